From an optimization exercise on the open Yosys and OpenROAD flow, aimed at a short achievable clock period and few clock cycles; shortcuts taken in it are not production practice. Where RTL was checked, it was by simulation tests only, not by an equivalence proof against the original. Runs are listed by start time; runs that overlapped did not see each other's results, and the first one shown may already differ from the original design. Some runs may be left out. An edit can pass the tests and still lose a function that they never use. For runs 2 to 5, only the layout was checked, not whether the RTL still works. No driver is modelled on the clock port, so clocking that relies on it looks cheaper here than on a real chip. No activity file was given, so power comes from the tool's default toggle rates.

--- design.v ---
package cache_pkg;
  typedef enum logic [1:0] {C_IDLE, C_WB, C_FILL} cache_state_e;
endpackage
module cache_victim_sel
#(
  parameter int WAYS = 2,
  parameter int WB = (WAYS > 1) ? $clog2(WAYS) : 1
) (
  input  logic [WAYS-1:0] valid_i,
  input  logic [WB-1:0]   rr_i,
  output logic [WB-1:0]   victim_o,
  output logic            from_rr_o
);
  always_comb begin
    victim_o = rr_i;
    from_rr_o = 1'b1;
    for (int w = WAYS - 1; w >= 0; w--)
      if (!valid_i[w]) begin
        victim_o = WB'(w);
        from_rr_o = 1'b0;
      end
  end
endmodule
module assoc_cache
#(
  parameter int ADDR_SIZE = 30,
  parameter int WORD_SIZE = 32,
  parameter int BLOCK_OFFSET_BITS = 2,
  parameter int INDEX_BITS = 3,
  parameter int WAYS = 2
) (
  input  logic                                          clk,
  input  logic                                          rst_n,
  input  logic                                          req,
  input  logic                                          we,
  input  logic [WORD_SIZE/8-1:0]                        be,
  input  logic [ADDR_SIZE-1:0]                          addr,
  input  logic [WORD_SIZE-1:0]                          data_w,
  output logic [WORD_SIZE-1:0]                          data_r,
  output logic                                          stall,
  output logic [ADDR_SIZE-BLOCK_OFFSET_BITS-1:0]        mem_addr,
  output logic                                          mem_r,
  output logic                                          mem_w,
  output logic [(WORD_SIZE<<BLOCK_OFFSET_BITS)-1:0]     mem_wdata,
  input  logic [(WORD_SIZE<<BLOCK_OFFSET_BITS)-1:0]     mem_rdata,
  input  logic                                          mem_ready
);
  localparam int TAG_BITS = ADDR_SIZE - BLOCK_OFFSET_BITS - INDEX_BITS;
  localparam int LINE_BITS = WORD_SIZE << BLOCK_OFFSET_BITS;
  localparam int LA = ADDR_SIZE - BLOCK_OFFSET_BITS;
  localparam int SETS = 1 << INDEX_BITS;
  localparam int WB = (WAYS > 1) ? $clog2(WAYS) : 1;
  localparam int BYTES = WORD_SIZE / 8;
  logic [LINE_BITS-1:0] data_q [SETS][WAYS];
  logic [TAG_BITS-1:0]  tag_q [SETS][WAYS];
  logic [WAYS-1:0]      valid_q [SETS];
  logic [WAYS-1:0]      dirty_q [SETS];
  logic [WB-1:0]        rr_q [SETS];
  cache_pkg::cache_state_e         state_q, state_d;
  logic                 mem_r_d, mem_w_d;
  logic [LA-1:0]        mem_addr_d;
  logic [WB-1:0]        victim_q, victim_d, sel_way, hit_way;
  logic                 from_rr_q, from_rr_d, sel_rr, hit, need_wb;
  logic                 miss, wr_hit, wb_done, fill_done;
  logic [TAG_BITS-1:0]  tag;
  logic [INDEX_BITS-1:0] idx;
  logic [BLOCK_OFFSET_BITS-1:0] off;
  assign tag = addr[ADDR_SIZE-1 -: TAG_BITS];
  assign idx = addr[BLOCK_OFFSET_BITS +: INDEX_BITS];
  assign off = addr[BLOCK_OFFSET_BITS-1:0];
  cache_victim_sel #(.WAYS(WAYS), .WB(WB)) u_victim (
    .valid_i  (valid_q[idx]),
    .rr_i     (rr_q[idx]),
    .victim_o (sel_way),
    .from_rr_o(sel_rr)
  );
  always_comb begin
    hit = 1'b0;
    hit_way = '0;
    for (int w = 0; w < WAYS; w++)
      if (valid_q[idx][w] && tag_q[idx][w] == tag) begin
        hit = 1'b1;
        hit_way = WB'(w);
      end
  end
  assign data_r    = data_q[idx][hit_way][off*WORD_SIZE +: WORD_SIZE];
  assign mem_wdata = data_q[idx][victim_q];
  assign stall     = (state_q != cache_pkg::C_IDLE) | (req & ~hit);
  assign need_wb   = valid_q[idx][sel_way] & dirty_q[idx][sel_way];
  assign miss      = (state_q == cache_pkg::C_IDLE) & req & ~hit;
  assign wr_hit    = (state_q == cache_pkg::C_IDLE) & req & we & hit;
  assign wb_done   = (state_q == cache_pkg::C_WB) & mem_ready;
  assign fill_done = (state_q == cache_pkg::C_FILL) & mem_ready;
  always_comb begin
    state_d = state_q;
    mem_r_d = mem_r;
    mem_w_d = mem_w;
    mem_addr_d = mem_addr;
    victim_d = victim_q;
    from_rr_d = from_rr_q;
    if (miss) begin
      victim_d = sel_way;
      from_rr_d = sel_rr;
      state_d = need_wb ? cache_pkg::C_WB : cache_pkg::C_FILL;
      mem_w_d = need_wb;
      mem_r_d = ~need_wb;
      mem_addr_d = need_wb ? {tag_q[idx][sel_way], idx} : addr[ADDR_SIZE-1:BLOCK_OFFSET_BITS];
    end else if (wb_done) begin
      state_d = cache_pkg::C_FILL;
      mem_w_d = 1'b0;
      mem_r_d = 1'b1;
      mem_addr_d = addr[ADDR_SIZE-1:BLOCK_OFFSET_BITS];
    end else if (fill_done) begin
      state_d = cache_pkg::C_IDLE;
      mem_r_d = 1'b0;
    end
  end
  always_ff @(posedge clk or negedge rst_n)
    if (!rst_n) begin
      state_q <= cache_pkg::C_IDLE;
      mem_r <= 1'b0;
      mem_w <= 1'b0;
      mem_addr <= '0;
      victim_q <= '0;
      from_rr_q <= 1'b0;
      for (int s = 0; s < SETS; s++) begin
        valid_q[s] <= '0;
        dirty_q[s] <= '0;
        rr_q[s] <= '0;
      end
    end else begin
      state_q <= state_d;
      mem_r <= mem_r_d;
      mem_w <= mem_w_d;
      mem_addr <= mem_addr_d;
      victim_q <= victim_d;
      from_rr_q <= from_rr_d;
      if (wr_hit && |be) dirty_q[idx][hit_way] <= 1'b1;
      if (wb_done) dirty_q[idx][victim_q] <= 1'b0;
      if (fill_done) begin
        valid_q[idx][victim_q] <= 1'b1;
        dirty_q[idx][victim_q] <= 1'b0;
        if (from_rr_q && WAYS > 1) rr_q[idx] <= rr_q[idx] + 1'b1;
      end
    end
  always_ff @(posedge clk) begin
    if (fill_done) begin
      data_q[idx][victim_q] <= mem_rdata;
      tag_q[idx][victim_q] <= tag;
    end
    for (int b = 0; b < BYTES; b++)
      if (wr_hit && be[b]) data_q[idx][hit_way][off*WORD_SIZE + b*8 +: 8] <= data_w[b*8 +: 8];
  end
endmodule
--- config.mk ---
export PLATFORM = sky130hd
export DESIGN_NAME = assoc_cache
export DESIGN_NICKNAME = assoc_cache
export VERILOG_FILES = /design/flow/design.v
export SDC_FILE = /design/flow/constraint.sdc
export NUM_CORES = 4
export LEC_CHECK = 0
export CAP_MARGIN = 20
export CORE_MARGIN = 2
export CORE_UTILIZATION = 35
export SLEW_MARGIN = 20
--- run.sh ---
#!/bin/bash
# synth_recipe.tcl (not shown) runs the flow's synth.tcl, then flattens the netlist and writes it again
# the make line also repeats each setting of config.mk as NAME=value (left out here)
make -C /OpenROAD-flow-scripts/flow DESIGN_CONFIG=/design/flow/config.mk WORK_HOME=/design/flow/orfs CLKGATE_MAP_FILE= SYNTH_SCRIPT=/design/flow/synth_recipe.tcl finish
--- constraint.sdc ---
create_clock -name core_clock -period 10.0 [get_ports {clk}]
set_input_delay 2.0000 -clock core_clock [delete_from_list [all_inputs] [get_ports {clk}]]
set_output_delay 2.0000 -clock core_clock [all_outputs]
set_load 0.01 [all_outputs]
==> metrics.yaml, run 1 <==
clock_network:
  cts_htree_levels: 5
  clockBufferDepth: 4
  postCtsSetupRepairBufs: 0
  cts_tree: "done"
  clk_pin_slew_worst_paths_ns: 0.06
  clock-sinks: 2521
  clockRootBuffer: "clkbuf_16"
  hold_buffers: 0
  post_cts_resized: 0
  numCtsBuffers: 280
  clock_insertion_delay_worst_skew_ns: 0.92
synth:
  syn_area_sq_um: 116900
  synthCells: 5960
  synth_edf_count: 2448
  muxShareOfSynthArea_pct: 27.79
  syn_nets: 6159
  async_reset_ff_share_pct: 2.896
  synth_ff_type: "edfxtp_1"
  yosysUniqueCellTypes: 79
  ys_ff_latch: 2521
  yosys.area_share.xor_xnor_pct: 0.2172
  synthAdderAreaFrac_pct: 0
  synth_warnings: 8
  seq_area_frac_synth_pct: 64.42
  synth_comb_area_leader: "multiplexers"
  synth_compound_area_share_pct: 2.875
  synthSimpleGateAreaFrac_pct: 2.879
  avgSynthCellArea_sq_um: 19.62
floorplan:
  core_sq_um: 332900
  num_io_pins: 390
  rows: 212
  initial_core_util_pct: 35.13
  die_area_sq_um: 338800
  die_x_um: 582.0
  dieHeight_um: 582.0
timing:
  rsz0062_at_grt: "no"
  setup_ws_ns: 0.6222
  layout_min_cycle_time_ns: 9.378
  holdWs_ns: 0.4687
  period_share_pct: 93.78
  setup_viol: 0
  report.final.slew_viol_count: 0
  slew_headroom_pct: 16.46
  tns_ns: 0
  fin_skew_ns: 0.09062
  tightest_slew_ns: 1.218
  max_freq_mhz: 106.6
  finalHoldViolations: 0
run:
  drv_cap: 0
finish:
  syn2layout_area_growth_pct: 17.86
  fin_nets: 6831
  mostFrequentLayoutCells: "edfxtp_1 (2448), mux4_2 (1268), buf_4 (437)"
  final_common_cell: "edfxtp_1"
  drive_gt1_share_pct: 34.60
  final_core_util_pct: 41.41
placement:
  dp_slack_ns: 0.7191
  gp_congestion: 0.8982
  io_buffers: 389
  dp_hpwl_um: 283300
drt:
  wl_per_cell_um: 36.10
  vias_per_cell: 6.010
  drc: 0
  drtIter0Drc: 9323
  ant_nets: 0
  vias: 67740
  drt_pass1_iterations: 6
  finalWirelength_um: 406900
setup_path:
  cp-start-kind: "primary input"
  endpoint_kind: "primary output"
  cp_num_buf_inv: 2
  arrival_ns: 7.38
  cpMostUsedCell: "or4_4"
  crit_family: "simple AND/OR/NAND/NOR gates"
  crit_slowest_cell: "or4_4"
  worstPathMaxFanout: 77
  crit_type: "in2out"
  crit_path_cell_trace: "buf_8, mux4_2, mux2i_2, xor2_1, o2111ai_1, or4_4, or4_4, and3_1, a31oi_1, a221o_1, clkdlybuf4s50_1"
  cp.required_ns: 8.00
  slowest_delay_ns: 0.86
pwr:
  p_leak_uw: 0.04430
  ir_drop_mv: 0.2102
  p_per_area_nw_per_um2: 200.5
global_route:
  grt_max_degree: 135
  grt_overflow_total: 0
  grt_pass1_vias: 67390
  grt_pass1_wl_um: 555900
  antenna_found_initial: 45
  track_usage_pct: 23.59
run_status:
  status: "complete, no violations"
worst_hold_path:
  hp-class: "reg2reg"
==> area by class of cell <==
cell class | count | area [sq um]
Fill cell | 28920 | 195100
Multi-Input combinational cell | 2944 | 39980
Timing Repair Buffer | 850 | 7702
Sequential cell | 2521 | 75340
Inverter | 35 | 138.9
Tap cell | 4387 | 5489
Clock buffer | 336 | 7322
Antenna cell | 31 | 77.57
Clock inverter | 167 | 1789
==> path summary, 6_finish.rpt <==
check                               from             to  slack [ns]  cells past startpoint
max reg2reg                tag_q[11][18]  data_q[1][24]        3.70                     11
max                              addr[4]     data_r[12]        0.62                     11
min                        valid_q[0][1]  valid_q[0][1]        0.47                      1
min in group asynchronous          rst_n    mem_addr[6]        0.98                      1
min reg2reg                valid_q[0][1]  valid_q[0][1]        0.47                      1
max in group asynchronous          rst_n       victim_q        7.78                      2
==> cell families after synthesis <==
group / Yosys count
AND/OR/NAND/NOR: 772
multiplexers: 1643
buffers and inverters: 495
flip-flops: 2521
AO/OA/AOI/OAI: 500
XOR/XNOR: 29
==> sequential cells by signal, summed over array words and instances (netlist names) <==
name / count
victim_q: 1
from_rr_q: 1
mem_r: 1
valid_q: 16
mem_addr: 28
rr_q: 8
state_q: 1
data_q: 2048
tag_q: 400
dirty_q: 16
mem_w: 1
==> Yosys cell counts, types with 10 or more instances <==
cell type  number  area share, %
and3_1         25           0.13
clkbuf_1      299           0.96
a221o_1        33           0.28
mux2_2         61           0.59
xnor2_1        11          0.082
inv_1          34           0.11
mux2i_1       258            2.2
a211oi_1       23           0.15
a21oi_1        68           0.29
buf_6          20           0.19
and2_1         24           0.13
edfxtp_1     2448             63
a22oi_1        22           0.14
o22ai_1        57           0.30
nor2b_1        13          0.070
nand2_1       278           0.89
a31oi_1        21           0.11
nor3_1         12          0.051
o221ai_1       32           0.24
dfrtp_1        73            1.6
a22o_1         10          0.075
nor2_1        326            1.0
o21ai_0       148           0.63
xor2_1         18           0.13
mux2_1         44           0.42
or2_2          18          0.096
buf_1          64           0.21
mux4_2       1268             24
o21a_1         35           0.22
nand3_1        19          0.081
buf_2          68           0.29
==> per-stage QoR <==
step	cells	total power, uW	area (sq um)
floorplan	5960	15240	116900
global placement	10730	17510	128300
detailed placement	10740	17550	128500
CTS	11240	27810	137600
global route	11260	28440	137800
finish	11270	27630	137800
==> power breakdown <==
part | switching (uW) | internal, uW
Clock | 4410 | 5930
Sequential | 136 | 11900
Combinational | 2870 | 2390
==> routing by layer <==
| layer | share of wire, % | global-route usage, % |
|---|---|---|
| met1 | 37 | 30.59 |
| met2 | 46 | 35.92 |
| met3 | 11 | 6.526 |
| met4 | 6.1 | 13.00 |
| met5 | 0.034 | 0 |
Testbench counts, summed over its fixed seeds: cycles 99,135.
==> inputs of run 2 (changes only) <==
==> design.v (replaced) <==
package cache_pkg;
  typedef enum logic [1:0] {C_IDLE, C_WB, C_FILL} cache_state_e;
endpackage
module cache_victim_sel
#(
  parameter int WAYS = 2,
  parameter int WB = (WAYS > 1) ? $clog2(WAYS) : 1
) (
  input  logic [WAYS-1:0] valid_i,
  input  logic [WB-1:0]   rr_i,
  output logic [WB-1:0]   victim_o,
  output logic            from_rr_o
);
  always_comb begin
    victim_o = rr_i;
    from_rr_o = 1'b1;
    for (int w = WAYS - 1; w >= 0; w--)
      if (!valid_i[w]) begin
        victim_o = WB'(w);
        from_rr_o = 1'b0;
      end
  end
endmodule
module assoc_cache
#(
  parameter int ADDR_SIZE = 30,
  parameter int WORD_SIZE = 32,
  parameter int BLOCK_OFFSET_BITS = 2,
  parameter int INDEX_BITS = 3,
  parameter int WAYS = 2
) (
  input  logic                                          clk,
  input  logic                                          rst_n,
  input  logic                                          req,
  input  logic                                          we,
  input  logic [WORD_SIZE/8-1:0]                        be,
  input  logic [ADDR_SIZE-1:0]                          addr,
  input  logic [WORD_SIZE-1:0]                          data_w,
  output logic [WORD_SIZE-1:0]                          data_r,
  output logic                                          stall,
  output logic [ADDR_SIZE-BLOCK_OFFSET_BITS-1:0]        mem_addr,
  output logic                                          mem_r,
  output logic                                          mem_w,
  output logic [(WORD_SIZE<<BLOCK_OFFSET_BITS)-1:0]     mem_wdata,
  input  logic [(WORD_SIZE<<BLOCK_OFFSET_BITS)-1:0]     mem_rdata,
  input  logic                                          mem_ready
);
  localparam int TAG_BITS = ADDR_SIZE - BLOCK_OFFSET_BITS - INDEX_BITS;
  localparam int LINE_BITS = WORD_SIZE << BLOCK_OFFSET_BITS;
  localparam int LA = ADDR_SIZE - BLOCK_OFFSET_BITS;
  localparam int SETS = 1 << INDEX_BITS;
  localparam int WB = (WAYS > 1) ? $clog2(WAYS) : 1;
  localparam int BYTES = WORD_SIZE / 8;
  localparam int WPL = 1 << BLOCK_OFFSET_BITS;
  logic [LINE_BITS-1:0] data_q [SETS][WAYS];
  logic [TAG_BITS-1:0]  tag_q [SETS][WAYS];
  logic [WAYS-1:0]      valid_q [SETS];
  logic [WAYS-1:0]      dirty_q [SETS];
  logic [WB-1:0]        rr_q [SETS];
  cache_pkg::cache_state_e state_q;
  logic                 done_q;      
  logic                 fill_q;      
  logic [WB-1:0]        way_q;       
  logic [WB-1:0]        victim_q;
  logic                 from_rr_q;
  logic [LINE_BITS-1:0] line_q;      
  logic                 we_q;
  logic [BYTES-1:0]     be_q;
  logic [ADDR_SIZE-1:0] addr_q;
  logic [WORD_SIZE-1:0] data_w_q;
  logic [TAG_BITS-1:0]  tag;
  logic [INDEX_BITS-1:0] idx, idx_q;
  logic [BLOCK_OFFSET_BITS-1:0] off, off_q;
  logic [WAYS-1:0]      match;
  logic                 hit, lookup, need_wb;
  logic [WB-1:0]        hit_way, sel_way;
  logic                 sel_rr;
  assign tag   = addr[ADDR_SIZE-1 -: TAG_BITS];
  assign idx   = addr[BLOCK_OFFSET_BITS +: INDEX_BITS];
  assign off   = addr[BLOCK_OFFSET_BITS-1:0];
  assign idx_q = addr_q[BLOCK_OFFSET_BITS +: INDEX_BITS];
  assign off_q = addr_q[BLOCK_OFFSET_BITS-1:0];
  cache_victim_sel #(.WAYS(WAYS), .WB(WB)) u_victim (
    .valid_i  (valid_q[idx]),
    .rr_i     (rr_q[idx]),
    .victim_o (sel_way),
    .from_rr_o(sel_rr)
  );
  logic [WAYS-1:0] tmatch [SETS];
  logic [SETS-1:0] set_sel;
  always_comb begin
    for (int s = 0; s < SETS; s++) begin
      set_sel[s] = idx == INDEX_BITS'(s);
      for (int w = 0; w < WAYS; w++)
        tmatch[s][w] = valid_q[s][w] & (tag_q[s][w] == tag);
    end
    hit_way = '0;
    for (int w = 0; w < WAYS; w++) begin
      match[w] = 1'b0;
      for (int s = 0; s < SETS; s++)
        match[w] = match[w] | (set_sel[s] & tmatch[s][w]);
      if (match[w]) hit_way = WB'(w);
    end
  end
  assign hit     = |match;
  assign lookup  = req & (state_q == cache_pkg::C_IDLE) & ~done_q;
  assign need_wb = valid_q[idx][sel_way] & dirty_q[idx][sel_way];
  assign stall = ~done_q;
  always_ff @(posedge clk or negedge rst_n)
    if (!rst_n) begin
      state_q <= cache_pkg::C_IDLE;
      done_q <= 1'b0;
      fill_q <= 1'b0;
      mem_r <= 1'b0;
      mem_w <= 1'b0;
      for (int s = 0; s < SETS; s++) begin
        valid_q[s] <= '0;
        dirty_q[s] <= '0;
        rr_q[s] <= '0;
      end
    end else begin
      done_q <= 1'b0;
      case (state_q)
        cache_pkg::C_IDLE:
          if (lookup) begin
            if (hit) begin
              done_q <= 1'b1;
              fill_q <= 1'b0;
            end else if (need_wb) begin
              state_q <= cache_pkg::C_WB;
              mem_w <= 1'b1;
            end else begin
              state_q <= cache_pkg::C_FILL;
              mem_r <= 1'b1;
            end
          end
        cache_pkg::C_WB:
          if (mem_ready) begin
            state_q <= cache_pkg::C_FILL;
            mem_w <= 1'b0;
            mem_r <= 1'b1;
          end
        default:
          if (mem_ready) begin
            state_q <= cache_pkg::C_IDLE;
            mem_r <= 1'b0;
            done_q <= 1'b1;
            fill_q <= 1'b1;
          end
      endcase
      if (done_q) begin
        if (fill_q) begin
          valid_q[idx_q][way_q] <= 1'b1;
          if (from_rr_q && WAYS > 1) rr_q[idx_q] <= rr_q[idx_q] + 1'b1;
        end
        if (fill_q) dirty_q[idx_q][way_q] <= we_q & (|be_q);
        else if (we_q & (|be_q)) dirty_q[idx_q][way_q] <= 1'b1;
      end
    end
  always_ff @(posedge clk) begin
    we_q <= we;
    be_q <= be;
    addr_q <= addr;
    data_w_q <= data_w;
    if (lookup) begin
      victim_q <= sel_way;
      from_rr_q <= sel_rr;
      mem_wdata <= data_q[idx][sel_way];
      mem_addr <= need_wb ? {tag_q[idx][sel_way], idx} : addr[ADDR_SIZE-1:BLOCK_OFFSET_BITS];
      data_r <= data_q[idx][hit_way][off*WORD_SIZE +: WORD_SIZE];
      way_q <= hit_way;
    end
    if (state_q == cache_pkg::C_WB && mem_ready)
      mem_addr <= addr_q[ADDR_SIZE-1:BLOCK_OFFSET_BITS];
    if (state_q == cache_pkg::C_FILL) begin
      line_q <= mem_rdata;
      data_r <= mem_rdata[off_q*WORD_SIZE +: WORD_SIZE];
      way_q <= victim_q;
    end
    if (done_q) begin
      if (fill_q) begin
        data_q[idx_q][way_q] <= line_q;
        tag_q[idx_q][way_q] <= addr_q[ADDR_SIZE-1 -: TAG_BITS];
      end
      if (we_q)
        for (int b = 0; b < BYTES; b++)
          if (be_q[b]) data_q[idx_q][way_q][off_q*WORD_SIZE + b*8 +: 8] <= data_w_q[b*8 +: 8];
    end
  end
endmodule
==> flow/run.sh (new file) <==
#!/bin/bash
set -o pipefail
export SETUP_SLACK_MARGIN=$(cat flow/margin.txt)
bash standard.sh > standard.log 2>&1
==> flow/margin.txt (new file) <==
6.6
==> standard.sh (new file) <==
#!/bin/bash
# synth_recipe.tcl (not shown) runs the flow's synth.tcl, then flattens the netlist and writes it again
# the make line also repeats each setting of config.mk as NAME=value (left out here)
make -C /OpenROAD-flow-scripts/flow DESIGN_CONFIG=/design/flow/config.mk WORK_HOME=/design/flow/orfs CLKGATE_MAP_FILE= SYNTH_SCRIPT=/design/flow/synth_recipe.tcl "${@:-finish}"
--- a/config.mk
+++ b/config.mk
@@ -5,6 +5,7 @@
 export SDC_FILE = /design/flow/constraint.sdc
 export NUM_CORES = 4
 export LEC_CHECK = 0
+export ABC_CLOCK_PERIOD_IN_PS = 1000
 export CAP_MARGIN = 20
 export CORE_MARGIN = 2
 export CORE_UTILIZATION = 35
removed: run.sh
==> run 2 against run 1 <==
Compared with the run above: cell area up 5.8%; highest routed layer unchanged; critical endpoint is now data_r[3]; combinational power grew 15%; worst setup slack better by 4.9 ns; utilization grew 1.6 points; critical path type is now in2reg; sequential power up 29%.
==> metrics.yaml, run 2 <==
run_status:
  status: "complete, no violations"  # unchanged
timing:
  rsz0062_at_grt: "yes"  # was no
  fin_skew_ns: 0.09325  # was 0.09062 ns
  tns_ns: 0  # unchanged
  layout_min_cycle_time_ns: 4.432  # was 9.378 ns
  setup_viol: 0  # unchanged
  finalHoldViolations: 0  # unchanged
  tightest_slew_ns: 1.170  # was 1.218 ns
  max_freq_mhz: 225.6  # was 106.6 MHz
  slew_headroom_pct: 21.68  # was 16.46%
  period_share_pct: 44.32  # was 93.78%
  holdWs_ns: 0.4790  # was 0.4687 ns
  report.final.slew_viol_count: 0  # unchanged
synth:
  synth_area_leaders: "edfxtp_1 (70%), mux4_2 (16%), xnor2_1 (2.6%)"  # was edfxtp_1 (63%), mux4_2 (24%), mux2i_1 (2.2%)
  async_reset_ff_share_pct: 1.597  # was 2.896%
  synth_common_cells: "edfxtp_1 (2767), mux4_2 (862), nor2_1 (406)"  # was edfxtp_1 (2448), mux4_2 (1268), nor2_1 (326)
  yosysUniqueCellTypes: 67  # was 79
  syn_nets: 6012  # was 6159
  synthCells: 5813  # was 5960
  synth_warnings: 10  # was 8
  yosysMostFrequentCell: "edfxtp_1"  # unchanged
  synth_top_area_cell: "edfxtp_1"  # unchanged
  avgSynthCellArea_sq_um: 20.47  # was 19.62 sq um
  synth_edf_count: 2767  # was 2448
  syn_area_sq_um: 119000  # was 116900 sq um
  yosys.area.top_type_share_pct: 69.83  # was 62.86%
  seq_area_frac_synth_pct: 71.93  # was 64.42%
  synth_ff_type: "edfxtp_1"  # unchanged
  ys_ff_latch: 2880  # was 2521
clock_network:
  clockRootBuffer: "clkbuf_16"  # unchanged
  clock-sinks: 2880  # was 2521
  numCtsBuffers: 310  # was 280
  cts_tree: "done"  # unchanged
  cts_htree_levels: 5  # unchanged
  clockBufferDepth: 4  # unchanged
  clock_insertion_delay_worst_skew_ns: 0.94  # was 0.92 ns
  hold_buffers: 0  # unchanged
  clk_pin_slew_worst_paths_ns: 0.07  # was 0.06 ns
pwr:
  switching_share_pct: 27.82  # was 26.85%
  p_leak_uw: 0.04621  # was 0.04430 uW
  combinationalPowerShare_pct: 18.1  # was 19.1%
  seq_power_share_pct: 46.2  # was 43.5%
  total_power_uw: 33450  # was 27630 uW
  clock_power_share_pct: 35.6  # was 37.4%
  p_int_uw: 24150  # was 20210 uW
  p_per_area_nw_per_um2: 229.5  # was 200.5 nW/um^2
  p_sw_uw: 9307  # was 7419 uW
  ir_drop_mv: 0.1743  # was 0.2102 mV
floorplan:
  die_area_sq_um: 344600  # was 338800 sq um
  initial_core_util_pct: 35.10  # was 35.13%
  dieHeight_um: 587.1  # was 582.0 um
  num_io_pins: 390  # unchanged
  rows: 214  # was 212
  die_x_um: 587.1  # was 582.0 um
  core_sq_um: 339000  # was 332900 sq um
finish:
  finalNonFillerCells: 11380  # was 11270
  reg_top3: "data_q (2048), tag_q (400)"  # was data_q (2048), tag_q (400), mem_addr (28)
  syn2layout_area_growth_pct: 22.53  # was 17.86%
  final_common_cell: "edfxtp_1"  # unchanged
  largest_reg_flops: 2048  # unchanged
  fin_nets: 6769  # was 6831
  top_register: "data_q"  # unchanged
  drive_gt1_share_pct: 38.69  # was 34.60%
  mostFrequentLayoutCells: "edfxtp_1 (2767), mux4_2 (862), clkbuf_16 (322)"  # was edfxtp_1 (2448), mux4_2 (1268), buf_4 (437)
drt:
  wl_per_cell_um: 35.90  # was 36.10 um
  vias: 65600  # was 67740
  drtIter0Drc: 8798  # was 9323
  finalWirelength_um: 408600  # was 406900 um
  vias_per_cell: 5.764  # was 6.010
  drc: 0  # unchanged
  ant_nets: 0  # unchanged
  drt_pass1_iterations: 5  # was 6
global_route:
  track_usage_pct: 23.21  # was 23.59%
  grt_pass1_wl_um: 552600  # was 555900 um
  antenna_found_initial: 44  # was 45
  grt_overflow_total: 0  # unchanged
  grt_pass1_vias: 65070  # was 67390
  grt_max_degree: 99  # was 135
setup_path:
  endpoint_kind: "flop"  # was primary output
  arrival_ns: 5.11  # was 7.38 ns
  ff2ff_path_depth: 13  # was 11
  cp.required_ns: 10.68  # was 8.00 ns
  crit_type: "in2reg"  # was in2out
  reg2reg_from: "tag_q[11][6]"  # was tag_q[11][18]
  crit_start: "addr[7]"  # was addr[4]
  worstPathMaxFanout: 6  # was 77
  cp-start-kind: "primary input"  # unchanged
worst_hold_path:
  hp-class: "reg2reg"  # unchanged
  hold_depth: 1  # unchanged
  hold_path.startpoint: "valid_q[4][0]"  # was valid_q[0][1]
placement:
  gp_congestion: 0.9145  # was 0.8982
  io_buffers: 389  # unchanged
  place_inst: 10490  # was 10740
  dp_hpwl_um: 259800  # was 283300 um
run:
  drv_cap: 0  # unchanged
[run 2: cell count changes after synthesis, moves of 49 or more]
cell	delta
mux2_2	+91
nand2_1	-201
clkbuf_1	-177
nand4_1	+83
dfxtp_1	+67
o21ai_0	-126
edfxtp_1	+319
xnor2_1	+340
nor2_1	+80
mux2i_1	-128
buf_4	+49
o22ai_1	-49
mux4_2	-406
[run 2: worst paths after layout]
| check | end | slack [ns] |
|---|---|---|
| worst max-delay path | data_r[3] | 5.57 |
| worst min-delay path | valid_q[4][0] | 0.48 |
| worst max register to register | data_r[3] | 6.48 |
| worst min register to register | valid_q[4][0] | 0.48 |
| max in group asynchronous | mem_w | 8.19 |
| min in group asynchronous | valid_q[0][0] | 1.26 |
[run 2: cells by family (layout without fill, tap and decap cells)]
group / count (synthesis) / count (layout) / synth area share (%)
xor+xnor: 401 / 401 / 2.952
simple gates: 756 / 758 / 2.973
mux: 1179 / 1179 / 19.18
compound gates: 223 / 224 / 1.157
other cells: 0 / 24 / 0
buf+inv: 374 / 1379 / 1.813
flops: 2880 / 2880 / 71.93
[run 2: worst max-delay path, cell delays in order]
cell	delay (ns)
buf_6	0.10
buf_12	0.13
buf_4	0.15
xnor2_2	0.14
nand4_1	0.24
nor4_4	0.35
a22oi_2	0.15
nand4_4	0.22
buf_6	0.15
buf_12	0.10
buf_16	0.12
mux4_2	0.54
mux2i_4	0.38
a21oi_1	0.11
and3_1	0.21
[run 2: power by group through the flow]
stage / logic (uW) / clock network [uW] / registers (uW)
2_1_floorplan: 2700 / 0 / 15500
3_3_place_gp: 4910 / 0 / 15700
3_5_place_dp: 5010 / 0 / 15700
4_1_cts: 5840 / 12000 / 15500
5_1_grt: 6280 / 12500 / 15500
6_report: 6060 / 11900 / 15500
[run 2: timing repair]
item | 4_1_cts | 5_1_grt
setup endpoints to repair | 2338 | 1161
gates resized for setup | 1583 | 191
cloned | 68 | 5
pin swaps | 104 | 50
setup buffers | 198 | 28
[run 2: final cells by class]
class / count / area, sq um
Timing Repair Buffer: 799 / 9239
Multi-Input combinational cell: 2562 / 34550
Clock buffer: 383 / 8290
Clock inverter: 180 / 2165
Fill cell: 29140 / 193200
Sequential cell: 2880 / 85590
Inverter: 11 / 71.32
Antenna cell: 24 / 60.06
Timing Repair inverter: 6 / 146.4
Tap cell: 4536 / 5675
[run 2: per-stage QoR]
step	setup WS (ns)	util [%]	area, sq um
after floorplan	5.336	-	120300
after global routing	5.588	43.00	145700
after global placement	2.583	37.75	128000
after detailed placement	2.862	37.76	128000
final	5.568	43.01	145800
after CTS	5.737	42.62	144500
[run 2: metal layers]
metal  track usage (%)  wire length, um
met1             29.21           148100
met2             37.56           196900
met3             5.021            38000
met4             12.44            25450
met5                 0              186
==> inputs of run 3 (changes only) <==
--- a/design.v
+++ b/design.v
@@ -60,51 +60,57 @@
   cache_pkg::cache_state_e state_q;
   logic                 done_q;      
   logic                 fill_q;      
-  logic [WB-1:0]        way_q;       
   logic [WB-1:0]        victim_q;
   logic                 from_rr_q;
   logic [LINE_BITS-1:0] line_q;      
-  logic                 we_q;
-  logic [BYTES-1:0]     be_q;
-  logic [ADDR_SIZE-1:0] addr_q;
+  logic [TAG_BITS-1:0]  ntag_q;      
+  logic [WAYS-1:0]      lsel_q [SETS];
+  logic [BYTES-1:0]     bsel_q [WPL];
   logic [WORD_SIZE-1:0] data_w_q;
+  logic                 wdirty_q;    
   logic [TAG_BITS-1:0]  tag;
-  logic [INDEX_BITS-1:0] idx, idx_q;
-  logic [BLOCK_OFFSET_BITS-1:0] off, off_q;
+  logic [INDEX_BITS-1:0] idx;
+  logic [BLOCK_OFFSET_BITS-1:0] off;
   logic [WAYS-1:0]      match;
-  logic                 hit, lookup, need_wb;
-  logic [WB-1:0]        hit_way, sel_way;
+  logic                 hit, lookup, need_wb, fill_end;
+  logic [WB-1:0]        sel_way;
   logic                 sel_rr;
-  assign tag   = addr[ADDR_SIZE-1 -: TAG_BITS];
-  assign idx   = addr[BLOCK_OFFSET_BITS +: INDEX_BITS];
-  assign off   = addr[BLOCK_OFFSET_BITS-1:0];
-  assign idx_q = addr_q[BLOCK_OFFSET_BITS +: INDEX_BITS];
-  assign off_q = addr_q[BLOCK_OFFSET_BITS-1:0];
+  logic [WAYS-1:0]      tmatch [SETS];
+  logic [SETS-1:0]      set_sel;
+  logic [WORD_SIZE-1:0] way_word [WAYS];
+  logic [WORD_SIZE-1:0] hit_word;
+  assign tag = addr[ADDR_SIZE-1 -: TAG_BITS];
+  assign idx = addr[BLOCK_OFFSET_BITS +: INDEX_BITS];
+  assign off = addr[BLOCK_OFFSET_BITS-1:0];
   cache_victim_sel #(.WAYS(WAYS), .WB(WB)) u_victim (
     .valid_i  (valid_q[idx]),
     .rr_i     (rr_q[idx]),
     .victim_o (sel_way),
     .from_rr_o(sel_rr)
   );
-  logic [WAYS-1:0] tmatch [SETS];
-  logic [SETS-1:0] set_sel;
   always_comb begin
     for (int s = 0; s < SETS; s++) begin
       set_sel[s] = idx == INDEX_BITS'(s);
       for (int w = 0; w < WAYS; w++)
         tmatch[s][w] = valid_q[s][w] & (tag_q[s][w] == tag);
     end
-    hit_way = '0;
     for (int w = 0; w < WAYS; w++) begin
       match[w] = 1'b0;
       for (int s = 0; s < SETS; s++)
         match[w] = match[w] | (set_sel[s] & tmatch[s][w]);
-      if (match[w]) hit_way = WB'(w);
-    end
-  end
-  assign hit     = |match;
-  assign lookup  = req & (state_q == cache_pkg::C_IDLE) & ~done_q;
-  assign need_wb = valid_q[idx][sel_way] & dirty_q[idx][sel_way];
+    end
+  end
+  assign hit = |match;
+  always_comb begin
+    hit_word = '0;
+    for (int w = 0; w < WAYS; w++) begin
+      way_word[w] = data_q[idx][w][off*WORD_SIZE +: WORD_SIZE];
+      hit_word = hit_word | ({WORD_SIZE{match[w]}} & way_word[w]);
+    end
+  end
+  assign lookup   = req & (state_q == cache_pkg::C_IDLE) & ~done_q;
+  assign need_wb  = valid_q[idx][sel_way] & dirty_q[idx][sel_way];
+  assign fill_end = (state_q == cache_pkg::C_FILL) & mem_ready;
   assign stall = ~done_q;
   always_ff @(posedge clk or negedge rst_n)
     if (!rst_n) begin
@@ -114,6 +120,7 @@
       mem_r <= 1'b0;
       mem_w <= 1'b0;
       for (int s = 0; s < SETS; s++) begin
+        lsel_q[s] <= '0;
         valid_q[s] <= '0;
         dirty_q[s] <= '0;
         rr_q[s] <= '0;
@@ -148,43 +155,48 @@
             fill_q <= 1'b1;
           end
       endcase
-      if (done_q) begin
-        if (fill_q) begin
-          valid_q[idx_q][way_q] <= 1'b1;
-          if (from_rr_q && WAYS > 1) rr_q[idx_q] <= rr_q[idx_q] + 1'b1;
-        end
-        if (fill_q) dirty_q[idx_q][way_q] <= we_q & (|be_q);
-        else if (we_q & (|be_q)) dirty_q[idx_q][way_q] <= 1'b1;
-      end
+      for (int s = 0; s < SETS; s++)
+        for (int w = 0; w < WAYS; w++)
+          lsel_q[s][w] <= (lookup & set_sel[s] & match[w]) |
+                          (fill_end & (idx == INDEX_BITS'(s)) & (victim_q == WB'(w)));
+      for (int s = 0; s < SETS; s++)
+        for (int w = 0; w < WAYS; w++)
+          if (lsel_q[s][w]) begin
+            if (fill_q) begin
+              valid_q[s][w] <= 1'b1;
+              dirty_q[s][w] <= wdirty_q;
+            end else if (wdirty_q) dirty_q[s][w] <= 1'b1;
+          end
+      if (done_q && fill_q && from_rr_q && WAYS > 1) rr_q[idx] <= rr_q[idx] + 1'b1;
     end
   always_ff @(posedge clk) begin
-    we_q <= we;
-    be_q <= be;
-    addr_q <= addr;
     data_w_q <= data_w;
+    wdirty_q <= we & (|be);
+    for (int o = 0; o < WPL; o++)
+      bsel_q[o] <= (we && off == BLOCK_OFFSET_BITS'(o)) ? be : '0;
+    data_r <= (state_q == cache_pkg::C_FILL) ? mem_rdata[off*WORD_SIZE +: WORD_SIZE] : hit_word;
     if (lookup) begin
       victim_q <= sel_way;
       from_rr_q <= sel_rr;
       mem_wdata <= data_q[idx][sel_way];
       mem_addr <= need_wb ? {tag_q[idx][sel_way], idx} : addr[ADDR_SIZE-1:BLOCK_OFFSET_BITS];
-      data_r <= data_q[idx][hit_way][off*WORD_SIZE +: WORD_SIZE];
-      way_q <= hit_way;
     end
     if (state_q == cache_pkg::C_WB && mem_ready)
-      mem_addr <= addr_q[ADDR_SIZE-1:BLOCK_OFFSET_BITS];
+      mem_addr <= addr[ADDR_SIZE-1:BLOCK_OFFSET_BITS];
     if (state_q == cache_pkg::C_FILL) begin
       line_q <= mem_rdata;
-      data_r <= mem_rdata[off_q*WORD_SIZE +: WORD_SIZE];
-      way_q <= victim_q;
-    end
-    if (done_q) begin
-      if (fill_q) begin
-        data_q[idx_q][way_q] <= line_q;
-        tag_q[idx_q][way_q] <= addr_q[ADDR_SIZE-1 -: TAG_BITS];
-      end
-      if (we_q)
-        for (int b = 0; b < BYTES; b++)
-          if (be_q[b]) data_q[idx_q][way_q][off_q*WORD_SIZE + b*8 +: 8] <= data_w_q[b*8 +: 8];
-    end
+      ntag_q <= tag;
+    end
+    for (int s = 0; s < SETS; s++)
+      for (int w = 0; w < WAYS; w++)
+        if (lsel_q[s][w]) begin
+          if (fill_q) begin
+            data_q[s][w] <= line_q;
+            tag_q[s][w] <= ntag_q;
+          end
+          for (int o = 0; o < WPL; o++)
+            for (int b = 0; b < BYTES; b++)
+              if (bsel_q[o][b]) data_q[s][w][o*WORD_SIZE + b*8 +: 8] <= data_w_q[b*8 +: 8];
+        end
   end
 endmodule
==> run 3 against run 2 <==
Compared with the run above: combinational power is 17% higher; cell count rose by 14%; area after synthesis is 1.7% lower.
==> metrics.yaml, run 3 <==
run_status:
  status: "complete, no violations"  # unchanged
timing:
  slew_headroom_pct: 15.49  # was 21.68%
  report.final.slew_viol_count: 0  # unchanged
  finalHoldViolations: 0  # unchanged
  max_freq_mhz: 238.8  # was 225.6 MHz
  tightest_slew_ns: 1.265  # was 1.170 ns
  setup_viol: 0  # unchanged
  holdWs_ns: 0.5085  # was 0.4790 ns
  tns_ns: 0  # unchanged
  layout_min_cycle_time_ns: 4.188  # was 4.432 ns
  fin_skew_ns: 0.09103  # was 0.09325 ns
  period_share_pct: 41.88  # was 44.32%
  rsz0062_at_grt: "yes"  # unchanged
setup_path:
  reg2reg_from: "fill_q"  # was tag_q[11][6]
  ff2ff_path_depth: 3  # was 13
  endpoint_kind: "flop"  # unchanged
  endpoint: "mem_addr[18]"  # was data_r[3]
  cp.required_ns: 10.65  # was 10.68 ns
  worstPathMaxFanout: 4  # was 6
  cp-start-kind: "primary input"  # unchanged
  crit_start: "addr[4]"  # was addr[7]
  worstReg2RegEnd: "data_q[10][98]"  # was data_r[3]
  rrSetupSlack_ns: 6.77  # was 6.48 ns
  arrival_ns: 4.84  # was 5.11 ns
  crit_type: "in2reg"  # unchanged
synth:
  avgSynthCellArea_sq_um: 16.17  # was 20.47 sq um
  synthCells: 7234  # was 5813
  synth_compound_area_share_pct: 9.036  # was 1.157%
  yosys.area_share.xor_xnor_pct: 2.995  # was 2.952%
  synthAdderAreaFrac_pct: 0  # unchanged
  yosysUniqueCellTypes: 73  # was 67
  yosysMostFrequentCell: "edfxtp_1"  # unchanged
  ys_ff_latch: 2902  # was 2880
  synth_area_leaders: "edfxtp_1 (71%), xnor2_1 (3.0%), mux2_2 (2.5%)"  # was edfxtp_1 (70%), mux4_2 (16%), xnor2_1 (2.6%)
  synth_edf_count: 2759  # was 2767
  async_reset_ff_share_pct: 2.136  # was 1.597%
  synth_comb_area_leader: "compound AO/OA/AOI/OAI gates"  # was multiplexers
  muxShareOfSynthArea_pct: 6.682  # was 19.18%
  synth_top_area_cell: "edfxtp_1"  # unchanged
  syn_area_sq_um: 117000  # was 119000 sq um
  syn_nets: 7433  # was 6012
  yosys.area.top_type_share_pct: 70.84  # was 69.83%
  synth_ff_type: "edfxtp_1"  # unchanged
  synthSimpleGateAreaFrac_pct: 5.645  # was 2.973%
  synth_warnings: 20  # was 10
  seq_area_frac_synth_pct: 73.55  # was 71.93%
  synth_common_cells: "edfxtp_1 (2759), nand2_1 (403), xnor2_1 (396)"  # was edfxtp_1 (2767), mux4_2 (862), nor2_1 (406)
drt:
  wl_per_cell_um: 39.59  # was 35.90 um
  vias: 81540  # was 65600
  drtIter0Drc: 14940  # was 8798
  finalWirelength_um: 512100  # was 408600 um
  drc: 0  # unchanged
  vias_per_cell: 6.304  # was 5.764
  ant_nets: 0  # unchanged
  drt_pass1_iterations: 7  # was 5
floorplan:
  num_io_pins: 390  # unchanged
  die_x_um: 582.1  # was 587.1 um
  rows: 212  # was 214
  dieHeight_um: 582.1  # was 587.1 um
  die_area_sq_um: 338800  # was 344600 sq um
  core_sq_um: 333200  # was 339000 sq um
  initial_core_util_pct: 35.11  # was 35.10%
global_route:
  track_usage_pct: 29.13  # was 23.21%
  grt_pass1_wl_um: 675200  # was 552600 um
  grt_pass1_vias: 77020  # was 65070
  grt_max_degree: 71  # was 99
  grt_overflow_total: 0  # unchanged
  antenna_found_initial: 59  # was 44
clock_network:
  cts_tree: "done"  # unchanged
  numCtsBuffers: 313  # was 310
  clk_pin_slew_worst_paths_ns: 0.06  # was 0.07 ns
  clockBufferDepth: 4  # unchanged
  clock_insertion_delay_worst_skew_ns: 0.96  # was 0.94 ns
  cts_htree_levels: 5  # unchanged
  clock-sinks: 2902  # was 2880
  clockRootBuffer: "clkbuf_16"  # unchanged
  hold_buffers: 0  # unchanged
pwr:
  p_leak_uw: 0.05142  # was 0.04621 uW
  p_per_area_nw_per_um2: 231.5  # was 229.5 nW/um^2
  seq_power_share_pct: 45.4  # was 46.2%
  clock_power_share_pct: 34.3  # was 35.6%
  ir_drop_mv: 0.1591  # was 0.1743 mV
  switching_share_pct: 29.89  # was 27.82%
  p_sw_uw: 10450  # was 9307 uW
  p_int_uw: 24520  # was 24150 uW
  combinationalPowerShare_pct: 20.3  # was 18.1%
finish:
  syn2layout_area_growth_pct: 29.14  # was 22.53%
  reg_top3: "data_q (2048), tag_q (400)"  # unchanged
  fin_nets: 8423  # was 6769
  mostFrequentLayoutCells: "edfxtp_1 (2759), buf_4 (340), a22oi_1 (338)"  # was edfxtp_1 (2767), mux4_2 (862), clkbuf_16 (322)
  final_common_cell: "edfxtp_1"  # unchanged
  top_register: "data_q"  # unchanged
  drive_gt1_share_pct: 30.13  # was 38.69%
  largest_reg_flops: 2048  # unchanged
run:
  drv_cap: 0  # unchanged
worst_hold_path:
  hp-class: "reg2reg"  # unchanged
  hold_depth: 1  # unchanged
placement:
  dp_hpwl_um: 268600  # was 259800 um
  io_buffers: 389  # unchanged
  gp_congestion: 0.9574  # was 0.9145
[run 3: cell count changes after synthesis, moves of 104 or more]
cell / delta
nand2_1: +326
a22o_1: +117
a22oi_1: +347
o21ai_0: +213
mux2_2: +104
mux4_2: -739
a221oi_1: +220
nor2b_1: +290
clkbuf_1: +141
[run 3: stage by stage]
step	area [sq um]	util (%)	instances	power (uW)	worst slack (ns)
3_3_place_gp	126300	37.91	11660	20570	3.330
5_1_grt	150900	45.30	12890	35380	5.833
2_1_floorplan	118600	-	7234	18040	5.224
6_report	151000	45.33	12940	34970	5.812
3_5_place_dp	126300	37.92	11660	20650	3.304
4_1_cts	149200	44.77	12800	34290	6.033
[run 3: worst min-delay path by stage]
stage / start / end / slack [ns]
finish: valid_q[3][0] / valid_q[3][0] / 0.51
global route: valid_q[3][0] / valid_q[3][0] / 0.52
floorplan: valid_q[5][0] / valid_q[5][0] / 0.45
detailed placement: valid_q[2][1] / valid_q[2][1] / 0.49
global placement: valid_q[2][1] / valid_q[2][1] / 0.47
CTS: valid_q[4][0] / valid_q[4][0] / 0.51
[run 3: power groups by stage]
| stage | registers (uW) | logic, uW | clock network [uW] |
|---|---|---|---|
| after floorplan | 15700 | 2360 | 0 |
| after global placement | 16000 | 4560 | 0 |
| after detailed placement | 16000 | 4630 | 0 |
| after CTS | 15800 | 6530 | 11900 |
| after global routing | 15900 | 7110 | 12400 |
| final | 15900 | 7100 | 12000 |
[run 3: repair_timing]
action                     4_1_cts  5_1_grt
setup endpoints to repair      459      387
gates resized for setup       1936      235
pin swaps                      259      103
cloned                         135        5
setup buffers                  426       64
[run 3: cells by family after synthesis]
kind of cell,after synthesis
compound gates,1433
simple gates,1352
flops,2902
buf+inv,552
mux,595
xor+xnor,400
[run 3: metal layers]
layer | wire length (um) | up-vias | GRT usage (%)
met2 | 218100 | 7773 | 42.42
met3 | 79910 | 1778 | 9.798
met5 | 125 | - | 0
met1 | 173600 | 41230 | 36.88
li1 | - | 30740 | -
met4 | 40350 | 20 | 19.35
[run 3: area by class of cell]
type | count | area [sq um]
repair inverters | 5 | 55.05
flip-flops and latches | 2902 | 86120
clock buffers | 420 | 8533
inverters | 50 | 271.5
repair buffers | 1161 | 15270
diodes | 62 | 155.1
clock inverters | 157 | 1923
well taps | 4387 | 5489
multi-input cells | 3791 | 33220
fillers | 28310 | 182100
[run 3: worst max-delay path, stage by stage]
cell and delay (ns):
buf_16 0.14, buf_4 0.15, buf_12 0.13, buf_6 0.13
and3b_4 0.31, buf_6 0.12, a22o_1 0.16, a221oi_2 0.06
a222oi_1 0.57, o21ai_2 0.19, buf_12 0.19, nand2b_4 0.21
a2111oi_4 0.35, a21oi_1 0.11
==> inputs of run 4 (changes only) <==
--- a/config.mk
+++ b/config.mk
@@ -8,5 +8,7 @@
 export ABC_CLOCK_PERIOD_IN_PS = 1000
 export CAP_MARGIN = 20
 export CORE_MARGIN = 2
-export CORE_UTILIZATION = 35
+export CORE_UTILIZATION = 55
+export CTS_CLUSTER_DIAMETER = 80
+export CTS_CLUSTER_SIZE = 30
 export SLEW_MARGIN = 20
==> run 4 against run 3 <==
Compared with the run above: still clean on timing, DRC and antenna; non-clock buffer count increased by 42; utilization increased by 23 points; clock skew is 0.053 ns lower; worst setup slack improved by 0.11 ns; critical path type unchanged; largest cell class unchanged; highest routed layer unchanged.
==> metrics.yaml, run 4 <==
global_route:
  grt_overflow_total: 0  # unchanged
  grt_max_degree: 95  # was 71
  grt_pass1_vias: 73670  # was 77020
  grt_pass1_wl_um: 657300  # was 675200 um
  antenna_found_initial: 50  # was 59
  track_usage_pct: 45.27  # was 29.13%
finish:
  drive_gt1_share_pct: 30.16  # was 30.13%
  largest_reg_flops: 2048  # unchanged
  syn2layout_area_growth_pct: 24.12  # was 29.14%
  reg_top3: "data_q (2048), tag_q (400)"  # unchanged
  final_core_util_pct: 68.59  # was 45.33%
  top_register: "data_q"  # unchanged
  mostFrequentLayoutCells: "edfxtp_1 (2759), buf_4 (347), a22oi_1 (315)"  # was edfxtp_1 (2759), buf_4 (340), a22oi_1 (338)
  fin_nets: 8300  # was 8423
  final_common_cell: "edfxtp_1"  # unchanged
synth:
  yosysMostFrequentCell: "edfxtp_1"  # unchanged
  syn_nets: 7433  # unchanged
  synth_top_area_cell: "edfxtp_1"  # unchanged
  syn_area_sq_um: 117000  # unchanged
  synth_common_cells: "edfxtp_1 (2759), nand2_1 (403), xnor2_1 (396)"  # unchanged
  synth_area_leaders: "edfxtp_1 (71%), xnor2_1 (3.0%), mux2_2 (2.5%)"  # unchanged
  synthCells: 7234  # unchanged
  synth_edf_count: 2759  # unchanged
  yosys.area.top_type_share_pct: 70.84  # unchanged
  async_reset_ff_share_pct: 2.136  # unchanged
  ys_ff_latch: 2902  # unchanged
  synth_ff_type: "edfxtp_1"  # unchanged
  avgSynthCellArea_sq_um: 16.17  # unchanged
  seq_area_frac_synth_pct: 73.55  # unchanged
  yosysUniqueCellTypes: 73  # unchanged
  synth_warnings: 20  # unchanged
floorplan:
  initial_core_util_pct: 55.26  # was 35.11%
  rows: 169  # was 212
  die_area_sq_um: 216400  # was 338800 sq um
  dieHeight_um: 465.1  # was 582.1 um
  die_x_um: 465.1  # was 582.1 um
  num_io_pins: 390  # unchanged
  core_sq_um: 211700  # was 333200 sq um
setup_path:
  crit_path_cell_trace: "buf_16, buf_12, nor2_4, buf_4, buf_12, nand2_4, buf_12, bufbuf_16, nor2_1, a31oi_2, nand2_1, o311ai_0, a32oi_2, a21oi_1"  # was buf_16, buf_4, buf_12, buf_6, and3b_4, buf_6, a22o_1, a221oi_2, a222oi_1, o21ai_2, buf_12, nand2b_4, a2111oi_4, a21oi_1
  crit_type: "in2reg"  # unchanged
  reg2reg_from: "valid_q[7][1]"  # was fill_q
  cp_num_buf_inv: 6  # unchanged
  cp.required_ns: 10.78  # was 10.65 ns
  crit_slowest_cell: "bufbuf_16"  # was a222oi_1
  cp-start-kind: "primary input"  # unchanged
  arrival_ns: 4.85  # was 4.84 ns
  endpoint_kind: "flop"  # unchanged
  crit_family: "buffers and inverters"  # was compound AO/OA/AOI/OAI gates
  worstPathMaxFanout: 34  # was 4
  cpMostUsedCell: "buf_12"
  slowest_delay_ns: 0.47  # was 0.57 ns
  crit_start: "addr[3]"  # was addr[4]
pwr:
  p_int_uw: 20850  # was 24520 uW
  p_per_area_nw_per_um2: 207.6  # was 231.5 nW/um^2
  switching_share_pct: 30.80  # was 29.89%
  p_leak_uw: 0.04947  # was 0.05142 uW
  seq_power_share_pct: 52.3  # was 45.4%
  ir_drop_mv: 0.2340  # was 0.1591 mV
  clock_power_share_pct: 24.6  # was 34.3%
  p_sw_uw: 9282  # was 10450 uW
  combinationalPowerShare_pct: 23.1  # was 20.3%
timing:
  period_share_pct: 40.73  # was 41.88%
  tns_ns: 0  # unchanged
  max_freq_mhz: 245.5  # was 238.8 MHz
  tightest_slew_ns: 1.360  # was 1.265 ns
  report.final.slew_viol_count: 0  # unchanged
  fin_skew_ns: 0.03850  # was 0.09103 ns
  slew_headroom_pct: 9.345  # was 15.49%
  setup_viol: 0  # unchanged
  holdWs_ns: 0.5175  # was 0.5085 ns
  layout_min_cycle_time_ns: 4.073  # was 4.188 ns
  finalHoldViolations: 0  # unchanged
  rsz0062_at_grt: "yes"  # unchanged
clock_network:
  cts_tree: "done"  # unchanged
  clk_pin_slew_worst_paths_ns: 0.11  # was 0.06 ns
  numCtsBuffers: 144  # was 313
  clock-sinks: 2902  # unchanged
  clock_insertion_delay_worst_skew_ns: 0.87  # was 0.96 ns
  clockBufferDepth: 3  # was 4
  cts_htree_levels: 4  # was 5
  clockRootBuffer: "clkbuf_16"  # unchanged
drt:
  finalWirelength_um: 503100  # was 512100 um
  drtIter0Drc: 14950  # was 14940
  drt_pass1_iterations: 8  # was 7
  vias: 81170  # was 81540
  wl_per_cell_um: 45.11  # was 39.59 um
  vias_per_cell: 7.278  # was 6.304
  drc: 0  # unchanged
  ant_nets: 0  # unchanged
worst_hold_path:
  hold_path.startpoint: "dirty_q[7][1]"  # was valid_q[3][0]
  hp-class: "reg2reg"  # unchanged
placement:
  dp_hpwl_um: 259900  # was 268600 um
  io_buffers: 389  # unchanged
  gp_congestion: 0.9527  # was 0.9574
run_status:
  status: "complete, no violations"  # unchanged
run:
  drv_cap: 0  # unchanged
-- run 4: cell families (layout without fill, tap and decap cells) --
group | Yosys count | in the layout | synth area share, %
xor gates and xnor gates | 400 | 400 | 2.995
and+or+nand+nor | 1352 | 1362 | 5.645
other | 0 | 128 | 0
DFF | 2902 | 2902 | 73.55
AOI/OAI and AO/OA | 1433 | 1433 | 9.036
muxes | 595 | 595 | 6.682
buffers and inverters | 552 | 1511 | 2.091
-- run 4: power groups by stage --
stage / logic [uW] / clock network, uW / registers (uW)
finish: 6960 / 7410 / 15800
global placement: 4440 / 0 / 15900
floorplan: 2360 / 0 / 15700
global route: 7000 / 7730 / 15800
detailed placement: 4510 / 0 / 15900
CTS: 6230 / 7330 / 15700
-- run 4: worst paths after layout --
check	end	slack (ns)	depth (start not counted)
worst min register to register	dirty_q[7][1]	0.52	1
worst max register to register	mem_addr[13]	6.75	12
max in group asynchronous	lsel_q[7][1]	7.96	2
worst min-delay path	dirty_q[7][1]	0.52	1
min in group asynchronous	valid_q[0][1]	1.35	2
worst max-delay path	data_r[24]	5.93	14
-- run 4: through the flow --
stage | area, sq um | std cells | total power [uW] | setup slack, ns
final | 145200 | 11150 | 30130 | 5.927
after floorplan | 118600 | 7234 | 18040 | 5.224
after global placement | 124300 | 10090 | 20390 | 3.085
after detailed placement | 124300 | 10090 | 20460 | 3.054
after global routing | 144900 | 11060 | 30500 | 5.972
after CTS | 141400 | 10870 | 29260 | 6.068
-- run 4: per-layer routing --
| metal | global-route usage [%] | routed length [um] | vias up |
|---|---|---|---|
| met5 | 0 | 82 | - |
| met4 | 29.02 | 40330 | 12 |
| met3 | 13.28 | 73850 | 1686 |
| met2 | 65.37 | 217000 | 7674 |
| met1 | 60.34 | 171800 | 41340 |
| li1 | - | - | 30460 |
-- run 4: what timing repair did --
action	in CTS	in global routing
resized for setup	1889	418
cloned	155	15
hold buffers	0	0
setup buffers	382	136
pin swaps	191	197
setup endpoints to repair	516	342
endpoints found under the hold margin	0	0
-- run 4: final cells by class --
| cell class | count | area, sq um |
|---|---|---|
| multi-input cells | 3790 | 33870 |
| repair inverters | 10 | 138.9 |
| repair buffers | 1203 | 16050 |
| clock buffers | 155 | 3707 |
| flip-flops and latches | 2902 | 86100 |
| well taps | 2821 | 3530 |
| fillers | 14090 | 66490 |
| inverters | 50 | 257.7 |
| diodes | 128 | 320.3 |
| clock inverters | 93 | 1197 |
-- run 4: worst reg2reg max path, cell delays in order (launching register included) --
cell and delay (ns):
dfrtp_1 0.56, mux2_4 0.35, a221o_1 0.30, a222oi_1 0.31, buf_4 0.21, o21ai_4 0.09
buf_6 0.13, buf_12 0.13, buf_12 0.13, buf_12 0.13, a221oi_2 0.30, o311a_1 0.29
o31ai_2 0.07
==> inputs of run 5 (changes only) <==
--- a/design.v
+++ b/design.v
@@ -59,6 +59,7 @@
   logic [WB-1:0]        rr_q [SETS];
   cache_pkg::cache_state_e state_q;
   logic                 done_q;      
+  logic                 stall_q;     
   logic                 fill_q;      
   logic [WB-1:0]        victim_q;
   logic                 from_rr_q;
@@ -73,6 +74,7 @@
   logic [BLOCK_OFFSET_BITS-1:0] off;
   logic [WAYS-1:0]      match;
   logic                 hit, lookup, need_wb, fill_end;
+  assign stall = stall_q;
   logic [WB-1:0]        sel_way;
   logic                 sel_rr;
   logic [WAYS-1:0]      tmatch [SETS];
@@ -82,12 +84,6 @@
   assign tag = addr[ADDR_SIZE-1 -: TAG_BITS];
   assign idx = addr[BLOCK_OFFSET_BITS +: INDEX_BITS];
   assign off = addr[BLOCK_OFFSET_BITS-1:0];
-  cache_victim_sel #(.WAYS(WAYS), .WB(WB)) u_victim (
-    .valid_i  (valid_q[idx]),
-    .rr_i     (rr_q[idx]),
-    .victim_o (sel_way),
-    .from_rr_o(sel_rr)
-  );
   always_comb begin
     for (int s = 0; s < SETS; s++) begin
       set_sel[s] = idx == INDEX_BITS'(s);
@@ -108,17 +104,45 @@
       hit_word = hit_word | ({WORD_SIZE{match[w]}} & way_word[w]);
     end
   end
+  logic [LA-1:0]        wb_addr [SETS];
+  logic [LINE_BITS-1:0] wb_line [SETS];
+  logic [SETS-1:0]      wb_need;
+  logic [WB-1:0]        set_victim [SETS];
+  logic [SETS-1:0]      set_rr;
+  logic [LA-1:0]        miss_addr;
+  logic [LINE_BITS-1:0] miss_line;
+  genvar gs;
+  for (gs = 0; gs < SETS; gs++) begin : g_set
+    cache_victim_sel #(.WAYS(WAYS), .WB(WB)) u_vs (
+      .valid_i  (valid_q[gs]),
+      .rr_i     (rr_q[gs]),
+      .victim_o (set_victim[gs]),
+      .from_rr_o(set_rr[gs])
+    );
+    assign wb_need[gs] = valid_q[gs][set_victim[gs]] & dirty_q[gs][set_victim[gs]];
+    assign wb_addr[gs] = {tag_q[gs][set_victim[gs]], INDEX_BITS'(gs)};
+    assign wb_line[gs] = data_q[gs][set_victim[gs]];
+  end
+  always_comb begin
+    sel_way = '0;
+    sel_rr = 1'b0;
+    miss_addr = '0;
+    miss_line = '0;
+    for (int s = 0; s < SETS; s++) begin
+      miss_addr = miss_addr | ({LA{set_sel[s]}} & (wb_need[s] ? wb_addr[s] : addr[ADDR_SIZE-1:BLOCK_OFFSET_BITS]));
+      miss_line = miss_line | ({LINE_BITS{set_sel[s]}} & wb_line[s]);
+      sel_way = sel_way | ({WB{set_sel[s]}} & set_victim[s]);
+      sel_rr = sel_rr | (set_sel[s] & set_rr[s]);
+    end
+  end
   assign lookup   = req & (state_q == cache_pkg::C_IDLE) & ~done_q;
-  assign need_wb  = valid_q[idx][sel_way] & dirty_q[idx][sel_way];
+  assign need_wb  = |(set_sel & wb_need);
   assign fill_end = (state_q == cache_pkg::C_FILL) & mem_ready;
-  assign stall = ~done_q;
   always_ff @(posedge clk or negedge rst_n)
     if (!rst_n) begin
       state_q <= cache_pkg::C_IDLE;
       done_q <= 1'b0;
       fill_q <= 1'b0;
-      mem_r <= 1'b0;
-      mem_w <= 1'b0;
       for (int s = 0; s < SETS; s++) begin
         lsel_q[s] <= '0;
         valid_q[s] <= '0;
@@ -135,22 +159,17 @@
               fill_q <= 1'b0;
             end else if (need_wb) begin
               state_q <= cache_pkg::C_WB;
-              mem_w <= 1'b1;
             end else begin
               state_q <= cache_pkg::C_FILL;
-              mem_r <= 1'b1;
             end
           end
         cache_pkg::C_WB:
           if (mem_ready) begin
             state_q <= cache_pkg::C_FILL;
-            mem_w <= 1'b0;
-            mem_r <= 1'b1;
           end
         default:
           if (mem_ready) begin
             state_q <= cache_pkg::C_IDLE;
-            mem_r <= 1'b0;
             done_q <= 1'b1;
             fill_q <= 1'b1;
           end
@@ -170,6 +189,12 @@
       if (done_q && fill_q && from_rr_q && WAYS > 1) rr_q[idx] <= rr_q[idx] + 1'b1;
     end
   always_ff @(posedge clk) begin
+    stall_q <= ~((lookup & hit) | fill_end);
+    mem_w <= (lookup & ~hit & need_wb) | ((state_q == cache_pkg::C_WB) & ~mem_ready);
+    mem_r <= (lookup & ~hit & ~need_wb) | ((state_q == cache_pkg::C_WB) & mem_ready) |
+             ((state_q == cache_pkg::C_FILL) & ~mem_ready);
+  end
+  always_ff @(posedge clk) begin
     data_w_q <= data_w;
     wdirty_q <= we & (|be);
     for (int o = 0; o < WPL; o++)
@@ -178,11 +203,10 @@
     if (lookup) begin
       victim_q <= sel_way;
       from_rr_q <= sel_rr;
-      mem_wdata <= data_q[idx][sel_way];
-      mem_addr <= need_wb ? {tag_q[idx][sel_way], idx} : addr[ADDR_SIZE-1:BLOCK_OFFSET_BITS];
-    end
-    if (state_q == cache_pkg::C_WB && mem_ready)
-      mem_addr <= addr[ADDR_SIZE-1:BLOCK_OFFSET_BITS];
+    end
+    mem_wdata <= miss_line;
+    mem_addr <= ((state_q == cache_pkg::C_FILL) || (state_q == cache_pkg::C_WB && mem_ready)) ?
+                addr[ADDR_SIZE-1:BLOCK_OFFSET_BITS] : miss_addr;
     if (state_q == cache_pkg::C_FILL) begin
       line_q <= mem_rdata;
       ntag_q <= tag;
==> flow/run.sh (replaced) <==
#!/bin/bash
set -o pipefail
export SETUP_SLACK_MARGIN=$(cat flow/margin.txt)
export POST_CTS_TCL=$PWD/flow/post_cts.tcl
bash standard.sh > standard.log 2>&1
==> flow/margin.txt (replaced) <==
6.7
==> flow/post_cts.tcl (new file) <==
# Extra setup repair after CTS (sourced by ORFS cts.tcl through POST_CTS_TCL),
# then legalise the placement again as cts.tcl does after its own repair.
log_cmd estimate_parasitics -placement
report_worst_slack -max
for {set i 0} {$i < 3} {incr i} {
  log_cmd repair_timing -setup -setup_margin $::env(SETUP_SLACK_MARGIN) -repair_tns 100 \
    -max_passes 200 -verbose
  report_worst_slack -max
}
log_cmd detailed_placement
check_placement -verbose
log_cmd estimate_parasitics -placement
report_worst_slack -max
--- a/config.mk
+++ b/config.mk
@@ -8,7 +8,7 @@
 export ABC_CLOCK_PERIOD_IN_PS = 1000
 export CAP_MARGIN = 20
 export CORE_MARGIN = 2
-export CORE_UTILIZATION = 55
-export CTS_CLUSTER_DIAMETER = 80
-export CTS_CLUSTER_SIZE = 30
+export CORE_UTILIZATION = 50
+export CTS_CLUSTER_DIAMETER = 70
+export CTS_CLUSTER_SIZE = 24
 export SLEW_MARGIN = 20
==> run 5 against run 4 <==
Compared with the run above: the layout now fails its checks (capacitance limit); maximum frequency fell by 1.6%; wire length rose by 42%; largest cell class unchanged; worst hold slack got worse by 0.0095 ns; synthesized cell count rose by 33%; via count rose by 35%; clock power rose by 16%; combinational power rose by 55%.
==> metrics.yaml, run 5 <==
run_status:
  status: "failed layout checks"  # was complete, no violations
  failed_checks: "capacitance limit"
global_route:
  antenna_found_initial: 98  # was 50
  grt_overflow_total: 0  # unchanged
  grt_pass1_vias: 97710  # was 73670
  grt_pass1_wl_um: 917800  # was 657300 um
  grt_max_degree: 81  # was 95
  track_usage_pct: 52.05  # was 45.27%
finish:
  num-fill-cells: 20310  # was 14090
  drive_gt1_share_pct: 21.43  # was 30.16%
  seqCellArea_sq_um: 85020  # was 86100 sq um
  mostFrequentLayoutCells: "edfxtp_1 (2603), mux2i_1 (1241), nand2_1 (644)"  # was edfxtp_1 (2759), buf_4 (347), a22oi_1 (315)
  syn2layout_area_growth_pct: 20.35  # was 24.12%
  top_register: "data_q"  # unchanged
  fin_nets: 10450  # was 8300
  reg_top3: "data_q (2048), tag_q (400)"  # unchanged
  largest_reg_flops: 2048  # unchanged
  final_area_sq_um: 158300  # was 145200 sq um
  final_common_cell: "edfxtp_1"  # unchanged
  multi_input_area_sq_um: 46180  # was 33870 sq um
  final_core_util_pct: 60.40  # was 68.59%
floorplan:
  dieHeight_um: 516.9  # was 465.1 um
  die_x_um: 516.9  # was 465.1 um
  core_sq_um: 262000  # was 211700 sq um
  die_area_sq_um: 267200  # was 216400 sq um
  num_io_pins: 390  # unchanged
  initial_core_util_pct: 50.19  # was 55.26%
  rows: 188  # was 169
synth:
  synth_edf_count: 2603  # was 2759
  yosys.area_share.xor_xnor_pct: 2.664  # was 2.995%
  synth_compound_area_share_pct: 10.78  # was 9.036%
  syn_area_sq_um: 131500  # was 117000 sq um
  synth_common_cells: "edfxtp_1 (2603), mux2i_1 (1242), nand2_1 (658)"  # was edfxtp_1 (2759), nand2_1 (403), xnor2_1 (396)
  syn_nets: 9815  # was 7433
  synthCells: 9616  # was 7234
  muxShareOfSynthArea_pct: 12.74  # was 6.682%
  synth_top_area_cell: "edfxtp_1"  # unchanged
  synthAdderAreaFrac_pct: 0  # unchanged
  ys_ff_latch: 2903  # was 2902
  synthSimpleGateAreaFrac_pct: 6.831  # was 5.645%
  async_reset_ff_share_pct: 2.067  # was 2.136%
  seq_area_frac_synth_pct: 64.23  # was 73.55%
  avgSynthCellArea_sq_um: 13.68  # was 16.17 sq um
  yosysMostFrequentCell: "edfxtp_1"  # unchanged
  yosysUniqueCellTypes: 77  # was 73
  synth_ff_type: "edfxtp_1"  # unchanged
  yosys.area.top_type_share_pct: 59.43  # was 70.84%
  synth_comb_area_leader: "multiplexers"  # was compound AO/OA/AOI/OAI gates
  synth_warnings: 25  # was 20
  synth_area_leaders: "edfxtp_1 (59%), mux2i_1 (9.5%), dfxtp_1 (3.7%)"  # was edfxtp_1 (71%), xnor2_1 (3.0%), mux2_2 (2.5%)
drt:
  drtIter0Drc: 24470  # was 14950
  wl_per_cell_um: 50.81  # was 45.11 um
  vias_per_cell: 7.790  # was 7.278
  drt_pass1_iterations: 10  # was 8
  vias: 109800  # was 81170
  finalWirelength_um: 716100  # was 503100 um
  drc: 0  # unchanged
  ant_nets: 0  # unchanged
placement:
  gp_congestion: 1.061  # was 0.9527
  dpl_cell_area_sq_um: 140400  # was 124300 sq um
  dp_slack_ns: 3.424  # was 3.054 ns
  dp_hpwl_um: 391400  # was 259900 um
  io_buffers: 389  # unchanged
setup_path:
  arrival_ns: 5.01  # was 4.85 ns
  ff2ff_path_depth: 7  # was 12
  rrSetupSlack_ns: 6.55  # was 6.75 ns
  crit_type: "in2reg"  # unchanged
  crit_start: "addr[3]"  # unchanged
  cp-start-kind: "primary input"  # unchanged
  endpoint_kind: "flop"  # unchanged
  reg2reg_from: "valid_q[2][0]"  # was valid_q[7][1]
  worstPathMaxFanout: 17  # was 34
  cp.required_ns: 10.87  # was 10.78 ns
timing:
  rsz0062_at_grt: "yes"  # unchanged
  finalHoldViolations: 0  # unchanged
  setup_viol: 0  # unchanged
  report.final.slew_viol_count: 0  # unchanged
  layout_min_cycle_time_ns: 4.140  # was 4.073 ns
  fin_skew_ns: 0.05521  # was 0.03850 ns
  max_freq_mhz: 241.6  # was 245.5 MHz
  setup_ws_ns: 5.860  # was 5.927 ns
  tns_ns: 0  # unchanged
  period_share_pct: 41.40  # was 40.73%
  tightest_slew_ns: 1.490  # was 1.360 ns
  holdWs_ns: 0.5080  # was 0.5175 ns
  slew_headroom_pct: 0.2583  # was 9.345%
worst_hold_path:
  hold_depth: 1  # unchanged
  hold_path.startpoint: "dirty_q[7][1]"  # unchanged
  hp-class: "reg2reg"  # unchanged
pwr:
  p_leak_uw: 0.05481  # was 0.04947 uW
  switching_share_pct: 36.94  # was 30.80%
  seq_power_share_pct: 45.4  # was 52.3%
  p_int_uw: 22360  # was 20850 uW
  ir_drop_mv: 0.3087  # was 0.2340 mV
  clock_power_share_pct: 24.2  # was 24.6%
  p_per_area_nw_per_um2: 224.0  # was 207.6 nW/um^2
  p_sw_uw: 13100  # was 9282 uW
  combinationalPowerShare_pct: 30.4  # was 23.1%
clock_network:
  cts_tree: "done"  # unchanged
  clock_insertion_delay_worst_skew_ns: 0.97  # was 0.87 ns
  clk_pin_slew_worst_paths_ns: 0.09  # was 0.11 ns
  clock-sinks: 2903  # was 2902
run:
  drv_cap: 1  # was 0
[run 5: cell types whose count changed after synthesis, sizes merged, moves of 147 or more]
cell    delta
a21oi    +272
o22ai    +471
edfxtp   -156
nand2    +254
dfxtp    +159
clkbuf   +147
mux2i   +1026
[run 5: worst max-delay path, stage by stage]
cell,delay [ns]
buf_16,0.15
buf_12,0.15
buf_16,0.16
and2_4,0.23
buf_6,0.37
a21oi_1,0.13
o211ai_1,1.16
nand3_2,0.35
o21ai_1,0.23
[run 5: path summary, 6_finish.rpt]
path,to
worst max-delay path,data_r[26]
worst min-delay path,dirty_q[7][1]
worst max register to register,mem_wdata[6]
worst min register to register,dirty_q[7][1]
max in group asynchronous,lsel_q[7][1]
min in group asynchronous,valid_q[0][0]
[run 5: power groups by stage]
stage | logic, uW | registers [uW] | clock network [uW]
detailed placement | 9120 | 16100 | 0
global placement | 9060 | 16100 | 0
floorplan | 5150 | 15500 | 0
finish | 10800 | 16100 | 8580
global route | 10500 | 16100 | 8830
[run 5: cell type report]
| cell class | instances | area share [%] |
|---|---|---|
| clock inverters | 109 | 0.8624 |
| multi-input cells | 5910 | 29.18 |
| flip-flops and latches | 2903 | 53.71 |
| clock buffers | 209 | 3.002 |
| diodes | 193 | 0.3051 |
| inverters | 47 | 0.1462 |
| repair buffers | 1206 | 10.01 |
| well taps | 3515 | 2.779 |
[run 5: per-stage QoR]
step / std cells / total power [uW]
2_1_floorplan: 9616 / 20600
3_3_place_gp: 13130 / 25130
3_5_place_dp: 13130 / 25180
5_1_grt: 13940 / 35430
6_report: 14090 / 35460
[run 5: routing by layer]
metal | wire [um] | up-vias | part of all wire [%] | GRT usage, %
met2 | 272000 | 13400 | 38 | 67.16
li1 | - | 39100 | - | -
met3 | 138100 | 3738 | 19 | 29.16
met4 | 81480 | 56 | 11 | 45.36
met1 | 223600 | 53480 | 31 | 61.45
met5 | 902 | - | 0.13 | 0.8652
[run 5: cell families after synthesis]
logic type      Yosys count
compound gates         2109
xor+xnor                400
buf+inv                 830
flops                  2903
mux                    1530
simple gates           1844
==> inputs of run 6 (changes only) <==
--- a/design.v
+++ b/design.v
@@ -60,30 +60,25 @@
   cache_pkg::cache_state_e state_q;
   logic                 done_q;      
   logic                 stall_q;     
-  logic                 fill_q;      
-  logic [WB-1:0]        victim_q;
-  logic                 from_rr_q;
-  logic [LINE_BITS-1:0] line_q;      
-  logic [TAG_BITS-1:0]  ntag_q;      
+  logic                 from_rr_q;   
+  logic [WAYS-1:0]      fsel_q [SETS];
   logic [WAYS-1:0]      lsel_q [SETS];
-  logic [BYTES-1:0]     bsel_q [WPL];
-  logic [WORD_SIZE-1:0] data_w_q;
-  logic                 wdirty_q;    
   logic [TAG_BITS-1:0]  tag;
   logic [INDEX_BITS-1:0] idx;
   logic [BLOCK_OFFSET_BITS-1:0] off;
   logic [WAYS-1:0]      match;
-  logic                 hit, lookup, need_wb, fill_end;
-  assign stall = stall_q;
+  logic                 hit, lookup, need_wb, fill_end, wdirty;
   logic [WB-1:0]        sel_way;
   logic                 sel_rr;
   logic [WAYS-1:0]      tmatch [SETS];
   logic [SETS-1:0]      set_sel;
   logic [WORD_SIZE-1:0] way_word [WAYS];
   logic [WORD_SIZE-1:0] hit_word;
+  logic [BYTES-1:0]     bsel [WPL];
   assign tag = addr[ADDR_SIZE-1 -: TAG_BITS];
   assign idx = addr[BLOCK_OFFSET_BITS +: INDEX_BITS];
   assign off = addr[BLOCK_OFFSET_BITS-1:0];
+  assign stall = stall_q;
   always_comb begin
     for (int s = 0; s < SETS; s++) begin
       set_sel[s] = idx == INDEX_BITS'(s);
@@ -138,11 +133,14 @@
   assign lookup   = req & (state_q == cache_pkg::C_IDLE) & ~done_q;
   assign need_wb  = |(set_sel & wb_need);
   assign fill_end = (state_q == cache_pkg::C_FILL) & mem_ready;
+  assign wdirty   = we & (|be);
+  always_comb
+    for (int o = 0; o < WPL; o++)
+      bsel[o] = (we && off == BLOCK_OFFSET_BITS'(o)) ? be : '0;
   always_ff @(posedge clk or negedge rst_n)
     if (!rst_n) begin
       state_q <= cache_pkg::C_IDLE;
       done_q <= 1'b0;
-      fill_q <= 1'b0;
       for (int s = 0; s < SETS; s++) begin
         lsel_q[s] <= '0;
         valid_q[s] <= '0;
@@ -150,77 +148,53 @@
         rr_q[s] <= '0;
       end
     end else begin
-      done_q <= 1'b0;
+      done_q <= (lookup & hit) | fill_end;
       case (state_q)
         cache_pkg::C_IDLE:
-          if (lookup) begin
-            if (hit) begin
-              done_q <= 1'b1;
-              fill_q <= 1'b0;
-            end else if (need_wb) begin
-              state_q <= cache_pkg::C_WB;
-            end else begin
-              state_q <= cache_pkg::C_FILL;
-            end
-          end
+          if (lookup & ~hit) state_q <= need_wb ? cache_pkg::C_WB : cache_pkg::C_FILL;
         cache_pkg::C_WB:
-          if (mem_ready) begin
-            state_q <= cache_pkg::C_FILL;
-          end
+          if (mem_ready) state_q <= cache_pkg::C_FILL;
         default:
-          if (mem_ready) begin
-            state_q <= cache_pkg::C_IDLE;
-            done_q <= 1'b1;
-            fill_q <= 1'b1;
-          end
+          if (mem_ready) state_q <= cache_pkg::C_IDLE;
       endcase
       for (int s = 0; s < SETS; s++)
-        for (int w = 0; w < WAYS; w++)
-          lsel_q[s][w] <= (lookup & set_sel[s] & match[w]) |
-                          (fill_end & (idx == INDEX_BITS'(s)) & (victim_q == WB'(w)));
-      for (int s = 0; s < SETS; s++)
-        for (int w = 0; w < WAYS; w++)
-          if (lsel_q[s][w]) begin
-            if (fill_q) begin
-              valid_q[s][w] <= 1'b1;
-              dirty_q[s][w] <= wdirty_q;
-            end else if (wdirty_q) dirty_q[s][w] <= 1'b1;
+        for (int w = 0; w < WAYS; w++) begin
+          lsel_q[s][w] <= (lookup & set_sel[s] & match[w]) | (fill_end & fsel_q[s][w]);
+          if (fill_end & fsel_q[s][w]) begin
+            valid_q[s][w] <= 1'b1;
+            dirty_q[s][w] <= 1'b0;
           end
-      if (done_q && fill_q && from_rr_q && WAYS > 1) rr_q[idx] <= rr_q[idx] + 1'b1;
+          if (lsel_q[s][w] & wdirty) dirty_q[s][w] <= 1'b1;
+        end
+      if (fill_end && from_rr_q && WAYS > 1) rr_q[idx] <= rr_q[idx] + 1'b1;
     end
   always_ff @(posedge clk) begin
     stall_q <= ~((lookup & hit) | fill_end);
     mem_w <= (lookup & ~hit & need_wb) | ((state_q == cache_pkg::C_WB) & ~mem_ready);
     mem_r <= (lookup & ~hit & ~need_wb) | ((state_q == cache_pkg::C_WB) & mem_ready) |
              ((state_q == cache_pkg::C_FILL) & ~mem_ready);
-  end
-  always_ff @(posedge clk) begin
-    data_w_q <= data_w;
-    wdirty_q <= we & (|be);
-    for (int o = 0; o < WPL; o++)
-      bsel_q[o] <= (we && off == BLOCK_OFFSET_BITS'(o)) ? be : '0;
     data_r <= (state_q == cache_pkg::C_FILL) ? mem_rdata[off*WORD_SIZE +: WORD_SIZE] : hit_word;
-    if (lookup) begin
-      victim_q <= sel_way;
-      from_rr_q <= sel_rr;
-    end
     mem_wdata <= miss_line;
     mem_addr <= ((state_q == cache_pkg::C_FILL) || (state_q == cache_pkg::C_WB && mem_ready)) ?
                 addr[ADDR_SIZE-1:BLOCK_OFFSET_BITS] : miss_addr;
-    if (state_q == cache_pkg::C_FILL) begin
-      line_q <= mem_rdata;
-      ntag_q <= tag;
+  end
+  always_ff @(posedge clk) begin
+    if (lookup) begin
+      from_rr_q <= sel_rr;
+      for (int s = 0; s < SETS; s++)
+        for (int w = 0; w < WAYS; w++)
+          fsel_q[s][w] <= set_sel[s] & (sel_way == WB'(w));
     end
     for (int s = 0; s < SETS; s++)
-      for (int w = 0; w < WAYS; w++)
-        if (lsel_q[s][w]) begin
-          if (fill_q) begin
-            data_q[s][w] <= line_q;
-            tag_q[s][w] <= ntag_q;
-          end
+      for (int w = 0; w < WAYS; w++) begin
+        if (fill_end & fsel_q[s][w]) begin
+          data_q[s][w] <= mem_rdata;
+          tag_q[s][w] <= tag;
+        end
+        if (lsel_q[s][w])
           for (int o = 0; o < WPL; o++)
             for (int b = 0; b < BYTES; b++)
-              if (bsel_q[o][b]) data_q[s][w][o*WORD_SIZE + b*8 +: 8] <= data_w_q[b*8 +: 8];
-        end
+              if (bsel[o][b]) data_q[s][w][o*WORD_SIZE + b*8 +: 8] <= data_w[b*8 +: 8];
+      end
   end
 endmodule
--- a/config.mk
+++ b/config.mk
@@ -8,7 +8,7 @@
 export ABC_CLOCK_PERIOD_IN_PS = 1000
 export CAP_MARGIN = 20
 export CORE_MARGIN = 2
-export CORE_UTILIZATION = 50
+export CORE_UTILIZATION = 40
 export CTS_CLUSTER_DIAMETER = 70
 export CTS_CLUSTER_SIZE = 24
 export SLEW_MARGIN = 20
==> run 6 against run 5 <==
Compared with the run above: the layout fails its checks (antenna rules); cell area up 11%; largest power group is now combinational logic; register-to-register slack got worse by 0.10 ns; non-clock buffer count fell by 28; combinational power up 100%; cell count rose by 53%; critical endpoint is now data_r[4]; first-iteration DRC count up 25%; flip-flop and latch count shrank 188.
==> metrics.yaml, run 6 <==
run_status:
  status: "failed layout checks"  # unchanged
  failed_checks: "antenna rules"  # was capacitance limit
setup_path:
  arrival_ns: 4.91  # was 5.01 ns
  crit_type: "in2reg"  # unchanged
  cp.required_ns: 10.86  # was 10.87 ns
  crit_slowest_cell: "o211ai_1"  # unchanged
  cp_num_buf_inv: 5  # was 4
  slowest_delay_ns: 1.03  # was 1.16 ns
  crit_family: "compound AO/OA/AOI/OAI gates"  # unchanged
  worstPathMaxFanout: 11  # was 17
  rrSetupSlack_ns: 6.45  # was 6.55 ns
  endpoint_kind: "flop"  # unchanged
  crit_path_cell_trace: "buf_16, buf_4, buf_12, buf_16, and2_4, buf_6, a21oi_1, o211ai_1, nand4_1, o32a_1, a21oi_1"  # was buf_16, buf_12, buf_16, and2_4, buf_6, a21oi_1, o211ai_1, nand3_2, o21ai_1
  cp-start-kind: "primary input"  # unchanged
timing:
  finalHoldViolations: 0  # unchanged
  report.final.slew_viol_count: 0  # unchanged
  setup_viol: 0  # unchanged
  slew_headroom_pct: 7.087  # was 0.2583%
  rsz0062_at_grt: "yes"  # unchanged
  holdWs_ns: 0.5175  # was 0.5080 ns
  layout_min_cycle_time_ns: 4.043  # was 4.140 ns
  tightest_slew_ns: 1.394  # was 1.490 ns
  tns_ns: 0  # unchanged
  period_share_pct: 40.43  # was 41.40%
  max_freq_mhz: 247.3  # was 241.6 MHz
  fin_skew_ns: 0.1567  # was 0.05521 ns
finish:
  fin_nets: 16480  # was 10450
  seqCellArea_sq_um: 59270  # was 85020 sq um
  final_area_sq_um: 175700  # was 158300 sq um
  top_register: "data_q"  # unchanged
  drive_gt1_share_pct: 15.29  # was 21.43%
  reg_top3: "data_q (2048), tag_q (400), mem_wdata (128)"  # was data_q (2048), tag_q (400)
  num-fill-cells: 34280  # was 20310
  syn2layout_area_growth_pct: 18.58  # was 20.35%
  mostFrequentLayoutCells: "mux2i_1 (3295), nand2_1 (2649), o21ai_0 (2194)"  # was edfxtp_1 (2603), mux2i_1 (1241), nand2_1 (644)
  multi_input_area_sq_um: 85720  # was 46180 sq um
  largest_reg_flops: 2048  # unchanged
  final_common_cell: "mux2i_1"  # was edfxtp_1
placement:
  dp_hpwl_um: 440700  # was 391400 um
  io_buffers: 389  # unchanged
  gp_congestion: 0.9760  # was 1.061
  dpl_cell_area_sq_um: 153700  # was 140400 sq um
synth:
  yosys.area.top_type_share_pct: 30.26  # was 59.43%
  avgSynthCellArea_sq_um: 8.792  # was 13.68 sq um
  seq_area_frac_synth_pct: 39.70  # was 64.23%
  yosys.area_share.xor_xnor_pct: 2.365  # was 2.664%
  async_reset_ff_share_pct: 2.173  # was 2.067%
  synth_compound_area_share_pct: 16.78  # was 10.78%
  ys_ff_latch: 2715  # was 2903
  synthAdderAreaFrac_pct: 0  # unchanged
  syn_nets: 17050  # was 9815
  syn_area_sq_um: 148100  # was 131500 sq um
  yosysUniqueCellTypes: 82  # was 77
  synth_comb_area_leader: "multiplexers"  # unchanged
  synthCells: 16850  # was 9616
  synth_ff_type: "dfxtp_1"  # was edfxtp_1
  synth_edf_count: 417  # was 2603
  muxShareOfSynthArea_pct: 23.93  # was 12.74%
  synth_warnings: 27  # was 25
  synthSimpleGateAreaFrac_pct: 11.88  # was 6.831%
  synth_area_leaders: "dfxtp_1 (30%), mux2i_1 (22%), edfxtp_1 (8.5%)"  # was edfxtp_1 (59%), mux2i_1 (9.5%), dfxtp_1 (3.7%)
  synth_top_area_cell: "dfxtp_1"  # was edfxtp_1
  yosysMostFrequentCell: "mux2i_1"  # was edfxtp_1
  synth_common_cells: "mux2i_1 (3297), nand2_1 (2676), o21ai_0 (2272)"  # was edfxtp_1 (2603), mux2i_1 (1242), nand2_1 (658)
global_route:
  met2_usage_pct: 56.30  # was 67.16%
  grt_max_degree: 98  # was 81
  met1_usage_pct: 50.87  # was 61.45%
  grt_pass1_vias: 130500  # was 97710
  use_met3_pct: 22.79  # was 29.16%
  grt_overflow_total: 0  # unchanged
  grt-busiest-layer: "met2"  # unchanged
  grt_pass1_wl_um: 1133000  # was 917800 um
  antenna_found_initial: 163  # was 98
  track_usage_pct: 43.26  # was 52.05%
pwr:
  total_power_uw: 52440  # was 35460 uW
  p_per_area_nw_per_um2: 298.5  # was 224.0 nW/um^2
  ir_drop_mv: 0.2818  # was 0.3087 mV
  combinationalPowerShare_pct: 41.8  # was 30.4%
  p_int_uw: 29260  # was 22360 uW
  seq_power_share_pct: 40.5  # was 45.4%
  p_sw_uw: 23180  # was 13100 uW
  clock_power_share_pct: 17.7  # was 24.2%
  p_leak_uw: 0.07470  # was 0.05481 uW
  switching_share_pct: 44.21  # was 36.94%
drt:
  wl_per_cell_um: 40.25  # was 50.81 um
  vias_per_cell: 7.052  # was 7.790
  drtIter0Drc: 30660  # was 24470
  ant_nets: 4  # was 0
  finalWirelength_um: 870600  # was 716100 um
  vias: 152500  # was 109800
  drt_pass1_iterations: 14  # was 10
  drc: 0  # unchanged
floorplan:
  num_io_pins: 390  # unchanged
  die_area_sq_um: 375300  # was 267200 sq um
  initial_core_util_pct: 40.16  # was 50.19%
  rows: 223  # was 188
  core_sq_um: 368900  # was 262000 sq um
  die_x_um: 612.6  # was 516.9 um
  dieHeight_um: 612.6  # was 516.9 um
run:
  drv_cap: 0  # was 1
worst_hold_path:
  hp-class: "reg2reg"  # unchanged
clock_network:
  clock-sinks: 2715  # was 2903
  clock_insertion_delay_worst_skew_ns: 1.07  # was 0.97 ns
  clk_pin_slew_worst_paths_ns: 0.09  # about the same
  cts_tree: "done"  # unchanged
[run 6: cell count changes after synthesis, sizes merged, moves of 248 or more]
cell    delta
edfxtp  -2186
o21ai   +2073
mux2i   +2055
nand2   +2018
dfxtp   +1999
clkbuf  +1021
and2     +248
[run 6: final timing paths]
check | startpoint | endpoint | cells past startpoint
setup / recovery | addr[2] | data_r[4] | 11
hold / removal | dirty_q[5][1] | dirty_q[5][1] | 1
setup reg to reg | valid_q[5][0] | mem_wdata[23] | 7
hold reg to reg | dirty_q[5][1] | dirty_q[5][1] | 1
max in group asynchronous | rst_n | lsel_q[4][1] | 2
min in group asynchronous | rst_n | lsel_q[2][0] | 2
[run 6: cell families (layout without fill, tap and decap cells)]
group / after synthesis / after routing
buf+inv: 2027 / 1572
xor+xnor: 400 / 400
compound gates: 4238 / 4243
simple gates: 4024 / 4061
other cells: 0 / 243
flops: 2715 / 2715
mux: 3446 / 3446
[run 6: cell type report]
cell class / count / area share (%)
sequential: 2715 / 33.74
multi-input combinational: 12150 / 48.80
clock buffer: 211 / 2.880
antenna: 243 / 0.3461
inverter: 39 / 0.2201
timing repair inverter: 4 / 0.02350
clock inverter: 140 / 1.030
tap: 4950 / 3.525
timing repair buffer: 1178 / 9.443
[run 6: stage by stage]
stage               std cells  setup WS, ns  util (%)
finish                  21630         5.957     47.63
global route            21490         6.085     47.53
detailed placement      20490         3.304     41.68
global placement        20490         3.356     41.68
floorplan               16850         5.839         -
[run 6: worst register-to-register path: stages (launching register included)]
cell and delay, ns:
dfrtp_2 0.59, a21boi_4 0.29, clkbuf_8 0.48, buf_12 0.42
buf_12 0.39, mux2i_1 0.52, o22ai_4 0.14, or4_4 0.60
[run 6: metal layers]
layer / up-vias / wire (um)
met1: 71240 / 291400
met5: - / 1579
li1: 59630 / -
met2: 16270 / 320900
met4: 94 / 99130
met3: 5302 / 157700
[run 6: power by group through the flow]
stage	sequential (uW)	clock [uW]	combinational, uW
3_5_place_dp	20800	0	18700
3_3_place_gp	20700	0	18400
6_report	21200	9280	21900
5_1_grt	21600	9560	22400
2_1_floorplan	19100	0	12700
Testbench counts for the RTL of run 6, summed over its fixed seeds: cycles 112,532.
==> inputs of run 7 (changes only) <==
--- a/design.v
+++ b/design.v
@@ -94,10 +94,10 @@
   assign hit = |match;
   always_comb begin
     hit_word = '0;
-    for (int w = 0; w < WAYS; w++) begin
-      way_word[w] = data_q[idx][w][off*WORD_SIZE +: WORD_SIZE];
-      hit_word = hit_word | ({WORD_SIZE{match[w]}} & way_word[w]);
-    end
+    for (int s = 0; s < SETS; s++)
+      for (int w = 0; w < WAYS; w++)
+        hit_word = hit_word | ({WORD_SIZE{set_sel[s] & tmatch[s][w]}} &
+                               data_q[s][w][off*WORD_SIZE +: WORD_SIZE]);
   end
   logic [LA-1:0]        wb_addr [SETS];
   logic [LINE_BITS-1:0] wb_line [SETS];
==> flow/run.sh (replaced) <==
#!/bin/bash
# The standard layout (standard.sh: ORFS synthesis to finish), with
#  - each flip-flop that drives an output port moved next to the port's
#    buffer before detailed placement (pre_dpl.tcl);
#  - slow multi-input cells (4-input OR/NOR/AND/NAND, mux4 and the like,
#    listed in dont_use.txt) added to the platform's don't-use list, so that
#    synthesis maps the logic to faster 2- and 3-input gates. No flip-flop is
#    on the list, so the registers are those of the standard synthesis.
# ORFS writes each step's full log under orfs/logs/; standard.sh's own
# output goes to standard.log.
set -o pipefail
export SETUP_SLACK_MARGIN=$(cat flow/margin.txt)
export POST_CTS_TCL=$PWD/flow/post_cts.tcl
export PRE_DETAIL_PLACE_TCL=$PWD/flow/pre_dpl.tcl
base=$(make -s -C "$FLOW_HOME" DESIGN_CONFIG="$PWD/config.mk" WORK_HOME="$PWD/orfs" print-DONT_USE_CELLS 2>/dev/null \
  | sed -n 's/^DONT_USE_CELLS: //p')
# the platform's list as of this writing, should the query above fail
[ -n "$base" ] || base=$(cat flow/platform_dont_use.txt)
echo "platform don't-use: $base" > dont_use.log
bash standard.sh DONT_USE_CELLS="$base $(cat flow/dont_use.txt)" finish > standard.log 2>&1
==> flow/dont_use.txt (new file) <==
sky130_fd_sc_hd__a2111o_1 sky130_fd_sc_hd__a2111o_2 sky130_fd_sc_hd__a2111o_4 sky130_fd_sc_hd__a2111oi_0 sky130_fd_sc_hd__a2111oi_1 sky130_fd_sc_hd__a2111oi_2 sky130_fd_sc_hd__a2111oi_4 sky130_fd_sc_hd__a221o_1 sky130_fd_sc_hd__a221o_2 sky130_fd_sc_hd__a221o_4 sky130_fd_sc_hd__a221oi_1 sky130_fd_sc_hd__a221oi_2 sky130_fd_sc_hd__a221oi_4 sky130_fd_sc_hd__a222oi_1 sky130_fd_sc_hd__a311o_1 sky130_fd_sc_hd__a311o_2 sky130_fd_sc_hd__a311o_4 sky130_fd_sc_hd__a311oi_1 sky130_fd_sc_hd__a311oi_2 sky130_fd_sc_hd__a311oi_4 sky130_fd_sc_hd__a31o_1 sky130_fd_sc_hd__a31o_2 sky130_fd_sc_hd__a31o_4 sky130_fd_sc_hd__a31oi_1 sky130_fd_sc_hd__a31oi_2 sky130_fd_sc_hd__a31oi_4 sky130_fd_sc_hd__a32o_1 sky130_fd_sc_hd__a32o_2 sky130_fd_sc_hd__a32o_4 sky130_fd_sc_hd__a32oi_1 sky130_fd_sc_hd__a32oi_2 sky130_fd_sc_hd__a32oi_4 sky130_fd_sc_hd__a41o_1 sky130_fd_sc_hd__a41o_2 sky130_fd_sc_hd__a41o_4 sky130_fd_sc_hd__a41oi_1 sky130_fd_sc_hd__a41oi_2 sky130_fd_sc_hd__a41oi_4 sky130_fd_sc_hd__and4_1 sky130_fd_sc_hd__and4_2 sky130_fd_sc_hd__and4_4 sky130_fd_sc_hd__and4b_1 sky130_fd_sc_hd__and4b_2 sky130_fd_sc_hd__and4b_4 sky130_fd_sc_hd__and4bb_1 sky130_fd_sc_hd__and4bb_2 sky130_fd_sc_hd__and4bb_4 sky130_fd_sc_hd__mux4_1 sky130_fd_sc_hd__mux4_2 sky130_fd_sc_hd__mux4_4 sky130_fd_sc_hd__nand4_1 sky130_fd_sc_hd__nand4_2 sky130_fd_sc_hd__nand4_4 sky130_fd_sc_hd__nand4b_1 sky130_fd_sc_hd__nand4b_2 sky130_fd_sc_hd__nand4b_4 sky130_fd_sc_hd__nand4bb_1 sky130_fd_sc_hd__nand4bb_2 sky130_fd_sc_hd__nand4bb_4 sky130_fd_sc_hd__nor3_1 sky130_fd_sc_hd__nor3_2 sky130_fd_sc_hd__nor3_4 sky130_fd_sc_hd__nor3b_1 sky130_fd_sc_hd__nor3b_2 sky130_fd_sc_hd__nor3b_4 sky130_fd_sc_hd__nor4_1 sky130_fd_sc_hd__nor4_2 sky130_fd_sc_hd__nor4_4 sky130_fd_sc_hd__nor4b_1 sky130_fd_sc_hd__nor4b_2 sky130_fd_sc_hd__nor4b_4 sky130_fd_sc_hd__nor4bb_1 sky130_fd_sc_hd__nor4bb_2 sky130_fd_sc_hd__nor4bb_4 sky130_fd_sc_hd__o2111a_1 sky130_fd_sc_hd__o2111a_2 sky130_fd_sc_hd__o2111a_4 sky130_fd_sc_hd__o2111ai_1 sky130_fd_sc_hd__o2111ai_2 sky130_fd_sc_hd__o2111ai_4 sky130_fd_sc_hd__o221a_1 sky130_fd_sc_hd__o221a_2 sky130_fd_sc_hd__o221a_4 sky130_fd_sc_hd__o221ai_1 sky130_fd_sc_hd__o221ai_2 sky130_fd_sc_hd__o221ai_4 sky130_fd_sc_hd__o311a_1 sky130_fd_sc_hd__o311a_2 sky130_fd_sc_hd__o311a_4 sky130_fd_sc_hd__o311ai_0 sky130_fd_sc_hd__o311ai_1 sky130_fd_sc_hd__o311ai_2 sky130_fd_sc_hd__o311ai_4 sky130_fd_sc_hd__o31a_1 sky130_fd_sc_hd__o31a_2 sky130_fd_sc_hd__o31a_4 sky130_fd_sc_hd__o31ai_1 sky130_fd_sc_hd__o31ai_2 sky130_fd_sc_hd__o31ai_4 sky130_fd_sc_hd__o32a_1 sky130_fd_sc_hd__o32a_2 sky130_fd_sc_hd__o32a_4 sky130_fd_sc_hd__o32ai_1 sky130_fd_sc_hd__o32ai_2 sky130_fd_sc_hd__o32ai_4 sky130_fd_sc_hd__o41a_1 sky130_fd_sc_hd__o41a_2 sky130_fd_sc_hd__o41a_4 sky130_fd_sc_hd__o41ai_1 sky130_fd_sc_hd__o41ai_2 sky130_fd_sc_hd__o41ai_4 sky130_fd_sc_hd__or3_1 sky130_fd_sc_hd__or3_2 sky130_fd_sc_hd__or3_4 sky130_fd_sc_hd__or3b_1 sky130_fd_sc_hd__or3b_2 sky130_fd_sc_hd__or3b_4 sky130_fd_sc_hd__or4_1 sky130_fd_sc_hd__or4_2 sky130_fd_sc_hd__or4_4 sky130_fd_sc_hd__or4b_1 sky130_fd_sc_hd__or4b_2 sky130_fd_sc_hd__or4b_4 sky130_fd_sc_hd__or4bb_1 sky130_fd_sc_hd__or4bb_2 sky130_fd_sc_hd__or4bb_4 
==> flow/platform_dont_use.txt (new file) <==
sky130_fd_sc_hd__probe_p_8 sky130_fd_sc_hd__probec_p_8 sky130_fd_sc_hd__lpflow_bleeder_1 sky130_fd_sc_hd__lpflow_clkbufkapwr_1 sky130_fd_sc_hd__lpflow_clkbufkapwr_16 sky130_fd_sc_hd__lpflow_clkbufkapwr_2 sky130_fd_sc_hd__lpflow_clkbufkapwr_4 sky130_fd_sc_hd__lpflow_clkbufkapwr_8 sky130_fd_sc_hd__lpflow_clkinvkapwr_1 sky130_fd_sc_hd__lpflow_clkinvkapwr_16 sky130_fd_sc_hd__lpflow_clkinvkapwr_2 sky130_fd_sc_hd__lpflow_clkinvkapwr_4 sky130_fd_sc_hd__lpflow_clkinvkapwr_8 sky130_fd_sc_hd__lpflow_decapkapwr_12 sky130_fd_sc_hd__lpflow_decapkapwr_3 sky130_fd_sc_hd__lpflow_decapkapwr_4 sky130_fd_sc_hd__lpflow_decapkapwr_6 sky130_fd_sc_hd__lpflow_decapkapwr_8 sky130_fd_sc_hd__lpflow_inputiso0n_1 sky130_fd_sc_hd__lpflow_inputiso0p_1 sky130_fd_sc_hd__lpflow_inputiso1n_1 sky130_fd_sc_hd__lpflow_inputiso1p_1 sky130_fd_sc_hd__lpflow_inputisolatch_1 sky130_fd_sc_hd__lpflow_isobufsrc_1 sky130_fd_sc_hd__lpflow_isobufsrc_16 sky130_fd_sc_hd__lpflow_isobufsrc_2 sky130_fd_sc_hd__lpflow_isobufsrc_4 sky130_fd_sc_hd__lpflow_isobufsrc_8 sky130_fd_sc_hd__lpflow_isobufsrckapwr_16 sky130_fd_sc_hd__lpflow_lsbuf_lh_hl_isowell_tap_1 sky130_fd_sc_hd__lpflow_lsbuf_lh_hl_isowell_tap_2 sky130_fd_sc_hd__lpflow_lsbuf_lh_hl_isowell_tap_4 sky130_fd_sc_hd__lpflow_lsbuf_lh_isowell_4 sky130_fd_sc_hd__lpflow_lsbuf_lh_isowell_tap_1 sky130_fd_sc_hd__lpflow_lsbuf_lh_isowell_tap_2 sky130_fd_sc_hd__lpflow_lsbuf_lh_isowell_tap_4
==> flow/pre_dpl.tcl (new file) <==
# Sourced by ORFS detail_place.tcl through PRE_DETAIL_PLACE_TCL, before
# detailed placement: every output port is driven by a flip-flop through the
# port's buffer; move each such flip-flop onto its port buffer, so that the
# flip-flop-to-port wire is short. Detailed placement then legalises them.
set block [ord::get_db_block]
set moved 0
foreach bterm [$block getBTerms] {
  if {[$bterm getIoType] != "OUTPUT"} { continue }
  set net [$bterm getNet]
  if {$net == "NULL"} { continue }
  set buf ""
  foreach it [$net getITerms] {
    if {[$it isOutputSignal]} { set buf [$it getInst] }
  }
  if {$buf == ""} { continue }
  set n2 ""
  foreach it [$buf getITerms] {
    if {[$it isInputSignal]} { set n2 [$it getNet] }
  }
  if {$n2 == "" || $n2 == "NULL"} { continue }
  set ff ""
  set nsinks 0
  foreach it [$n2 getITerms] {
    if {[$it isOutputSignal]} { set ff [$it getInst] } else { incr nsinks }
  }
  if {$ff == "" || $nsinks != 1} { continue }
  if {![string match "sky130_fd_sc_hd__df*" [[$ff getMaster] getName]]} { continue }
  set loc [$buf getLocation]
  $ff setLocation [lindex $loc 0] [lindex $loc 1]
  incr moved
}
puts "pre_dpl: moved $moved output flip-flops next to their port buffers"
==> run 7 against run 6 <==
Compared with the run above: the run now finishes clean; synthesized cell count grew 3.4%; maximum frequency rose by 8.7%; sequential share of layout area fell by 1.1 points.
==> metrics.yaml, run 7 <==
setup_path:
  worstPathMaxFanout: 6  # was 11
  endpoint_kind: "flop"  # unchanged
  cp.required_ns: 10.95  # was 10.86 ns
  arrival_ns: 4.67  # was 4.91 ns
  cp-start-kind: "primary input"  # unchanged
  crit_type: "in2reg"  # unchanged
drt:
  vias: 146800  # was 152500
  wl_per_cell_um: 37.48  # was 40.25 um
  finalWirelength_um: 839200  # was 870600 um
  drc: 0  # unchanged
  ant_nets: 0  # was 4
  drtIter0Drc: 26250  # was 30660
  vias_per_cell: 6.556  # was 7.052
  drt_pass1_iterations: 11  # was 14
run_status:
  status: "complete, no violations"  # was failed layout checks
synth:
  yosys.area.top_type_share_pct: 29.45  # was 30.26%
  synth_edf_count: 417  # unchanged
  ys_ff_latch: 2715  # unchanged
  synthCells: 17430  # was 16850
  syn_area_sq_um: 152200  # was 148100 sq um
  yosysMostFrequentCell: "mux2i_1"  # unchanged
  avgSynthCellArea_sq_um: 8.733  # was 8.792 sq um
  synth_warnings: 25  # was 27
  seq_area_frac_synth_pct: 38.65  # was 39.70%
  syn_nets: 17630  # was 17050
  async_reset_ff_share_pct: 2.173  # unchanged
  synth_common_cells: "mux2i_1 (3651), dfxtp_1 (2239), nor2_1 (2235)"  # was mux2i_1 (3297), nand2_1 (2676), o21ai_0 (2272)
  yosysUniqueCellTypes: 53  # was 82
  synth_ff_type: "dfxtp_1"  # unchanged
  synth_area_leaders: "dfxtp_1 (29%), mux2i_1 (24%), edfxtp_1 (8.2%)"  # was dfxtp_1 (30%), mux2i_1 (22%), edfxtp_1 (8.5%)
  synth_top_area_cell: "dfxtp_1"  # unchanged
pwr:
  p_int_uw: 30090  # was 29260 uW
  p_leak_uw: 0.06780  # was 0.07470 uW
  clock_power_share_pct: 17.8  # was 17.7%
  total_power_uw: 53880  # was 52440 uW
  p_per_area_nw_per_um2: 298.0  # was 298.5 nW/um^2
  switching_share_pct: 44.16  # was 44.21%
  ir_drop_mv: 0.2356  # was 0.2818 mV
  combinationalPowerShare_pct: 44.4  # was 41.8%
  p_sw_uw: 23790  # was 23180 uW
  seq_power_share_pct: 37.8  # was 40.5%
floorplan:
  rows: 226  # was 223
  dieHeight_um: 620.8  # was 612.6 um
  num_io_pins: 390  # unchanged
  die_area_sq_um: 385400  # was 375300 sq um
  initial_core_util_pct: 40.17  # was 40.16%
  core_sq_um: 378900  # was 368900 sq um
  die_x_um: 620.8  # was 612.6 um
timing:
  setup_ws_ns: 6.279  # was 5.957 ns
  setup_viol: 0  # unchanged
  fin_skew_ns: 0.1151  # was 0.1567 ns
  tightest_slew_ns: 1.374  # was 1.394 ns
  period_share_pct: 37.21  # was 40.43%
  max_freq_mhz: 268.7  # was 247.3 MHz
  tns_ns: 0  # unchanged
  rsz0062_at_grt: "yes"  # unchanged
  report.final.slew_viol_count: 0  # unchanged
  finalHoldViolations: 0  # unchanged
  layout_min_cycle_time_ns: 3.722  # was 4.043 ns
  slew_headroom_pct: 8.431  # was 7.087%
clock_network:
  clock_insertion_delay_worst_skew_ns: 1.09  # was 1.07 ns
  clock-sinks: 2715  # unchanged
  cts_tree: "done"  # unchanged
  clk_pin_slew_worst_paths_ns: 0.09  # about the same
finish:
  fin_nets: 17180  # was 16480
  final_area_sq_um: 180800  # was 175700 sq um
  syn2layout_area_growth_pct: 18.79  # was 18.58%
  reg_top3: "data_q (2048), tag_q (400), mem_wdata (128)"  # unchanged
  mostFrequentLayoutCells: "mux2i_1 (3634), nor2_1 (2119), dfxtp_1 (2111)"  # was mux2i_1 (3295), nand2_1 (2649), o21ai_0 (2194)
  final_common_cell: "mux2i_1"  # unchanged
  largest_reg_flops: 2048  # unchanged
  drive_gt1_share_pct: 15.27  # was 15.29%
  top_register: "data_q"  # unchanged
placement:
  dp_hpwl_um: 454100  # was 440700 um
  dp_slack_ns: 3.478  # was 3.304 ns
  dpl_cell_area_sq_um: 156700  # was 153700 sq um
  io_buffers: 389  # unchanged
  gp_congestion: 0.9691  # was 0.9760
global_route:
  antenna_found_initial: 155  # was 163
  grt_overflow_total: 0  # unchanged
  grt_pass1_wl_um: 1108000  # was 1133000 um
  grt_max_degree: 108  # was 98
  track_usage_pct: 41.27  # was 43.26%
  grt_pass1_vias: 130200  # was 130500
worst_hold_path:
  hp-class: "reg2reg"  # unchanged
run:
  drv_cap: 0  # unchanged
## run 7: cell types whose count changed after synthesis, sizes merged, moves of 217 or more
cell	before	now
a211oi	35	608
a21oi	428	2077
a22oi	296	68
and2	264	19
buf	556	835
clkbuf	1432	1019
mux2i	3297	3651
nand2	2676	1270
nand3	129	346
nor2	415	2237
nor2b	33	433
o21ai	2281	746
## run 7: final timing paths
path,start,endpoint,slack [ns],cells past startpoint
worst max-delay path,addr[9],data_r[15],6.28,17
worst min-delay path,lsel_q[0][1],dirty_q[0][1],0.50,1
worst max register to register,valid_q[2][0],mem_wdata[9],6.49,6
worst min register to register,lsel_q[0][1],dirty_q[0][1],0.50,1
max in group asynchronous,rst_n,lsel_q[5][1],8.12,2
min in group asynchronous,rst_n,valid_q[6][0],1.12,2
## run 7: cells by family (layout without fill, tap and decap cells)
family,Yosys count,after routing,synth area share (%)
xor gates and xnor gates,400,400,2.302
and+or+nand+nor,4422,4430,12.18
buffers and inverters,1883,1599,6.132
AOI/OAI and AO/OA,4242,4248,15.88
DFF,2715,2715,38.65
other,0,216,0
muxes,3766,3766,24.86
## run 7: area by class of cell
cell class / count / area [sq um]
Inverter: 29 / 452.9
Clock buffer: 224 / 5335
Multi-Input combinational cell: 12840 / 89500
Clock inverter: 160 / 1987
Timing Repair Buffer: 1153 / 17390
Antenna cell: 216 / 540.5
Sequential cell: 2715 / 59020
Fill cell: 35650 / 198100
Timing Repair inverter: 33 / 291.5
Tap cell: 5016 / 6276
## run 7: metal layers
layer	track usage, %	vias up	share of wire (%)
met5	1.477	-	0.10
met4	39.03	56	12
met3	16.36	3822	14
met2	57.45	12560	40
met1	47.74	69410	34
li1	-	60930	-
## run 7: power groups by stage
stage	clock network (uW)	logic, uW	registers (uW)
after global placement	0	20100	20400
after detailed placement	0	20900	20200
final	9600	23900	20400
after floorplan	0	13800	19100
after global routing	9900	24500	20900
## run 7: worst max-delay path: stages
cell      delay (ns)
buf_12          0.11
buf_12          0.14
buf_12          0.15
xnor2_4         0.29
and3_4          0.26
nand3_4         0.08
nor2_4          0.12
nand3_4         0.08
buf_12          0.15
buf_12          0.14
buf_12          0.15
buf_16          0.19
a211oi_2        0.22
nor2_1          0.07
nand3_1         0.12
nor2_2          0.06
a21oi_4         0.26
## run 7: stage by stage
step / hold slack, ns / instances / util (%)
after floorplan: 0.4593 / 17430 / -
after global placement: 0.4808 / 21250 / 41.34
after detailed placement: 0.4860 / 21250 / 41.34
after global routing: 0.5153 / 22320 / 47.67
final: 0.5041 / 22390 / 47.71
Testbench counts for the RTL of run 7, summed over its fixed seeds: cycles 112,532.
==> inputs of run 8 (changes only) <==
--- a/design.v
+++ b/design.v
@@ -94,10 +94,10 @@
   assign hit = |match;
   always_comb begin
     hit_word = '0;
-    for (int s = 0; s < SETS; s++)
-      for (int w = 0; w < WAYS; w++)
-        hit_word = hit_word | ({WORD_SIZE{set_sel[s] & tmatch[s][w]}} &
-                               data_q[s][w][off*WORD_SIZE +: WORD_SIZE]);
+    for (int w = 0; w < WAYS; w++) begin
+      way_word[w] = data_q[idx][w][off*WORD_SIZE +: WORD_SIZE];
+      hit_word = hit_word | ({WORD_SIZE{match[w]}} & way_word[w]);
+    end
   end
   logic [LA-1:0]        wb_addr [SETS];
   logic [LINE_BITS-1:0] wb_line [SETS];
==> flow/run.sh (replaced) <==
#!/bin/bash
# The standard layout (standard.sh: ORFS synthesis to finish), with
#  - slow multi-input cells (4-input OR/NOR/AND/NAND, mux4 and the like,
#    listed in dont_use.txt) added to the platform's don't-use list, so that
#    synthesis maps the logic to faster 2- and 3-input gates. No flip-flop is
#    on the list, so the registers are those of the standard synthesis.
# ORFS writes each step's full log under orfs/logs/; standard.sh's own
# output goes to standard.log.
set -o pipefail
export SETUP_SLACK_MARGIN=$(cat flow/margin.txt)
export POST_CTS_TCL=$PWD/flow/post_cts.tcl
base=$(make -s -C "$FLOW_HOME" DESIGN_CONFIG="$PWD/config.mk" WORK_HOME="$PWD/orfs" print-DONT_USE_CELLS 2>/dev/null \
  | sed -n 's/^DONT_USE_CELLS: //p')
echo "platform don't-use: $base" > dont_use.log
bash standard.sh DONT_USE_CELLS="$base $(cat flow/dont_use.txt)" finish > standard.log 2>&1
removed: flow/platform_dont_use.txt
removed: flow/pre_dpl.tcl
==> run 8 against run 7 <==
Compared with the run above: synthesized cell count is 1.1% lower; cell area fell by 2.4%; flip-flop and latch count unchanged; power is 2.9% lower; worst setup slack better by 0.0011 ns; first-iteration DRC count rose by 8.7%; clock power fell by 4.7%; largest power group unchanged; highest routed layer unchanged.
==> metrics.yaml, run 8 <==
floorplan:
  die_area_sq_um: 374700  # was 385400 sq um
  initial_core_util_pct: 40.14  # was 40.17%
  rows: 223  # was 226
  dieHeight_um: 612.2  # was 620.8 um
  die_x_um: 612.2  # was 620.8 um
  core_sq_um: 368600  # was 378900 sq um
  num_io_pins: 390  # unchanged
synth:
  synth_area_leaders: "dfxtp_1 (30%), mux2i_1 (23%), a21oi_1 (8.6%)"  # was dfxtp_1 (29%), mux2i_1 (24%), edfxtp_1 (8.2%)
  syn_area_sq_um: 147900  # was 152200 sq um
  seq_area_frac_synth_pct: 39.76  # was 38.65%
  yosysUniqueCellTypes: 47  # was 53
  synth_ff_type: "dfxtp_1"  # unchanged
  synth_common_cells: "mux2i_1 (3392), nor2_1 (2716), a21oi_1 (2529)"  # was mux2i_1 (3651), dfxtp_1 (2239), nor2_1 (2235)
  ys_ff_latch: 2715  # unchanged
  avgSynthCellArea_sq_um: 8.581  # was 8.733 sq um
  synth_warnings: 27  # was 25
  syn_nets: 17440  # was 17630
  yosysMostFrequentCell: "mux2i_1"  # unchanged
  yosys.area.top_type_share_pct: 30.30  # was 29.45%
  synthCells: 17240  # was 17430
  synth_edf_count: 417  # unchanged
  synth_top_area_cell: "dfxtp_1"  # unchanged
  async_reset_ff_share_pct: 2.173  # unchanged
global_route:
  grt_max_degree: 76  # was 108
  grt_pass1_wl_um: 1127000  # was 1108000 um
  track_usage_pct: 43.12  # was 41.27%
  antenna_found_initial: 101  # was 155
  grt_pass1_vias: 132200  # was 130200
  grt_overflow_total: 0  # unchanged
timing:
  finalHoldViolations: 0  # unchanged
  setup_viol: 0  # unchanged
  holdWs_ns: 0.5178  # was 0.5041 ns
  period_share_pct: 37.20  # was 37.21%
  fin_skew_ns: 0.1704  # was 0.1151 ns
  tns_ns: 0  # unchanged
  rsz0062_at_grt: "yes"  # unchanged
  tightest_slew_ns: 1.365  # was 1.374 ns
  report.final.slew_viol_count: 0  # unchanged
  layout_min_cycle_time_ns: 3.720  # was 3.722 ns
  slew_headroom_pct: 8.747  # was 8.431%
  max_freq_mhz: 268.8  # was 268.7 MHz
placement:
  dpl_cell_area_sq_um: 153900  # was 156700 sq um
  gp_congestion: 0.9653  # was 0.9691
  io_buffers: 389  # unchanged
  dp_hpwl_um: 424000  # was 454100 um
  place_inst: 21110  # was 21250
finish:
  finalNonFillerCells: 22180  # was 22390
  mostFrequentLayoutCells: "mux2i_1 (3391), nor2_1 (2620), a21oi_1 (2406)"  # was mux2i_1 (3634), nor2_1 (2119), dfxtp_1 (2111)
  syn2layout_area_growth_pct: 19.32  # was 18.79%
  drive_gt1_share_pct: 15.47  # was 15.27%
  num-fill-cells: 34700  # was 35650
  fin_nets: 17140  # was 17180
  seqCellArea_sq_um: 59340  # was 59020 sq um
  reg_top3: "data_q (2048), tag_q (400), mem_wdata (128)"  # unchanged
  largest_reg_flops: 2048  # unchanged
  final_area_sq_um: 176500  # was 180800 sq um
  multi_input_area_sq_um: 85910  # was 89500 sq um
  final_common_cell: "mux2i_1"  # unchanged
  top_register: "data_q"  # unchanged
drt:
  drt_pass1_iterations: 12  # was 11
  drc: 0  # unchanged
  finalWirelength_um: 866500  # was 839200 um
  vias_per_cell: 6.861  # was 6.556
  vias: 152200  # was 146800
  wl_per_cell_um: 39.07  # was 37.48 um
  ant_nets: 0  # unchanged
  drtIter0Drc: 28520  # was 26250
pwr:
  p_int_uw: 29630  # was 30090 uW
  switching_share_pct: 43.38  # was 44.16%
  clock_power_share_pct: 17.5  # was 17.8%
  total_power_uw: 52330  # was 53880 uW
  combinationalPowerShare_pct: 41.6  # was 44.4%
  p_sw_uw: 22700  # was 23790 uW
  ir_drop_mv: 0.2718  # was 0.2356 mV
  p_leak_uw: 0.06651  # was 0.06780 uW
  seq_power_share_pct: 40.9  # was 37.8%
  p_per_area_nw_per_um2: 296.4  # was 298.0 nW/um^2
clock_network:
  cts_tree: "done"  # unchanged
  clock-sinks: 2715  # unchanged
  clk_pin_slew_worst_paths_ns: 0.10  # was 0.09 ns
  clock_insertion_delay_worst_skew_ns: 1.08  # was 1.09 ns
setup_path:
  slowest_delay_ns: 0.55  # was 0.29 ns
  endpoint_kind: "primary output"  # was flop
  crit_slowest_cell: "dfxtp_4"  # was xnor2_4
  crit_path_cell_trace: "buf_6"  # was buf_12, buf_12, buf_12, xnor2_4, and3_4, nand3_4, nor2_4, nand3_4, buf_12, buf_12, buf_12, buf_16, a211oi_2, nor2_1, nand3_1, nor2_2, a21oi_4
  cp.required_ns: 8.00  # was 10.95 ns
  cp_num_buf_inv: 1  # was 7
  arrival_ns: 1.72  # was 4.67 ns
  cp-start-kind: "flop"  # was primary input
  crit_type: "reg2out"  # was in2reg
  crit_family: "flip-flops"  # was buffers and inverters
  worstPathMaxFanout: 1  # was 6
run_status:
  status: "complete, no violations"  # unchanged
run:
  drv_cap: 0  # unchanged
worst_hold_path:
  hp-class: "reg2reg"  # unchanged
## run 8: cell types whose count changed in the layout (fill, tap and decap cells not counted), moves of 243 or more
cell / change
nor2_1: +501
nor2b_1: -385
o21ai_0: -371
a21oi_1: +370
a211oi_1: -333
a22oi_1: +297
nand2_1: -248
mux2i_1: -243
## run 8: path summary, 6_finish.rpt
path | from | slack (ns) | depth (start not counted) | end
setup / recovery | mem_wdata[99] | 6.28 | 1 | mem_wdata[99]
hold / removal | dirty_q[2][1] | 0.52 | 1 | dirty_q[2][1]
setup reg to reg | valid_q[2][0] | 6.49 | 7 | mem_wdata[7]
hold reg to reg | dirty_q[2][1] | 0.52 | 1 | dirty_q[2][1]
max in group asynchronous | rst_n | 7.97 | 2 | lsel_q[5][0]
min in group asynchronous | rst_n | 1.23 | 2 | dirty_q[6][0]
## run 8: power by group through the flow
stage / sequential, uW / combinational, uW / clock [uW]
2_1_floorplan: 19200 / 13300 / 0
3_3_place_gp: 20900 / 18600 / 0
3_5_place_dp: 20900 / 18900 / 0
5_1_grt: 21700 / 22400 / 9400
6_report: 21400 / 21800 / 9150
## run 8: stage by stage
step                util, %  worst slack, ns
floorplan                 -            6.386
global placement      41.74            3.521
detailed placement    41.75            3.559
global route          47.83            6.306
finish                47.89            6.280
## run 8: cells by family (layout without fill, tap and decap cells)
logic type / Yosys count / in the layout / synth area share (%)
DFF: 2715 / 2715 / 39.76
and+or+nand+nor: 4395 / 4410 / 11.80
buffers and inverters: 1801 / 1639 / 5.389
other: 0 / 128 / 0
xor gates and xnor gates: 400 / 400 / 2.368
AOI/OAI and AO/OA: 4442 / 4448 / 17.01
muxes: 3487 / 3487 / 23.67
## run 8: layout make-up
class	count	share of cell area, %
multi-input cells	12750	48.67
clock inverters	137	0.9484
flip-flops and latches	2715	33.61
inverters	47	0.3097
clock buffers	214	2.849
well taps	4950	3.508
diodes	128	0.1814
repair inverters	35	0.1751
repair buffers	1206	9.746
## run 8: layer usage
layer	up-vias	track usage (%)	part of all wire, %
met1	70740	50.82	34
met2	15500	56.22	37
met5	-	1.614	0.14
met4	64	38.82	12
li1	60660	-	-
met3	5192	21.76	18
Testbench counts for the RTL of run 8, summed over its fixed seeds: cycles 112,532.
==> inputs of run 9 (changes only) <==
--- a/design.v
+++ b/design.v
@@ -94,10 +94,10 @@
   assign hit = |match;
   always_comb begin
     hit_word = '0;
-    for (int w = 0; w < WAYS; w++) begin
-      way_word[w] = data_q[idx][w][off*WORD_SIZE +: WORD_SIZE];
-      hit_word = hit_word | ({WORD_SIZE{match[w]}} & way_word[w]);
-    end
+    for (int s = 0; s < SETS; s++)
+      for (int w = 0; w < WAYS; w++)
+        hit_word = hit_word | ({WORD_SIZE{set_sel[s] & tmatch[s][w]}} &
+                               data_q[s][w][off*WORD_SIZE +: WORD_SIZE]);
   end
   logic [LA-1:0]        wb_addr [SETS];
   logic [LINE_BITS-1:0] wb_line [SETS];
==> flow/run.sh (replaced) <==
#!/bin/bash
# The standard layout (standard.sh: ORFS synthesis to finish), with
#  - slow multi-input cells (4-input OR/NOR/AND/NAND, mux4 and the like,
#    listed in dont_use.txt) added to the platform's don't-use list, so that
#    synthesis maps the logic to faster 2- and 3-input gates. No flip-flop is
#    on the list, so the registers are those of the standard synthesis;
#  - up to 8 rounds (ORFS default 5) of antenna repair after detailed routing.
# ORFS writes each step's full log under orfs/logs/; standard.sh's own
# output goes to standard.log.
set -o pipefail
export SETUP_SLACK_MARGIN=$(cat flow/margin.txt)
export POST_CTS_TCL=$PWD/flow/post_cts.tcl
export MAX_REPAIR_ANTENNAS_ITER_DRT=8
base=$(make -s -C "$FLOW_HOME" DESIGN_CONFIG="$PWD/config.mk" WORK_HOME="$PWD/orfs" print-DONT_USE_CELLS 2>/dev/null \
  | sed -n 's/^DONT_USE_CELLS: //p')
# the platform's list as of this writing, should the query above fail
[ -n "$base" ] || base=$(cat flow/platform_dont_use.txt)
echo "platform don't-use: $base" > dont_use.log
bash standard.sh DONT_USE_CELLS="$base $(cat flow/dont_use.txt)" finish > standard.log 2>&1
==> flow/platform_dont_use.txt (new file) <==
sky130_fd_sc_hd__probe_p_8 sky130_fd_sc_hd__probec_p_8 sky130_fd_sc_hd__lpflow_bleeder_1 sky130_fd_sc_hd__lpflow_clkbufkapwr_1 sky130_fd_sc_hd__lpflow_clkbufkapwr_16 sky130_fd_sc_hd__lpflow_clkbufkapwr_2 sky130_fd_sc_hd__lpflow_clkbufkapwr_4 sky130_fd_sc_hd__lpflow_clkbufkapwr_8 sky130_fd_sc_hd__lpflow_clkinvkapwr_1 sky130_fd_sc_hd__lpflow_clkinvkapwr_16 sky130_fd_sc_hd__lpflow_clkinvkapwr_2 sky130_fd_sc_hd__lpflow_clkinvkapwr_4 sky130_fd_sc_hd__lpflow_clkinvkapwr_8 sky130_fd_sc_hd__lpflow_decapkapwr_12 sky130_fd_sc_hd__lpflow_decapkapwr_3 sky130_fd_sc_hd__lpflow_decapkapwr_4 sky130_fd_sc_hd__lpflow_decapkapwr_6 sky130_fd_sc_hd__lpflow_decapkapwr_8 sky130_fd_sc_hd__lpflow_inputiso0n_1 sky130_fd_sc_hd__lpflow_inputiso0p_1 sky130_fd_sc_hd__lpflow_inputiso1n_1 sky130_fd_sc_hd__lpflow_inputiso1p_1 sky130_fd_sc_hd__lpflow_inputisolatch_1 sky130_fd_sc_hd__lpflow_isobufsrc_1 sky130_fd_sc_hd__lpflow_isobufsrc_16 sky130_fd_sc_hd__lpflow_isobufsrc_2 sky130_fd_sc_hd__lpflow_isobufsrc_4 sky130_fd_sc_hd__lpflow_isobufsrc_8 sky130_fd_sc_hd__lpflow_isobufsrckapwr_16 sky130_fd_sc_hd__lpflow_lsbuf_lh_hl_isowell_tap_1 sky130_fd_sc_hd__lpflow_lsbuf_lh_hl_isowell_tap_2 sky130_fd_sc_hd__lpflow_lsbuf_lh_hl_isowell_tap_4 sky130_fd_sc_hd__lpflow_lsbuf_lh_isowell_4 sky130_fd_sc_hd__lpflow_lsbuf_lh_isowell_tap_1 sky130_fd_sc_hd__lpflow_lsbuf_lh_isowell_tap_2 sky130_fd_sc_hd__lpflow_lsbuf_lh_isowell_tap_4
--- a/config.mk
+++ b/config.mk
@@ -8,7 +8,7 @@
 export ABC_CLOCK_PERIOD_IN_PS = 1000
 export CAP_MARGIN = 20
 export CORE_MARGIN = 2
-export CORE_UTILIZATION = 40
+export CORE_UTILIZATION = 42
 export CTS_CLUSTER_DIAMETER = 70
 export CTS_CLUSTER_SIZE = 24
 export SLEW_MARGIN = 20
==> run 9 against run 8 <==
Compared with the run above: register-to-register slack gained 0.06 ns; clock-buffer cell count is the same; die area shrank 2.0%; cell area grew 1.1%; combinational power grew 7%; power grew 2.2%; wire length shrank 2.9%; first-iteration DRC count shrank 9.9%; critical endpoint is now mem_wdata[62]; largest cell class unchanged; highest routed layer unchanged.
==> metrics.yaml, run 9 <==
timing:
  period_share_pct: 37.69  # was 37.20%
  setup_ws_ns: 6.231  # was 6.280 ns
  setup_viol: 0  # unchanged
  fin_skew_ns: 0.1302  # was 0.1704 ns
  tightest_slew_ns: 1.325  # was 1.365 ns
  layout_min_cycle_time_ns: 3.769  # was 3.720 ns
  rsz0062_at_grt: "yes"  # unchanged
  finalHoldViolations: 0  # unchanged
  report.final.slew_viol_count: 0  # unchanged
  slew_headroom_pct: 11.63  # was 8.747%
  tns_ns: 0  # unchanged
  holdWs_ns: 0.5151  # was 0.5178 ns
  max_freq_mhz: 265.3  # was 268.8 MHz
setup_path:
  slowest_delay_ns: 0.58  # was 0.55 ns
  crit_start: "mem_wdata[62]"  # was mem_wdata[99]
  cp-start-kind: "flop"  # unchanged
  cp.depth: 1  # unchanged
  crit_family: "flip-flops"  # unchanged
  arrival_ns: 1.77  # was 1.72 ns
  crit_slowest_cell: "dfxtp_4"  # unchanged
  ff2ff_path_depth: 7  # unchanged
  cp.required_ns: 8.00  # about the same
  endpoint_kind: "primary output"  # unchanged
  endpoint: "mem_wdata[62]"  # was mem_wdata[99]
  reg2reg_from: "valid_q[0][0]"  # was valid_q[2][0]
  crit_path_cell_trace: "buf_6"  # unchanged
  cp_num_buf_inv: 1  # unchanged
  rrSetupSlack_ns: 6.55  # was 6.49 ns
  worstPathMaxFanout: 1  # unchanged
  crit_type: "reg2out"  # unchanged
  worstReg2RegEnd: "mem_wdata[87]"  # was mem_wdata[7]
floorplan:
  dieHeight_um: 606.0  # was 612.2 um
  die_area_sq_um: 367200  # was 374700 sq um
  initial_core_util_pct: 42.11  # was 40.14%
  die_x_um: 606.0  # was 612.2 um
  num_io_pins: 390  # unchanged
  core_sq_um: 361400  # was 368600 sq um
  rows: 221  # was 223
synth:
  synth_top_area_cell: "dfxtp_1"  # unchanged
  async_reset_ff_share_pct: 2.173  # unchanged
  synth_common_cells: "mux2i_1 (3651), dfxtp_1 (2239), nor2_1 (2235)"  # was mux2i_1 (3392), nor2_1 (2716), a21oi_1 (2529)
  yosysMostFrequentCell: "mux2i_1"  # unchanged
  synth_warnings: 25  # was 27
  yosys.area.top_type_share_pct: 29.45  # was 30.30%
  synth_ff_type: "dfxtp_1"  # unchanged
  ys_ff_latch: 2715  # unchanged
  synth_edf_count: 417  # unchanged
  yosysUniqueCellTypes: 53  # was 47
  synth_area_leaders: "dfxtp_1 (29%), mux2i_1 (24%), edfxtp_1 (8.2%)"  # was dfxtp_1 (30%), mux2i_1 (23%), a21oi_1 (8.6%)
  avgSynthCellArea_sq_um: 8.733  # was 8.581 sq um
  synthCells: 17430  # was 17240
  syn_area_sq_um: 152200  # was 147900 sq um
  seq_area_frac_synth_pct: 38.65  # was 39.76%
  syn_nets: 17630  # was 17440
finish:
  final_common_cell: "mux2i_1"  # unchanged
  mostFrequentLayoutCells: "mux2i_1 (3603), nor2_1 (2146), dfxtp_1 (2088)"  # was mux2i_1 (3391), nor2_1 (2620), a21oi_1 (2406)
  reg_top3: "data_q (2048), tag_q (400), mem_wdata (128)"  # unchanged
  top_register: "data_q"  # unchanged
  largest_reg_flops: 2048  # unchanged
  drive_gt1_share_pct: 14.95  # was 15.47%
  syn2layout_area_growth_pct: 17.26  # was 19.32%
  fin_nets: 17130  # was 17140
placement:
  dp_slack_ns: 3.808  # was 3.559 ns
  gp_congestion: 0.9562  # was 0.9653
  dp_hpwl_um: 453200  # was 424000 um
  io_buffers: 389  # unchanged
clock_network:
  clock-sinks: 2715  # unchanged
  clock_insertion_delay_worst_skew_ns: 1.06  # was 1.08 ns
  clk_pin_slew_worst_paths_ns: 0.10  # about the same
  cts_tree: "done"  # unchanged
global_route:
  met2_usage_pct: 59.76  # was 56.22%
  grt-busiest-layer: "met2"  # unchanged
  track_usage_pct: 43.42  # was 43.12%
  grt_pass1_vias: 129100  # was 132200
  met1_usage_pct: 50.18  # was 50.82%
  grt_max_degree: 96  # was 76
  antenna_found_initial: 123  # was 101
  use_met3_pct: 16.72  # was 21.76%
  grt_overflow_total: 0  # unchanged
  grt_pass1_wl_um: 1108000  # was 1127000 um
pwr:
  ir_drop_mv: 0.2488  # was 0.2718 mV
  switching_share_pct: 44.20  # was 43.38%
  seq_power_share_pct: 39.0  # was 40.9%
  p_sw_uw: 23650  # was 22700 uW
  combinationalPowerShare_pct: 43.7  # was 41.6%
  p_int_uw: 29850  # was 29630 uW
  p_per_area_nw_per_um2: 299.8  # was 296.4 nW/um^2
  total_power_uw: 53490  # was 52330 uW
  p_leak_uw: 0.06719  # was 0.06651 uW
  clock_power_share_pct: 17.3  # was 17.5%
worst_hold_path:
  hp-class: "reg2reg"  # unchanged
  hold_path.startpoint: "dirty_q[4][1]"  # was dirty_q[2][1]
drt:
  drtIter0Drc: 25690  # was 28520
  ant_nets: 0  # unchanged
  vias_per_cell: 6.628  # was 6.861
  drt_pass1_iterations: 10  # was 12
  drc: 0  # unchanged
  wl_per_cell_um: 38.26  # was 39.07 um
  finalWirelength_um: 841500  # was 866500 um
  vias: 145800  # was 152200
run:
  drv_cap: 0  # unchanged
run_status:
  status: "complete, no violations"  # unchanged
==> run 9: how the worst min path moves through the flow <==
stage	depth (start not counted)	slack, ns	endpoint
floorplan	2	0.46	valid_q[4][1]
global placement	1	0.49	dirty_q[1][1]
detailed placement	1	0.49	dirty_q[4][1]
global route	1	0.53	dirty_q[4][1]
finish	1	0.52	dirty_q[4][1]
==> run 9: final cells by class <==
cell class | count | area [sq um]
fill | 33780 | 182900
sequential | 2715 | 59180
tap | 4794 | 5998
clock inverter | 145 | 1814
inverter | 29 | 426.7
timing repair inverter | 36 | 315.3
timing repair buffer | 1106 | 16160
antenna | 105 | 262.8
multi-input combinational | 12850 | 89260
clock buffer | 214 | 5045
==> run 9: logic make-up after synthesis <==
| kind of cell | after synthesis | synth area share, % |
|---|---|---|
| muxes | 3766 | 24.86 |
| DFF | 2715 | 38.65 |
| and+or+nand+nor | 4422 | 12.18 |
| xor gates and xnor gates | 400 | 2.302 |
| AOI/OAI and AO/OA | 4242 | 15.88 |
| buffers and inverters | 1883 | 6.132 |
==> run 9: per-stage QoR <==
stage                     util, %  area [sq um]  std cells
after detailed placement    43.26        156300      21030
final                       49.38        178500      22000
after global placement      43.25        156300      21030
after floorplan                 -        155100      17430
after global routing        49.35        178400      21960
==> run 9: power by group through the flow <==
stage / clock (uW) / sequential (uW) / combinational [uW]
6_report: 9260 / 20900 / 23400
5_1_grt: 9570 / 21300 / 24000
3_5_place_dp: 0 / 20500 / 20600
3_3_place_gp: 0 / 20400 / 20300
2_1_floorplan: 0 / 19100 / 13800
==> run 9: layer usage <==
| metal | up-vias | part of all wire (%) |
|---|---|---|
| li1 | 60690 | - |
| met1 | 68880 | 34 |
| met2 | 12370 | 39 |
| met3 | 3794 | 14 |
| met4 | 45 | 12 |
| met5 | - | 0.093 |
Testbench counts for the RTL of run 9, summed over its fixed seeds: cycles 112,532.
==> inputs of run 10 (changes only) <==
--- a/flow/run.sh
+++ b/flow/run.sh
@@ -1,5 +1,7 @@
 #!/bin/bash
 # The standard layout (standard.sh: ORFS synthesis to finish), with
+#  - each flip-flop that drives an output port other than data_r moved next
+#    to the port's buffer before detailed placement (pre_dpl.tcl);
 #  - slow multi-input cells (4-input OR/NOR/AND/NAND, mux4 and the like,
 #    listed in dont_use.txt) added to the platform's don't-use list, so that
 #    synthesis maps the logic to faster 2- and 3-input gates. No flip-flop is
@@ -11,6 +13,7 @@
 export SETUP_SLACK_MARGIN=$(cat flow/margin.txt)
 export POST_CTS_TCL=$PWD/flow/post_cts.tcl
 export MAX_REPAIR_ANTENNAS_ITER_DRT=8
+export PRE_DETAIL_PLACE_TCL=$PWD/flow/pre_dpl.tcl
 base=$(make -s -C "$FLOW_HOME" DESIGN_CONFIG="$PWD/config.mk" WORK_HOME="$PWD/orfs" print-DONT_USE_CELLS 2>/dev/null \
   | sed -n 's/^DONT_USE_CELLS: //p')
 # the platform's list as of this writing, should the query above fail
==> flow/pre_dpl.tcl (new file) <==
# Sourced by ORFS detail_place.tcl through PRE_DETAIL_PLACE_TCL, before
# detailed placement: every output port is driven by a flip-flop through the
# port's buffer; move each such flip-flop onto its port buffer, so that the
# flip-flop-to-port wire is short. Detailed placement then legalises them.
# data_r's flip-flops stay where global placement put them: their input
# logic (the tag compare and the word select) is the longer path.
set block [ord::get_db_block]
set moved 0
foreach bterm [$block getBTerms] {
  if {[$bterm getIoType] != "OUTPUT"} { continue }
  if {[string match "data_r*" [$bterm getName]]} { continue }
  set net [$bterm getNet]
  if {$net == "NULL"} { continue }
  set buf ""
  foreach it [$net getITerms] {
    if {[$it isOutputSignal]} { set buf [$it getInst] }
  }
  if {$buf == ""} { continue }
  set n2 ""
  foreach it [$buf getITerms] {
    if {[$it isInputSignal]} { set n2 [$it getNet] }
  }
  if {$n2 == "" || $n2 == "NULL"} { continue }
  set ff ""
  set nsinks 0
  foreach it [$n2 getITerms] {
    if {[$it isOutputSignal]} { set ff [$it getInst] } else { incr nsinks }
  }
  if {$ff == "" || $nsinks != 1} { continue }
  if {![string match "sky130_fd_sc_hd__df*" [[$ff getMaster] getName]]} { continue }
  set loc [$buf getLocation]
  $ff setLocation [lindex $loc 0] [lindex $loc 1]
  incr moved
}
puts "pre_dpl: moved $moved output flip-flops next to their port buffers"
--- a/config.mk
+++ b/config.mk
@@ -8,7 +8,7 @@
 export ABC_CLOCK_PERIOD_IN_PS = 1000
 export CAP_MARGIN = 20
 export CORE_MARGIN = 2
-export CORE_UTILIZATION = 42
+export CORE_UTILIZATION = 40
 export CTS_CLUSTER_DIAMETER = 70
 export CTS_CLUSTER_SIZE = 24
 export SLEW_MARGIN = 20
==> run 10 against run 9 <==
Compared with the run above: sequential power is 2% lower; critical endpoint is now mem_wdata[40]; wire length shrank 0.37%; clock skew rose by 0.0051 ns; largest cell class unchanged; flip-flop and latch count is the same; non-clock buffer count is 80 higher; clock-buffer cell count up 20; cell area grew 1.2%; worst hold slack lost 0.049 ns; still clean on timing, DRC and antenna; die area increased by 5.0%.
==> metrics.yaml, run 10 <==
run_status:
  status: "complete, no violations"  # unchanged
synth:
  synthAdderAreaFrac_pct: 0  # unchanged
  yosysUniqueCellTypes: 53  # unchanged
  synth_comb_area_leader: "multiplexers"  # unchanged
  syn_nets: 17630  # unchanged
  yosysMostFrequentCell: "mux2i_1"  # unchanged
  synth_area_leaders: "dfxtp_1 (29%), mux2i_1 (24%), edfxtp_1 (8.2%)"  # unchanged
  synth_compound_area_share_pct: 15.88  # unchanged
  synth_ff_type: "dfxtp_1"  # unchanged
  syn_area_sq_um: 152200  # unchanged
  ys_ff_latch: 2715  # unchanged
  yosys.area.top_type_share_pct: 29.45  # unchanged
  synth_warnings: 25  # unchanged
  muxShareOfSynthArea_pct: 24.86  # unchanged
  synth_top_area_cell: "dfxtp_1"  # unchanged
  yosys.area_share.xor_xnor_pct: 2.302  # unchanged
  synth_common_cells: "mux2i_1 (3651), dfxtp_1 (2239), nor2_1 (2235)"  # unchanged
  synthSimpleGateAreaFrac_pct: 12.18  # unchanged
  synthCells: 17430  # unchanged
  async_reset_ff_share_pct: 2.173  # unchanged
  synth_edf_count: 417  # unchanged
  avgSynthCellArea_sq_um: 8.733  # unchanged
  seq_area_frac_synth_pct: 38.65  # unchanged
timing:
  holdWs_ns: 0.4666  # was 0.5151 ns
  period_share_pct: 37.35  # was 37.69%
  slew_headroom_pct: 2.191  # was 11.63%
  rsz0062_at_grt: "yes"  # unchanged
  finalHoldViolations: 0  # unchanged
  tightest_slew_ns: 1.467  # was 1.325 ns
  max_freq_mhz: 267.7  # was 265.3 MHz
  setup_ws_ns: 6.265  # was 6.231 ns
  report.final.slew_viol_count: 0  # unchanged
  fin_skew_ns: 0.1353  # was 0.1302 ns
  layout_min_cycle_time_ns: 3.735  # was 3.769 ns
  setup_viol: 0  # unchanged
  tns_ns: 0  # unchanged
pwr:
  seq_power_share_pct: 38.1  # was 39.0%
  ir_drop_mv: 0.2060  # was 0.2488 mV
  switching_share_pct: 43.63  # was 44.20%
  p_per_area_nw_per_um2: 298.2  # was 299.8 nW/um^2
  p_leak_uw: 0.06850  # was 0.06719 uW
  combinationalPowerShare_pct: 43.7  # about the same
  clock_power_share_pct: 18.2  # was 17.3%
  p_int_uw: 30370  # was 29850 uW
  p_sw_uw: 23510  # was 23650 uW
setup_path:
  cp-start-kind: "primary input"  # was flop
  cp.required_ns: 10.72  # was 8.00 ns
  crit_type: "in2reg"  # was reg2out
  arrival_ns: 4.45  # was 1.77 ns
  endpoint_kind: "flop"  # was primary output
  worstPathMaxFanout: 50  # was 1
clock_network:
  clock_insertion_delay_worst_skew_ns: 1.10  # was 1.06 ns
  clk_pin_slew_worst_paths_ns: 0.08  # was 0.10 ns
  cts_tree: "done"  # unchanged
  clock-sinks: 2715  # unchanged
drt:
  drc: 0  # unchanged
  wl_per_cell_um: 37.36  # was 38.26 um
  vias: 147100  # was 145800
  drtIter0Drc: 25620  # was 25690
  vias_per_cell: 6.555  # was 6.628
  ant_nets: 0  # unchanged
  drt_pass1_iterations: 17  # was 10
  finalWirelength_um: 838400  # was 841500 um
finish:
  finalNonFillerCells: 22440  # was 22000
  mostFrequentLayoutCells: "mux2i_1 (3624), nor2_1 (2139), dfxtp_1 (2101)"  # was mux2i_1 (3603), nor2_1 (2146), dfxtp_1 (2088)
  final_core_util_pct: 47.68  # was 49.38%
  num-fill-cells: 35550  # was 33780
  drive_gt1_share_pct: 15.23  # was 14.95%
  largest_reg_flops: 2048  # unchanged
  fin_nets: 17220  # was 17130
  reg_top3: "data_q (2048), tag_q (400), mem_wdata (128)"  # unchanged
  top_register: "data_q"  # unchanged
  syn2layout_area_growth_pct: 18.71  # was 17.26%
  final_common_cell: "mux2i_1"  # unchanged
floorplan:
  core_sq_um: 378900  # was 361400 sq um
  dieHeight_um: 620.8  # was 606.0 um
  initial_core_util_pct: 40.17  # was 42.11%
  die_x_um: 620.8  # was 606.0 um
  die_area_sq_um: 385400  # was 367200 sq um
  num_io_pins: 390  # unchanged
  rows: 226  # was 221
placement:
  dp_slack_ns: 3.888  # was 3.808 ns
  place_inst: 21250  # was 21030
  dp_hpwl_um: 453800  # was 453200 um
  gp_congestion: 0.9691  # was 0.9562
  io_buffers: 389  # unchanged
global_route:
  grt_pass1_wl_um: 1095000  # was 1108000 um
  grt_overflow_total: 0  # unchanged
  antenna_found_initial: 143  # was 123
  track_usage_pct: 40.84  # was 43.42%
  grt_max_degree: 108  # was 96
  grt_pass1_vias: 128800  # was 129100
worst_hold_path:
  hp-class: "reg2reg"  # unchanged
run:
  drv_cap: 0  # unchanged
run 10: through the flow:
stage	total power, uW	area, sq um
detailed placement	40950	156700
global placement	40510	156700
floorplan	32980	155100
finish	53870	180700
global route	55300	180500
run 10: power groups by stage:
stage	registers, uW	logic, uW	clock network (uW)
after floorplan	19100	13800	0
after global placement	20400	20100	0
after detailed placement	20300	20700	0
after global routing	21000	24200	10100
final	20500	23500	9820
run 10: worst paths after layout:
kind | start | end | slack, ns | depth (start not counted)
min in group asynchronous | rst_n | rr_q[3] | 1.16 | 2
max reg2reg | rr_q[3] | mem_wdata[40] | 6.27 | 6
min reg2reg | lsel_q[2][0] | dirty_q[2][0] | 0.47 | 1
max in group asynchronous | rst_n | lsel_q[5][1] | 8.12 | 2
min | lsel_q[2][0] | dirty_q[2][0] | 0.47 | 1
max | addr[3] | mem_wdata[40] | 6.27 | 8
run 10: layout make-up:
type                       instances  area [sq um]  area share (%)
clock buffer                     234          5466           3.026
inverter                          29         412.9          0.2285
timing repair buffer            1186         17190           9.512
timing repair inverter            35         316.6          0.1752
multi-input combinational      12850         89290           49.42
sequential                      2715         59090           32.71
tap                             5016          6276           3.474
antenna                          230         575.6          0.3186
clock inverter                   149          2054           1.137
run 10: kinds of logic after synthesis:
logic type                Yosys count
and+or+nand+nor                  4422
AOI/OAI and AO/OA                4242
muxes                            3766
DFF                              2715
xor gates and xnor gates          400
buffers and inverters            1883
run 10: worst max-delay path, stage by stage:
cell     delay [ns]
buf_12         0.20
nor2_4         0.08
buf_4          0.16
nand2_8        0.32
buf_16         0.40
o22ai_1        0.20
nor2_4         0.52
nand2_4        0.39
run 10: routing by layer:
| layer | global-route usage [%] | part of all wire, % | wire length (um) | vias up |
|---|---|---|---|---|
| met5 | 0.6692 | 0.19 | 1569 | - |
| met4 | 38.30 | 12 | 98810 | 75 |
| met3 | 15.22 | 14 | 120100 | 3777 |
| met2 | 56.95 | 40 | 331200 | 12690 |
| met1 | 47.96 | 34 | 286700 | 69510 |
| li1 | - | - | - | 61050 |

[re-timing with driven ports]
How much do the figures lean on ideal ports? The routed layouts below were timed once more, with nothing changed but the port constraints. Step 1 sets driving cells, clkbuf_16 on the clock port and buf_2 on the other inputs (assumed; they add their load-dependent delay and slew). Step 2 times the ports against the registers' clock, not the clock port: input delays grow and output delays shrink by t, the midpoint of the rising clock arrivals with the driver on. Three values: no drivers, after step 1, after step 2; two values: the first two.
run	t (ns)	slack for setup (ns)	worst setup path after step 2
run 1	0.995	0.622 / 0.554 / 0.554	input to output
run 2	1.003	5.568 / 5.442 / 4.439	input to register
run 3	1.031	5.812 / 5.567 / 4.536	input to register
run 4	0.952	5.927 / 5.629 / 4.677	input to register
run 5	1.059	5.860 / 5.663 / 4.604	input to register
run 6	1.116	5.957 / 5.605 / 4.488	input to register
run 7	1.160	6.278 / 6.049 / 4.889	input to register
run 8	1.113	6.280 / 6.040 / 4.928	input to register
run 9	1.127	6.231 / 6.098 / 5.030	input to register
run 10	1.159	6.265 / 6.142 / 5.078	input to register
The setup slack of run 6, which loses most, moves by -0.352 ns with the drivers and by -1.469 ns with both steps.
